Context: an optimization exercise on an open-source flow, tuned for a short achievable clock period and few clock cycles. The choices shown serve that exercise and are no tape-out recipe.
At most, simulation tests tie the RTL to the original design; equivalence was not proved.
Runs are listed by start time; runs that overlapped did not see each other's results, and the first one shown may already differ from the original design.
Not every run is shown, and edits may drop behaviour that the tests do not exercise.
The RTL of runs 3 to 6 was laid out without a check of its function.
No activity file was given, so power comes from the tool's default toggle rates.

[design/flow/config.mk]
export PLATFORM = sky130hd
export DESIGN_NAME = line_i_cache
export DESIGN_NICKNAME = line_i_cache
export VERILOG_FILES = /design/flow/design.v
export SDC_FILE = /design/flow/constraint.sdc
export NUM_CORES = 4
export LEC_CHECK = 0
export CAP_MARGIN = 20
export CORE_MARGIN = 2
export CORE_UTILIZATION = 45
export PLACE_DENSITY = 0.6
export SLEW_MARGIN = 20
[design/flow/constraint.sdc]
create_clock -name core_clock -period 6.0 [get_ports {clock}]
set_input_delay 1.2000 -clock core_clock [delete_from_list [all_inputs] [get_ports {clock}]]
set_output_delay 1.2000 -clock core_clock [all_outputs]
set_load 0.01 [all_outputs]
[design/flow/design.v]
module line_i_cache #(
    parameter int data_width  = 32,
    parameter int addr_width  = 32,
    parameter int entries     = 16,
    parameter int line_words  = 4,
    parameter int count_width = 32
) (
    input  logic                   clock,
    input  logic                   reset_n,
    input  logic                   flush,
    input  logic                   ir_addr_valid,
    output logic                   ir_addr_ready,
    input  logic [addr_width-1:0]  ir_addr,
    output logic                   ir_data_valid,
    input  logic                   ir_data_ready,
    output logic [data_width-1:0]  ir_data,
    output logic                   bus_ir_addr_valid,
    input  logic                   bus_ir_addr_ready,
    output logic [addr_width-1:0]  bus_ir_addr,
    input  logic                   bus_ir_data_valid,
    output logic                   bus_ir_data_ready,
    input  logic [data_width-1:0]  bus_ir_data,
    output logic [count_width-1:0] hit_count,
    output logic [count_width-1:0] miss_count
);
    localparam int OFF_W  = $clog2(line_words);
    localparam int IDX_W  = $clog2(entries);
    localparam int SLOT_W = IDX_W + OFF_W;
    localparam int TAG_W  = addr_width - SLOT_W;
    localparam int QD     = 8;                
    localparam int QW     = $clog2(QD);
    localparam int RD     = 16;               
    localparam int RW     = $clog2(RD);
    localparam int SEQ_W  = RW + OFF_W;
    logic                  rdy_q;
    logic                  a_v, a_fl;
    logic [addr_width-1:0] a_addr;
    logic                  acc;
    logic [QW:0]           occ;       
    assign ir_addr_ready = rdy_q;
    assign acc = ir_addr_valid && rdy_q;
    always_ff @(posedge clock or negedge reset_n) begin
        if (!reset_n) begin
            a_v  <= 1'b0;
            a_fl <= 1'b0;
        end else begin
            a_v  <= acc;
            a_fl <= flush;
        end
    end
    always_ff @(posedge clock) a_addr <= ir_addr;
    logic [entries-1:0] vb;
    logic [TAG_W-1:0]   tag_mem [entries];
    logic                  b_v, b_vrd;
    logic [addr_width-1:0] b_addr;
    logic [TAG_W-1:0]      b_tagrd;
    logic [IDX_W-1:0]      a_idx, b_idx;
    logic [OFF_W-1:0]      b_off;
    logic [TAG_W-1:0]      b_tag;
    logic                  fwd;
    assign a_idx = a_addr[SLOT_W-1:OFF_W];
    assign b_idx = b_addr[SLOT_W-1:OFF_W];
    assign b_off = b_addr[OFF_W-1:0];
    assign b_tag = b_addr[addr_width-1:SLOT_W];
    assign fwd   = b_v && (b_idx == a_idx);
    always_ff @(posedge clock or negedge reset_n) begin
        if (!reset_n) b_v <= 1'b0;
        else          b_v <= a_v;
    end
    always_ff @(posedge clock) begin
        b_addr  <= a_addr;
        b_tagrd <= fwd ? b_tag : tag_mem[a_idx];
        b_vrd   <= !a_fl && (fwd || vb[a_idx]);
    end
    logic hit, miss;
    assign hit  = b_v && b_vrd && (b_tagrd == b_tag);
    assign miss = b_v && !hit;
    always_ff @(posedge clock or negedge reset_n) begin
        if (!reset_n)       vb <= '0;
        else if (a_fl)      vb <= '0;
        else if (b_v)       vb[b_idx] <= 1'b1;
    end
    always_ff @(posedge clock) begin
        if (b_v) tag_mem[b_idx] <= b_tag;
    end
    logic [RW-1:0]         alloc_rid, iss_rid, ret_rid;
    logic [OFF_W-1:0]      iss_pos, ret_pos;
    logic [addr_width-1:0] rf [RD];            
    logic [RW-1:0]         line_rid   [entries];
    logic [OFF_W-1:0]      line_start [entries];
    logic [line_words-1:0] pres [entries];     
    logic [data_width-1:0] data_mem [entries*line_words];
    logic                  bd_v;
    logic [data_width-1:0] bd_d;
    logic [SEQ_W-1:0]      bd_seq;
    logic [SLOT_W-1:0]     bd_slot;
    logic [IDX_W-1:0]      bd_idx;
    logic [OFF_W-1:0]      bd_w;
    logic                  bd_latest;
    assign bd_idx    = bd_slot[SLOT_W-1:OFF_W];
    assign bd_w      = bd_slot[OFF_W-1:0];
    assign bd_latest = (line_rid[bd_idx] == bd_seq[SEQ_W-1:OFF_W]);
    always_ff @(posedge clock or negedge reset_n) begin
        if (!reset_n) alloc_rid <= '0;
        else if (miss) alloc_rid <= alloc_rid + 1'b1;
    end
    always_ff @(posedge clock) begin
        if (b_v) rf[alloc_rid] <= b_addr;
        if (miss) begin
            line_rid[b_idx]   <= alloc_rid;
            line_start[b_idx] <= b_off;
        end
        if (bd_v) data_mem[bd_slot] <= bd_d;
        for (int i = 0; i < entries; i++) begin
            if (miss && b_idx == i)
                pres[i] <= '0;
            else if (bd_v && bd_latest && bd_idx == i)
                pres[i][bd_w] <= 1'b1;
        end
    end
    logic [QW:0]           q_head, q_tail;
    logic [QD-1:0]         q_dv;
    logic [data_width-1:0] q_data [QD];
    logic [SEQ_W-1:0]      q_need [QD];
    logic [SEQ_W-1:0]      hit_seq;
    logic                  pres_rd;
    logic [data_width-1:0] arr_rd;
    logic [OFF_W-1:0]      hit_pos;
    assign hit_pos = b_off - line_start[b_idx];
    assign hit_seq = {line_rid[b_idx], hit_pos};
    assign pres_rd = pres[b_idx][b_off];
    assign arr_rd  = data_mem[b_addr[SLOT_W-1:0]];
    always_ff @(posedge clock or negedge reset_n) begin
        if (!reset_n) q_tail <= '0;
        else if (b_v) q_tail <= q_tail + 1'b1;
    end
    always_ff @(posedge clock) begin
        for (int i = 0; i < QD; i++) begin
            if (b_v && q_tail[QW-1:0] == i) begin
                q_need[i] <= hit ? hit_seq : {alloc_rid, {OFF_W{1'b0}}};
                q_dv[i]   <= hit && (pres_rd || (bd_v && bd_seq == hit_seq));
                q_data[i] <= pres_rd ? arr_rd : bd_d;
            end else if (!q_dv[i] && bd_v && bd_seq == q_need[i]) begin
                q_dv[i]   <= 1'b1;
                q_data[i] <= bd_d;
            end
        end
    end
    logic                  out_v;
    logic [data_width-1:0] out_d;
    logic [QW-1:0]         hp;
    logic                  head_ok, pop;
    assign hp      = q_head[QW-1:0];
    assign head_ok = (q_head != q_tail) && (q_dv[hp] || (bd_v && bd_seq == q_need[hp]));
    assign pop     = head_ok && (!out_v || ir_data_ready);
    assign ir_data_valid = out_v;
    assign ir_data       = out_d;
    always_ff @(posedge clock or negedge reset_n) begin
        if (!reset_n) begin
            out_v  <= 1'b0;
            q_head <= '0;
        end else if (pop) begin
            out_v  <= 1'b1;
            q_head <= q_head + 1'b1;
        end else if (ir_data_ready) begin
            out_v  <= 1'b0;
        end
    end
    always_ff @(posedge clock) begin
        if (pop) out_d <= q_dv[hp] ? q_data[hp] : bd_d;
    end
    logic [QW:0] occ_nxt;
    assign occ_nxt = occ + {{QW{1'b0}}, acc} - {{QW{1'b0}}, pop};
    always_ff @(posedge clock or negedge reset_n) begin
        if (!reset_n) begin
            occ   <= '0;
            rdy_q <= 1'b1;
        end else begin
            occ   <= occ_nxt;
            rdy_q <= (occ_nxt < QD);
        end
    end
    logic                  bav;
    logic [addr_width-1:0] bad;
    logic                  have;
    logic [addr_width-1:0] iss_a;
    assign have  = (iss_rid != alloc_rid);
    assign iss_a = rf[iss_rid];
    assign bus_ir_addr_valid = bav;
    assign bus_ir_addr       = bad;
    always_ff @(posedge clock or negedge reset_n) begin
        if (!reset_n) begin
            bav     <= 1'b0;
            iss_rid <= '0;
            iss_pos <= '0;
        end else if (!bav || bus_ir_addr_ready) begin
            bav <= have;
            if (have) begin
                iss_pos <= iss_pos + 1'b1;
                if (iss_pos == OFF_W'(line_words - 1)) iss_rid <= iss_rid + 1'b1;
            end
        end
    end
    always_ff @(posedge clock) begin
        if ((!bav || bus_ir_addr_ready) && have)
            bad <= {iss_a[addr_width-1:OFF_W], iss_a[OFF_W-1:0] + iss_pos};
    end
    logic [addr_width-1:0] ret_a;
    assign ret_a = rf[ret_rid];
    assign bus_ir_data_ready = 1'b1;
    always_ff @(posedge clock or negedge reset_n) begin
        if (!reset_n) begin
            bd_v    <= 1'b0;
            ret_rid <= '0;
            ret_pos <= '0;
        end else begin
            bd_v <= bus_ir_data_valid;
            if (bus_ir_data_valid) begin
                ret_pos <= ret_pos + 1'b1;
                if (ret_pos == OFF_W'(line_words - 1)) ret_rid <= ret_rid + 1'b1;
            end
        end
    end
    always_ff @(posedge clock) begin
        bd_d    <= bus_ir_data;
        bd_seq  <= {ret_rid, ret_pos};
        bd_slot <= {ret_a[SLOT_W-1:OFF_W], ret_a[OFF_W-1:0] + ret_pos};
    end
    logic c_hit, c_miss;
    always_ff @(posedge clock or negedge reset_n) begin
        if (!reset_n) begin
            c_hit      <= 1'b0;
            c_miss     <= 1'b0;
            hit_count  <= '0;
            miss_count <= '0;
        end else begin
            c_hit  <= hit;
            c_miss <= miss;
            if (c_hit && hit_count != '1)   hit_count  <= hit_count + 1'b1;
            if (c_miss && miss_count != '1) miss_count <= miss_count + 1'b1;
        end
    end
endmodule
[design/flow/run.sh]
#!/bin/bash
# synth_recipe.tcl (not shown) runs the flow's synth.tcl, then flattens the netlist and writes it again
# the make line also repeats each setting of config.mk as NAME=value (left out here)
make -C /OpenROAD-flow-scripts/flow DESIGN_CONFIG=/design/flow/config.mk WORK_HOME=/design/flow/orfs CLKGATE_MAP_FILE= SYNTH_SCRIPT=/design/flow/synth_recipe.tcl finish
==> reports/results.ini, run 1 <==
[drt]
vias = 72200
drt_pass1_iterations = 9
wire_per_inst_um = 32.0
dr.first_iter.drc_count = 8792
vias_per_cell = 6.02
antenna_left = 0
routed_wirelength_um = 383000
drc = 0

[global_routing]
grt_max_degree = 106
overflow = 0
grt_pass1_vias = 74400
grt_usage_pct = 23.1
antenna_found_initial = 25
grt_pass1_wl_um = 550000

[run]
maxCapViolations = 0

[worst_setup_path]
crit_path_frequent_cell = nor2_1
path_max_fanout = 50
arrival_ns = 5.62
path_cells = buf_4 > mux4_2 > mux2i_1 > xor2_1 > nand3_1 > o21ai_0 > o21ai_1 > nor2_1 > nand4_1 > nor2_1
worstSetupEndpointType = flip-flop
crit_slowest_cell = dfxtp_4
critPathMaxStageDelay_ns = 0.91
crit_required_ns = 6.67
critical_path_class = reg2reg
crit_path_start_kind = flip-flop

[die]
die_w_um = 575
io_pins = 203
coreArea_sq_um = 324000
rows = 209
initial_core_util_pct = 45.2
die-area_sq_um = 330000
die_y_um = 575

[outcome]
status = finished clean

[power_and_ir_drop]
p_total_mw = 66.2
powerDensity_nw_per_um2 = 393
leakage_nw = 53.8
ir_drop_v = 0.000406

[final_layout]
layout.nets = 7442
area_delta_synth_final_pct = 15.0
fill_cells = 25200
layout-drive-gt1-share_pct = 30.7
layout.cells.non_filler = 12000

[sta]
max_slew_margin_pct = 20.3
clock_skew_ns = 0.0974
maxSlewViolCount = 0
tightest_slew_ns = 1.18
finalHoldViolations = 0
setup_viol = 0
fin_setup_tns_ns = 0
fmax_mhz = 202
setup_ws_ns = 1.05
grt_setup_unrepaired = no
fin_crit_sh_pct = 82.6
min_period_ns = 4.95
holdWs_ns = 0.270

[clock_network]
numCtsBuffers = 389
clk_path_buf_depth = 4
clk_pin_slew_ns = 0.06
holdBufCountCts = 0
cts_tree = done
clock-sinks = 3738
h-tree-depth = 5
post_cts_resize_count = 0
clock_latency_ns = 0.95
clockRootBuffer = clkbuf_16
post_cts_buffers = 0

[synthesis]
synth_area_sq_um = 147000
yosysSeqAreaShare_pct = 75.0
synth-edff-count = 3448
synthCells = 6832
ys_types = 84
synth_nets = 6938
ys.flop_type = edfxtp_1
synth_warnings = 4
ys_seq_elements = 3738
avgSynthCellArea_sq_um = 21.5
async_reset_ff_share_pct = 3.13

[place]
pre_cts_ws_ns = 1.03
io_buffers = 201
dp_hpwl_um = 219000
dp.cells = 11300
gp_congestion = 0.873

[hold_path]
hp-class = in2async

[synth_stat cells (8+ instances only)]
cell type,instances,area (sq um)
ha_1,34,425
buf_1,57,214
dfxtp_1,173,3460
buf_6,18,203
a22oi_1,68,510
nor3_1,44,220
buf_2,31,155
mux2i_1,95,951
nor2_1,208,781
and2_1,36,225
nor2_2,17,106
nand2_2,8,50.1
a41o_1,8,80.1
a31oi_1,24,150
dfrtp_1,116,2900
o21ai_0,93,465
nand4_1,58,363
nand3_1,47,235
nand2_1,167,627
nand2b_1,10,62.6
nor2b_1,11,68.8
a21oi_1,85,425
xor2_1,86,753
mux2_2,316,3560
a222oi_1,41,410
a221oi_1,9,78.8
xnor2_1,99,867
mux4_2,986,22200
buf_4,39,293
clkbuf_1,216,811
edfxtp_1,3448,104000
inv_1,50,188
nor3b_1,10,75.1
and3_1,17,106
[flip-flops by register name, indices dropped and copies added, names as in the netlist, 6 cells and up]
| name | flops |
|---|---|
| bd_seq | 6 |
| b_addr | 32 |
| a_addr | 32 |
| tag_mem | 416 |
| q_dv | 8 |
| bad | 32 |
| hit_count | 32 |
| bd_slot | 6 |
| line_rid | 64 |
| pres | 64 |
| rf | 512 |
| vb | 16 |
| bd_d | 32 |
| q_data | 256 |
| data_mem | 2048 |
| out_d | 32 |
| miss_count | 32 |
| line_start | 32 |
| q_need | 48 |
[kinds of logic (layout without fill, tap and decap cells)]
| group | count (synthesis) | count (layout) | share of synthesized area (%) |
|---|---|---|---|
| mux | 1401 | 1401 | 18.3 |
| fa+ha+maj | 35 | 35 | 0.304 |
| other cells | 1 | 8 | 0.00256 |
| xor+xnor | 185 | 185 | 1.11 |
| buf+inv | 416 | 1247 | 1.30 |
| compound gates | 390 | 390 | 1.81 |
| flops | 3738 | 3738 | 75.0 |
| simple gates | 666 | 666 | 2.19 |
[layout by cell type, fill, tap and decap left out, types with 44 or more instances in the layout]
cell type,Yosys,routed
clkinv_2,0,60
clkbuf_16,0,400
dfrtp_1,116,110
xor2_1,86,86
nor2_1,208,128
xnor2_1,99,99
clkbuf_1,216,83
mux2_2,316,316
bufinv_16,0,48
clkinv_1,1,70
a21oi_1,85,84
nor3_1,44,44
clkdlybuf4s50_1,0,200
mux4_2,986,986
mux2i_1,95,94
edfxtp_1,3448,3448
buf_4,39,245
dfxtp_1,173,132
nand4_1,58,58
nand3_1,47,47
nand2_1,167,167
a22oi_1,68,68
inv_1,50,50
o21ai_0,93,93
nor2_4,0,80
[worst max-delay path: cells and delay by family (launching register included)]
family / cells / cell delay, ns
AOI/OAI and AO/OA: 2 / 0.74
xor gates and xnor gates: 1 / 0.17
buffers and inverters: 1 / 0.49
DFF: 1 / 0.91
muxes: 2 / 0.74
and+or+nand+nor: 4 / 1.56
[layout make-up]
class	instances	area [sq um]	share of cell area [%]
tap	4325	5410	3.21
clock buffer	500	10500	6.26
antenna	7	17.5	0.0104
timing repair buffer	476	4480	2.66
multi-input combinational	2678	35400	21.0
sequential	3738	110000	65.2
clock inverter	218	2500	1.49
inverter	53	209	0.124
[per-stage QoR]
step / utilization, % / cell area (sq um)
6_report: 52.0 / 169000
5_1_grt: 52.0 / 169000
4_1_cts: 52.0 / 169000
3_5_place_dp: 47.9 / 155000
3_3_place_gp: 47.9 / 155000
2_1_floorplan: - / 147000
[final timing paths]
path                       startpoint             end  slack [ns]  cells past startpoint
min reg2reg                a_addr[18]      b_addr[18]        0.32                      0
min in group core_clock    a_addr[18]      b_addr[18]        0.32                      0
max reg2reg                 b_addr[2]    q_need[1][1]        1.05                     10
max in group asynchronous     reset_n      ret_rid[0]        4.50                      2
min                           reset_n  miss_count[16]        0.27                      1
max                         b_addr[2]    q_need[1][1]        1.05                     10
[metal layers]
layer	part of all wire [%]	wire length [um]	vias up	global-route usage (%)
met5	0.020	78	-	0
li1	-	-	29600	-
met3	6.9	26500	590	2.99
met2	49	188000	2965	37.8
met4	2.5	9610	12	5.82
met1	42	159000	39100	33.1
[where the power goes]
part	total (mW)	internal, mW	switching, mW
clock	24.6	14.5	10.1
sequential	31.5	30.4	1.08
combinational	10.1	4.12	5.95
total	66.2	49.0	17.1
Testbench counts, summed over its fixed seeds: cycles 16,214.
==> run 2, diff against run 1 <==
--- a/design/flow/config.mk
+++ b/design/flow/config.mk
@@ -7,2 +7,3 @@
 export LEC_CHECK = 0
+export ABC_CLOCK_PERIOD_IN_PS = 1500
 export CAP_MARGIN = 20
@@ -11,2 +12,3 @@
 export PLACE_DENSITY = 0.6
+export SETUP_SLACK_MARGIN = 4.5
 export SLEW_MARGIN = 20
==> reports/results.ini, run 2 <==
[synthesis]
ys.flop_type = edfxtp_1
yosys-top-cells-count = edfxtp_1 (3448), mux4_2 (986), mux2_2 (316)
yosysTopAreaCell = edfxtp_1
synth_warnings = 4
synthTopCellsByArea = edfxtp_1 (71%), mux4_2 (15%), mux2_2 (2.4%)
avgSynthCellArea_sq_um = 21.5
synth-edff-count = 3448
ys_seq_elements = 3738
ys_types = 84
async_reset_ff_share_pct = 3.13
yosysMostFrequentCell = edfxtp_1
synth_nets = 6938
yosysTopAreaCellShare_pct = 70.6
synth_area_sq_um = 147000
yosysSeqAreaShare_pct = 75.0
synthCells = 6832

[clock_network]
cts_tree = done
clockRootBuffer = clkbuf_16
clock_latency_ns = 0.97
clock-sinks = 3738
clk_pin_slew_ns = 0.06
clk_path_buf_depth = 4
h-tree-depth = 5
holdBufCountCts = 0
numCtsBuffers = 391

[sta]
grt_setup_unrepaired = yes
setup_ws_ns = 2.13
tightest_slew_ns = 1.08
min_period_ns = 3.87
maxSlewViolCount = 0
fmax_mhz = 258
clock_skew_ns = 0.0907
setup_viol = 0
finalHoldViolations = 0
fin_crit_sh_pct = 64.6
fin_setup_tns_ns = 0
max_slew_margin_pct = 28.3

[power_and_ir_drop]
p_int_mw = 52.9
ir_drop_v = 0.000317
comb_power_share_pct = 24.5
p_total_mw = 73.7
p_sw_mw = 20.8
leakage_nw = 68.0
switching_share_pct = 28.2
power.share.clock_pct = 33.0
powerDensity_nw_per_um2 = 370
seqPwrFrac_pct = 42.5

[run]
maxCapViolations = 0

[final_layout]
final_common_cell = edfxtp_1
layout.nets = 8939
top_regs = data_mem: 2048 flops, rf: 512 flops, tag_mem: 416 flops
area_delta_synth_final_pct = 35.8
top_register = data_mem
final_cell_mix = edfxtp_1 (3448), mux4_2 (986), buf_12 (482), clkbuf_16 (447), buf_4 (397)
layout-drive-gt1-share_pct = 47.8
largest_register_ffs = 2048

[worst_setup_path]
crit_slowest_cell = or4_4
critPathTopFamily = simple AND/OR/NAND/NOR gates
critical_path_class = reg2reg
critPathMaxStageDelay_ns = 0.57
worstSetupEndpointType = flip-flop
crit_required_ns = 6.83
path_depth = 17
path_max_fanout = 5
arrival_ns = 4.71
path_buf_inv = 6
worstRegToRegCells = 17
path_cells = inv_4 > ha_4 > buf_12 > or4_4 > or2_4 > nand4_1 > o21ai_1 > xnor2_1 > o41ai_4 > nand3_2 > clkinvlp_4 > ha_4 > inv_2 > ha_4 > inv_2 > fa_2 > inv_2
crit_path_start_kind = flip-flop

[die]
rows = 209
die_y_um = 575
io_pins = 203
coreArea_sq_um = 324000
die_w_um = 575
die-area_sq_um = 330000
initial_core_util_pct = 45.2

[outcome]
status = finished clean

[global_routing]
grt_pass1_wl_um = 685000
antenna_found_initial = 39
grt_max_degree = 83
grt_pass1_vias = 83700
grt_usage_pct = 30.0
overflow = 0

[place]
pre_cts_ws_ns = 1.03
dp_hpwl_um = 218000
io_buffers = 201
gp_congestion = 0.843

[drt]
dr.first_iter.drc_count = 13100
wire_per_inst_um = 38.4
antenna_left = 0
routed_wirelength_um = 519000
vias_per_cell = 6.39
drt_pass1_iterations = 10
vias = 86200
drc = 0

[hold_path]
hp-class = in2async

## run 2: power by group through the flow
stage | clock network [mW] | logic, mW | registers [mW]
finish | 24.3 | 18.0 | 31.3
global route | 25.4 | 18.5 | 31.4
CTS | 24.4 | 16.5 | 31.3
detailed placement | 0 | 10.6 | 32.2
global placement | 0 | 10.5 | 32.1
floorplan | 0 | 7.39 | 31.7
## run 2: through the flow
stage	utilization [%]	instance area (sq um)	cells	hold slack, ns
after global routing	61.4	199000	13500	0.326
final	61.4	199000	13500	0.289
after CTS	60.0	194000	13200	0.316
after floorplan	-	151000	6832	0.310
after detailed placement	48.6	157000	11200	0.313
after global placement	48.5	157000	11200	0.311
## run 2: final timing paths
path | from | end | slack (ns)
max reg2reg | q_head[1] | occ[1] | 2.13
min in group core_clock | a_addr[14] | b_addr[14] | 0.33
max in group asynchronous | reset_n | hit_count[8] | 4.76
min | reset_n | iss_pos[0] | 0.29
min reg2reg | a_addr[14] | b_addr[14] | 0.33
max | q_head[1] | occ[1] | 2.13
## run 2: layout make-up
class                   instances  area [sq um]
fillers                     21600        125000
flip-flops and latches       3738        110000
multi-input cells            2734         40200
repair buffers               1913         30300
clock buffers                 511         10700
well taps                    4325          5410
clock inverters               209          1960
inverters                      53           300
diodes                         13          32.5
repair inverters                2          25.0
## run 2: per-layer routing
metal / up-vias / global-route usage (%) / part of all wire, %
li1: 32900 / - / -
met1: 45400 / 39.9 / 35
met2: 6298 / 47.8 / 47
met3: 1578 / 6.03 / 11
met4: 26 / 14.0 / 6.4
met5: - / 0 / 0.034
## run 2: repair_timing
item,CTS,global route
setup buffers,955,197
gates resized for setup,1999,397
cloned,335,47
endpoints found under the setup margin,4479,4306
pin swaps,227,160
## run 2: kinds of logic (layout without fill, tap and decap cells)
logic type / after synthesis / in the layout / synth area share, %
flip-flops: 3738 / 3738 / 75.0
AND/OR/NAND/NOR: 666 / 713 / 2.19
other: 1 / 14 / 0.00256
buffers and inverters: 416 / 2688 / 1.30
adder cells (fa/ha/maj): 35 / 35 / 0.304
multiplexers: 1401 / 1401 / 18.3
AO/OA/AOI/OAI: 390 / 399 / 1.81
XOR/XNOR: 185 / 185 / 1.11
==> run 3, diff against run 2 <==
==> design/flow/design.v (replaced) <==
module line_i_cache #(
    parameter int data_width  = 32,
    parameter int addr_width  = 32,
    parameter int entries     = 16,
    parameter int line_words  = 4,
    parameter int count_width = 32
) (
    input  logic                   clock,
    input  logic                   reset_n,
    input  logic                   flush,
    input  logic                   ir_addr_valid,
    output logic                   ir_addr_ready,
    input  logic [addr_width-1:0]  ir_addr,
    output logic                   ir_data_valid,
    input  logic                   ir_data_ready,
    output logic [data_width-1:0]  ir_data,
    output logic                   bus_ir_addr_valid,
    input  logic                   bus_ir_addr_ready,
    output logic [addr_width-1:0]  bus_ir_addr,
    input  logic                   bus_ir_data_valid,
    output logic                   bus_ir_data_ready,
    input  logic [data_width-1:0]  bus_ir_data,
    output logic [count_width-1:0] hit_count,
    output logic [count_width-1:0] miss_count
);
    localparam int OFF_W  = $clog2(line_words);
    localparam int IDX_W  = $clog2(entries);
    localparam int SLOT_W = IDX_W + OFF_W;
    localparam int NSLOT  = entries * line_words;
    localparam int TAG_W  = addr_width - SLOT_W;
    localparam int QD     = 8;                
    localparam int RD     = 16;               
    localparam int RW     = $clog2(RD);
    localparam int SEQ_W  = RW + OFF_W;
    logic                  rdy_q;
    logic                  a_v, a_fl;
    logic [addr_width-1:0] a_addr;
    logic                  acc;
    logic                  pop;
    assign ir_addr_ready = rdy_q;
    assign acc = ir_addr_valid && rdy_q;
    always_ff @(posedge clock or negedge reset_n) begin
        if (!reset_n) begin
            a_v  <= 1'b0;
            a_fl <= 1'b0;
        end else begin
            a_v  <= acc;
            a_fl <= flush;
        end
    end
    always_ff @(posedge clock) a_addr <= ir_addr;
    logic [QD-1:0] occ_t;
    logic          occ_up, occ_dn;
    assign occ_up = acc && !pop;
    assign occ_dn = pop && !acc;
    always_ff @(posedge clock or negedge reset_n) begin
        if (!reset_n) begin
            occ_t <= '0;
            rdy_q <= 1'b1;
        end else begin
            if (occ_up)      occ_t <= {occ_t[QD-2:0], 1'b1};
            else if (occ_dn) occ_t <= {1'b0, occ_t[QD-1:1]};
            rdy_q <= occ_up ? !occ_t[QD-2] : (occ_dn ? 1'b1 : !occ_t[QD-1]);
        end
    end
    logic [entries-1:0]    vb;
    logic [TAG_W-1:0]      tag_mem    [entries];
    logic [RW-1:0]         line_rid   [entries];    
    logic [OFF_W-1:0]      line_start [entries];    
    logic [line_words-1:0] pres       [entries];    
    logic [data_width-1:0] data_mem   [NSLOT];
    logic [addr_width-1:0] rf         [RD];         
    logic [RW-1:0]         alloc_rid, iss_rid, ret_rid;
    logic [OFF_W-1:0]      iss_pos, ret_pos;
    logic                  bd_v;
    logic [data_width-1:0] bd_d;
    logic [RW-1:0]         bd_rid;
    logic [OFF_W-1:0]      bd_pos;
    logic [SEQ_W-1:0]      bd_seq;
    logic [IDX_W-1:0]      bd_idx;
    logic [OFF_W-1:0]      bd_w;
    logic [SLOT_W-1:0]     bd_slot;
    logic                  bd_latest;
    assign bd_seq    = {bd_rid, bd_pos};
    assign bd_slot   = {bd_idx, bd_w};
    assign bd_latest = (line_rid[bd_idx] == bd_rid);
    logic                  b_v, b_hit, b_pres;
    logic [addr_width-1:0] b_addr;
    logic [SEQ_W-1:0]      b_hseq;
    logic [NSLOT-1:0]      b_soh;
    logic [IDX_W-1:0]      a_idx, b_idx;
    logic [OFF_W-1:0]      a_off, b_off;
    logic [TAG_W-1:0]      a_tag, b_tag;
    logic [SLOT_W-1:0]     a_slot;
    assign a_idx  = a_addr[SLOT_W-1:OFF_W];
    assign a_off  = a_addr[OFF_W-1:0];
    assign a_tag  = a_addr[addr_width-1:SLOT_W];
    assign a_slot = a_addr[SLOT_W-1:0];
    assign b_idx  = b_addr[SLOT_W-1:OFF_W];
    assign b_off  = b_addr[OFF_W-1:0];
    assign b_tag  = b_addr[addr_width-1:SLOT_W];
    logic                  fwd, fwd_miss, hit_mem, hit_fwd, l1_hit, l1_pres;
    logic [entries-1:0]    mt;
    logic [RW-1:0]         l1_rid;
    logic [OFF_W-1:0]      l1_start;
    always_comb begin
        for (int i = 0; i < entries; i++)
            mt[i] = vb[i] && (tag_mem[i] == a_tag);
    end
    assign fwd      = b_v && (b_idx == a_idx);
    assign fwd_miss = fwd && !b_hit;
    assign hit_mem  = mt[a_idx];
    assign hit_fwd  = (b_tag == a_tag);
    assign l1_hit   = !a_fl && (fwd ? hit_fwd : hit_mem);
    assign l1_rid   = fwd_miss ? alloc_rid : line_rid[a_idx];
    assign l1_start = fwd_miss ? b_off : line_start[a_idx];
    assign l1_pres  = !fwd_miss &&
                      (pres[a_idx][a_off] || (bd_v && bd_latest && bd_slot == a_slot));
    always_ff @(posedge clock or negedge reset_n) begin
        if (!reset_n) b_v <= 1'b0;
        else          b_v <= a_v;
    end
    always_ff @(posedge clock) begin
        b_addr <= a_addr;
        b_hit  <= l1_hit;
        b_pres <= l1_pres;
        b_hseq <= {l1_rid, a_off - l1_start};
        for (int k = 0; k < NSLOT; k++) b_soh[k] <= (a_slot == k);
    end
    logic miss;
    assign miss = b_v && !b_hit;
    always_ff @(posedge clock or negedge reset_n) begin
        if (!reset_n)       vb <= '0;
        else if (a_fl)      vb <= '0;
        else if (b_v)       vb[b_idx] <= 1'b1;
    end
    always_ff @(posedge clock) begin
        if (b_v) tag_mem[b_idx] <= b_tag;
    end
    always_ff @(posedge clock or negedge reset_n) begin
        if (!reset_n)  alloc_rid <= '0;
        else if (miss) alloc_rid <= alloc_rid + 1'b1;
    end
    always_ff @(posedge clock) begin
        rf[alloc_rid] <= b_addr;
        if (miss) begin
            line_rid[b_idx]   <= alloc_rid;
            line_start[b_idx] <= b_off;
        end
        if (bd_v) data_mem[bd_slot] <= bd_d;
        for (int i = 0; i < entries; i++) begin
            if (miss && b_idx == i)
                pres[i] <= '0;
            else if (bd_v && bd_latest && bd_idx == i)
                pres[i][bd_w] <= 1'b1;
        end
    end
    logic [QD-1:0]         q_head, q_tail;      
    logic [QD-1:0]         q_occ, q_dv, q_rdy;
    logic [data_width-1:0] q_data [QD];
    logic [SEQ_W-1:0]      q_need [QD];
    logic [data_width-1:0] arr_rd;
    logic                  new_dv;
    logic [SEQ_W-1:0]      new_need;
    logic [data_width-1:0] new_data;
    always_comb begin
        arr_rd = '0;
        for (int k = 0; k < NSLOT; k++)
            arr_rd = arr_rd | (data_mem[k] & {data_width{b_soh[k]}});
    end
    assign new_need = b_hit ? b_hseq : {alloc_rid, {OFF_W{1'b0}}};
    assign new_dv   = b_hit && (b_pres || (bd_v && bd_seq == b_hseq));
    assign new_data = b_pres ? arr_rd : bd_d;
    always_comb begin
        for (int i = 0; i < QD; i++)
            q_rdy[i] = q_dv[i] || (bd_v && bd_seq == q_need[i]);
    end
    always_ff @(posedge clock) begin
        for (int i = 0; i < QD; i++) begin
            if (b_v && q_tail[i]) begin
                q_need[i] <= new_need;
                q_dv[i]   <= new_dv;
                q_data[i] <= new_data;
            end else if (!q_dv[i] && q_rdy[i]) begin
                q_dv[i]   <= 1'b1;
                q_data[i] <= bd_d;
            end
        end
    end
    logic                  out_v;
    logic [data_width-1:0] out_d;
    logic                  head_ok, head_dv;
    logic [data_width-1:0] head_data;
    assign head_ok = |(q_head & q_occ & q_rdy);
    assign head_dv = |(q_head & q_dv);
    always_comb begin
        head_data = '0;
        for (int i = 0; i < QD; i++)
            head_data = head_data | (q_data[i] & {data_width{q_head[i]}});
    end
    assign pop = head_ok && (!out_v || ir_data_ready);
    assign ir_data_valid = out_v;
    assign ir_data       = out_d;
    always_ff @(posedge clock or negedge reset_n) begin
        if (!reset_n) begin
            out_v  <= 1'b0;
            q_head <= {{(QD-1){1'b0}}, 1'b1};
            q_tail <= {{(QD-1){1'b0}}, 1'b1};
            q_occ  <= '0;
        end else begin
            if (pop)                out_v <= 1'b1;
            else if (ir_data_ready) out_v <= 1'b0;
            if (pop)  q_head <= {q_head[QD-2:0], q_head[QD-1]};
            if (b_v)  q_tail <= {q_tail[QD-2:0], q_tail[QD-1]};
            q_occ <= (q_occ & ~(pop ? q_head : '0)) | (b_v ? q_tail : '0);
        end
    end
    always_ff @(posedge clock) begin
        if (pop) out_d <= head_dv ? head_data : bd_d;
    end
    logic                  bav;
    logic [addr_width-1:0] bad;
    logic                  have, adv;
    logic [addr_width-1:0] iss_a;
    assign have  = (iss_rid != alloc_rid);
    assign adv   = !bav || bus_ir_addr_ready;
    assign iss_a = rf[iss_rid];
    assign bus_ir_addr_valid = bav;
    assign bus_ir_addr       = bad;
    always_ff @(posedge clock or negedge reset_n) begin
        if (!reset_n) begin
            bav     <= 1'b0;
            iss_rid <= '0;
            iss_pos <= '0;
        end else if (adv) begin
            bav <= have;
            if (have) begin
                iss_pos <= iss_pos + 1'b1;
                if (iss_pos == OFF_W'(line_words - 1)) iss_rid <= iss_rid + 1'b1;
            end
        end
    end
    always_ff @(posedge clock) begin
        if (adv && have)
            bad <= {iss_a[addr_width-1:OFF_W], iss_a[OFF_W-1:0] + iss_pos};
    end
    logic [addr_width-1:0] ret_a;
    assign ret_a = rf[ret_rid];
    assign bus_ir_data_ready = 1'b1;
    always_ff @(posedge clock or negedge reset_n) begin
        if (!reset_n) begin
            bd_v    <= 1'b0;
            ret_rid <= '0;
            ret_pos <= '0;
        end else begin
            bd_v <= bus_ir_data_valid;
            if (bus_ir_data_valid) begin
                ret_pos <= ret_pos + 1'b1;
                if (ret_pos == OFF_W'(line_words - 1)) ret_rid <= ret_rid + 1'b1;
            end
        end
    end
    always_ff @(posedge clock) begin
        bd_d   <= bus_ir_data;
        bd_rid <= ret_rid;
        bd_pos <= ret_pos;
        bd_idx <= ret_a[SLOT_W-1:OFF_W];
        bd_w   <= ret_a[OFF_W-1:0] + ret_pos;
    end
    logic c_hit, c_miss;
    logic [count_width-1:0] hit_inc, miss_inc;
    always_comb begin
        for (int i = 0; i < count_width; i++) begin
            hit_inc[i]  = hit_count[i]  ^ (&(hit_count  | ~({count_width{1'b1}} >> (count_width - i))));
            miss_inc[i] = miss_count[i] ^ (&(miss_count | ~({count_width{1'b1}} >> (count_width - i))));
        end
    end
    always_ff @(posedge clock or negedge reset_n) begin
        if (!reset_n) begin
            c_hit      <= 1'b0;
            c_miss     <= 1'b0;
            hit_count  <= '0;
            miss_count <= '0;
        end else begin
            c_hit  <= b_v && b_hit;
            c_miss <= miss;
            if (c_hit && !(&hit_count))   hit_count  <= hit_inc;
            if (c_miss && !(&miss_count)) miss_count <= miss_inc;
        end
    end
endmodule
--- a/design/flow/config.mk
+++ b/design/flow/config.mk
@@ -7,3 +7,3 @@
 export LEC_CHECK = 0
-export ABC_CLOCK_PERIOD_IN_PS = 1500
+export ABC_CLOCK_PERIOD_IN_PS = 1800
 export CAP_MARGIN = 20
@@ -12,3 +12,4 @@
 export PLACE_DENSITY = 0.6
-export SETUP_SLACK_MARGIN = 4.5
+export SETUP_SLACK_MARGIN = 4.2
 export SLEW_MARGIN = 20
+export TNS_END_PERCENT = 10
==> reports/results.ini, run 3 <==
[drt]
routed_wirelength_um = 584000
antenna_left = 0
wire_per_inst_um = 41.1
vias_per_cell = 6.81
dr.first_iter.drc_count = 18400
vias = 96800
drt_pass1_iterations = 9
drc = 0

[final_layout]
largest_register_ffs = 2048
final_cell_area_sq_um = 181000
area_delta_synth_final_pct = 25.9
layout.nets = 9745
top_register = data_mem
final_cell_mix = edfxtp_1 (3448), buf_4 (745), a22oi_1 (533), nand2_1 (435), clkbuf_16 (431)
final_common_cell = edfxtp_1
top_regs = data_mem: 2048 flops, rf: 512 flops, tag_mem: 416 flops
fill_cells = 23600
layout-drive-gt1-share_pct = 30.3

[power_and_ir_drop]
powerDensity_nw_per_um2 = 372
p_total_mw = 67.3
ir_drop_v = 0.000288
leakage_nw = 60.4

[die]
initial_core_util_pct = 45.2
coreArea_sq_um = 318000
rows = 207
io_pins = 203
die_y_um = 569
die_w_um = 569
die-area_sq_um = 324000

[global_routing]
antenna_found_initial = 40
grt_pass1_vias = 88600
grt_usage_pct = 34.4
grt_pass1_wl_um = 759000
overflow = 0
grt_max_degree = 75

[place]
pre_cts_ws_ns = 1.83
gp_congestion = 0.964
dp_hpwl_um = 315000
io_buffers = 201
postPlaceCellArea_sq_um = 154000

[clock_network]
h-tree-depth = 5
clk_pin_slew_ns = 0.06
clockRootBuffer = clkbuf_16
cts_tree = done
clk_path_buf_depth = 4
clock-sinks = 3825
clock_latency_ns = 1.04
numCtsBuffers = 390

[sta]
fmax_mhz = 305
grt_setup_unrepaired = yes
finalHoldViolations = 0
max_slew_margin_pct = 23.2
maxSlewViolCount = 0
tightest_slew_ns = 1.15
min_period_ns = 3.28
clock_skew_ns = 0.122
setup_ws_ns = 2.72
fin_setup_tns_ns = 0
setup_viol = 0
fin_crit_sh_pct = 54.7

[worst_setup_path]
crit_required_ns = 6.67
worstRegToRegCells = 8
critical_path_class = reg2reg
r2r_slack_ns = 2.72
worstSetupEndpointType = flip-flop
timing.rr.end = q_data[0][30]
arrival_ns = 3.95
rr_startpoint = b_soh[7]
crit_path_start_kind = flip-flop
path_max_fanout = 15

[synthesis]
yosysTopAreaCell = edfxtp_1
yosys-top-cells-count = edfxtp_1 (3448), a22oi_1 (649), nand2_1 (459)
ys_seq_elements = 3825
synthTopCellsByArea = edfxtp_1 (72%), mux4_2 (3.7%), a22oi_1 (3.4%)
ys_types = 63
ys.flop_type = edfxtp_1
synth-edff-count = 3448
synth_nets = 8411
yosysTopAreaCellShare_pct = 72.0
avgSynthCellArea_sq_um = 17.3
synth_area_sq_um = 144000
yosysMostFrequentCell = edfxtp_1
synth_warnings = 4
synthCells = 8313
async_reset_ff_share_pct = 3.58
yosysSeqAreaShare_pct = 77.7

[run]
maxCapViolations = 0

[outcome]
status = finished clean

[hold_path]
hp-class = in2async

## run 3: changes by cell type after synthesis, sizes merged, moves of 233 or more
cell	previous run	this run
mux4	988	237
a22oi	68	649
mux2	318	16
nand2	175	459
xnor2	99	360
o21ai	97	330
## run 3: logic make-up after synthesis
| kind of cell | count (synthesis) | synth area share [%] |
|---|---|---|
| mux | 265 | 3.92 |
| simple gates | 1407 | 4.75 |
| other cells | 1 | 0.00261 |
| compound gates | 1652 | 8.35 |
| buf+inv | 554 | 1.46 |
| flops | 3825 | 77.7 |
| fa+ha+maj | 27 | 0.235 |
| xor+xnor | 582 | 3.55 |
## run 3: stage by stage
| step | hold WS (ns) | util (%) | cells |
|---|---|---|---|
| 3_3_place_gp | 0.345 | 48.2 | 12600 |
| 6_report | 0.185 | 56.9 | 14200 |
| 2_1_floorplan | 0.327 | - | 8313 |
| 4_1_cts | 0.192 | 54.3 | 13700 |
| 3_5_place_dp | 0.336 | 48.4 | 12600 |
| 5_1_grt | 0.253 | 56.9 | 14200 |
## run 3: worst max-delay path by stage
stage,end,depth (start not counted),from
floorplan,iss_rid[1],4,bus_ir_addr_ready
global route,q_data[0][30],8,b_soh[14]
global placement,data_mem[17][12],4,bd_idx[2]
CTS,bus_ir_addr[21],1,bad[21]
finish,q_data[0][30],8,b_soh[7]
detailed placement,pres[14][0],7,bd_idx[0]
## run 3: power breakdown
| group | leakage [nW] | switching, mW | internal (mW) | total, mW |
|---|---|---|---|---|
| Sequential | 35.0 | 0.971 | 31.0 | 32.0 |
| Clock | 6.24 | 10.6 | 13.8 | 24.5 |
| Combinational | 19.2 | 6.26 | 4.61 | 10.9 |
| Total | 60.4 | 17.9 | 49.5 | 67.3 |
## run 3: layout make-up
cell class / instances / area, sq um / share of cell area, %
flip-flops and latches: 3825 / 112000 / 62.0
multi-input cells: 3938 / 34100 / 18.8
repair buffers: 1439 / 16400 / 9.06
clock buffers: 534 / 10900 / 6.03
well taps: 4180 / 5230 / 2.89
clock inverters: 201 / 1850 / 1.02
inverters: 53 / 258 / 0.142
diodes: 42 / 105 / 0.0581
## run 3: timing repair
item / CTS / global route
pin swaps: 116 / 296
hold buffers: 0 / 0
setup endpoints to repair: 4479 / 4540
cloned: 52 / 42
setup buffers: 293 / 425
resized for setup: 850 / 1164
## run 3: critical path, cell delays in order, from the launching register on
cell and delay, ns:
dfxtp_4 0.45, buf_8 0.22, a22oi_1 0.32, nand4_1 0.26
nor4_4 0.39, nand4_1 0.53, o22ai_4 0.39, buf_6 0.18
o21ai_1 0.08
## run 3: metal layers
| layer | global-route usage, % | vias up | part of all wire [%] |
|---|---|---|---|
| met1 | 43.0 | 49000 | 33 |
| met3 | 11.9 | 2466 | 15 |
| met4 | 22.6 | 40 | 8.5 |
| met2 | 50.8 | 9081 | 43 |
| met5 | 0.788 | - | 0.18 |
| li1 | - | 36200 | - |
==> run 4, diff against run 3 <==
--- a/design/flow/design.v
+++ b/design/flow/design.v
@@ -30,3 +30,3 @@
     localparam int TAG_W  = addr_width - SLOT_W;
-    localparam int QD     = 8;                
+    localparam int QD     = 10;               
     localparam int RD     = 16;               
@@ -82,6 +82,5 @@
     logic [SLOT_W-1:0]     bd_slot;
-    logic                  bd_latest;
+    logic                  bd_latest;                 
     assign bd_seq    = {bd_rid, bd_pos};
     assign bd_slot   = {bd_idx, bd_w};
-    assign bd_latest = (line_rid[bd_idx] == bd_rid);
     logic                  b_v, b_hit, b_pres;
@@ -170,5 +169,18 @@
     end
-    assign new_need = b_hit ? b_hseq : {alloc_rid, {OFF_W{1'b0}}};
-    assign new_dv   = b_hit && (b_pres || (bd_v && bd_seq == b_hseq));
-    assign new_data = b_pres ? arr_rd : bd_d;
+    logic                  c_v, c_hit, c_dv;
+    logic [SEQ_W-1:0]      c_need;
+    logic [data_width-1:0] c_data;
+    always_ff @(posedge clock or negedge reset_n) begin
+        if (!reset_n) c_v <= 1'b0;
+        else          c_v <= b_v;
+    end
+    always_ff @(posedge clock) begin
+        c_hit  <= b_hit;
+        c_need <= b_hit ? b_hseq : {alloc_rid, {OFF_W{1'b0}}};
+        c_dv   <= b_hit && (b_pres || (bd_v && bd_seq == b_hseq));
+        c_data <= b_pres ? arr_rd : bd_d;
+    end
+    assign new_need = c_need;
+    assign new_dv   = c_dv || (bd_v && bd_seq == c_need);
+    assign new_data = c_dv ? c_data : bd_d;
     always_comb begin
@@ -179,3 +191,3 @@
         for (int i = 0; i < QD; i++) begin
-            if (b_v && q_tail[i]) begin
+            if (c_v && q_tail[i]) begin
                 q_need[i] <= new_need;
@@ -213,4 +225,4 @@
             if (pop)  q_head <= {q_head[QD-2:0], q_head[QD-1]};
-            if (b_v)  q_tail <= {q_tail[QD-2:0], q_tail[QD-1]};
-            q_occ <= (q_occ & ~(pop ? q_head : '0)) | (b_v ? q_tail : '0);
+            if (c_v)  q_tail <= {q_tail[QD-2:0], q_tail[QD-1]};
+            q_occ <= (q_occ & ~(pop ? q_head : '0)) | (c_v ? q_tail : '0);
         end
@@ -264,2 +276,4 @@
         bd_d   <= bus_ir_data;
+        bd_latest <= (line_rid[ret_a[SLOT_W-1:OFF_W]] == ret_rid) &&
+                     !(miss && b_idx == ret_a[SLOT_W-1:OFF_W]);
         bd_rid <= ret_rid;
@@ -269,3 +283,3 @@
     end
-    logic c_hit, c_miss;
+    logic k_hit, k_miss;
     logic [count_width-1:0] hit_inc, miss_inc;
@@ -279,4 +293,4 @@
         if (!reset_n) begin
-            c_hit      <= 1'b0;
-            c_miss     <= 1'b0;
+            k_hit      <= 1'b0;
+            k_miss     <= 1'b0;
             hit_count  <= '0;
@@ -284,6 +298,6 @@
         end else begin
-            c_hit  <= b_v && b_hit;
-            c_miss <= miss;
-            if (c_hit && !(&hit_count))   hit_count  <= hit_inc;
-            if (c_miss && !(&miss_count)) miss_count <= miss_inc;
+            k_hit  <= b_v && b_hit;
+            k_miss <= miss;
+            if (k_hit && !(&hit_count))   hit_count  <= hit_inc;
+            if (k_miss && !(&miss_count)) miss_count <= miss_inc;
         end
==> reports/results.ini, run 4 <==
[drt]
antenna_left = 0
vias = 99200
routed_wirelength_um = 590000
dr.first_iter.drc_count = 19600
drt_pass1_iterations = 9
drc = 0
wire_per_inst_um = 39.8
vias_per_cell = 6.71

[clock_network]
cts_tree = done
clock_latency_ns = 1.00
h-tree-depth = 5
clockRootBuffer = clkbuf_16
clk_path_buf_depth = 4
holdBufCountCts = 0
numCtsBuffers = 401
clock-sinks = 3952
clk_pin_slew_ns = 0.06

[place]
dp_hpwl_um = 313000
gp_congestion = 0.923
io_buffers = 201

[die]
rows = 211
initial_core_util_pct = 45.2
die_y_um = 580
io_pins = 203
coreArea_sq_um = 330000
die_w_um = 580
die-area_sq_um = 336000

[synthesis]
ys_seq_elements = 3952
synth_warnings = 4
synth_nets = 8913
synthTopCellsByArea = edfxtp_1 (71%), a22oi_1 (4.0%), dfxtp_1 (3.8%)
yosys-top-cells-count = edfxtp_1 (3526), a22oi_1 (790), clkbuf_1 (445)
yosysSeqAreaShare_pct = 77.2
yosysTopAreaCellShare_pct = 71.0
ys_types = 65
yosysMostFrequentCell = edfxtp_1
yosysTopAreaCell = edfxtp_1
synthCells = 8814
avgSynthCellArea_sq_um = 16.9
ys.flop_type = edfxtp_1
synth_area_sq_um = 149000
synth-edff-count = 3526
async_reset_ff_share_pct = 3.69

[sta]
clock_skew_ns = 0.102
grt_setup_unrepaired = yes
finalHoldViolations = 0
tightest_slew_ns = 1.32
setup_viol = 0
fmax_mhz = 322
maxSlewViolCount = 0
min_period_ns = 3.10
fin_setup_tns_ns = 0
max_slew_margin_pct = 12.1
fin_crit_sh_pct = 51.7

[worst_setup_path]
crit_path_start_kind = flip-flop
path_max_fanout = 18
arrival_ns = 3.78
r2r_slack_ns = 2.90
crit_required_ns = 6.68
worstSetupEndpointType = flip-flop
critical_path_class = reg2reg

[run]
maxCapViolations = 0

[global_routing]
grt_pass1_vias = 91400
grt_pass1_wl_um = 769000
overflow = 0
grt_max_degree = 78
antenna_found_initial = 43
grt_usage_pct = 33.2

[final_layout]
largest_register_ffs = 2048
area_delta_synth_final_pct = 24.0
top_regs = data_mem: 2048 flops, rf: 512 flops, tag_mem: 416 flops
layout.nets = 10200
final_common_cell = edfxtp_1
top_register = data_mem
layout-drive-gt1-share_pct = 26.6
final_cell_mix = edfxtp_1 (3526), a22oi_1 (760), buf_4 (727), clkbuf_16 (435), xnor2_1 (355)

[power_and_ir_drop]
powerDensity_nw_per_um2 = 376
leakage_nw = 62.0
p_total_mw = 69.6
ir_drop_v = 0.000331

[outcome]
status = finished clean

[hold_path]
hp-class = in2async

-- run 4: layout make-up --
cell class / instances / area (sq um)
clock inverters: 202 / 1840
well taps: 4366 / 5460
repair buffers: 1362 / 15300
inverters: 46 / 216
flip-flops and latches: 3952 / 116000
diodes: 31 / 77.6
fillers: 25200 / 145000
multi-input cells: 4297 / 35500
clock buffers: 543 / 11100
-- run 4: cell families (layout without fill, tap and decap cells) --
family	after synthesis	count (layout)	share of synthesized area (%)
AOI/OAI and AO/OA	1771	1771	8.50
xor gates and xnor gates	602	602	3.53
adders and majority gates	28	28	0.235
buffers and inverters	574	2153	1.47
DFF	3952	3952	77.2
muxes	336	336	4.07
other	1	32	0.00251
and+or+nand+nor	1550	1559	4.99
-- run 4: path summary, 6_finish.rpt --
| path | from | end | depth (start not counted) |
|---|---|---|---|
| setup / recovery | b_soh[4] | c_data[30] | 5 |
| max in group asynchronous | reset_n | miss_count[25] | 2 |
| hold reg to reg | a_v | b_v | 0 |
| hold / removal | reset_n | bav | 1 |
| min in group core_clock | a_v | b_v | 0 |
| setup reg to reg | b_soh[4] | c_data[30] | 5 |
-- run 4: where the power goes --
| group | switching, mW | internal (mW) |
|---|---|---|
| sequential | 0.996 | 31.9 |
| combinational | 6.62 | 5.03 |
| clock | 10.9 | 14.1 |
-- run 4: layer usage --
layer / wire [um] / up-vias / global-route usage [%]
met1: 202000 / 50100 / 43.3
met5: 371 / - / 0.0425
li1: - / 37800 / -
met2: 255000 / 9199 / 49.1
met4: 42700 / 24 / 18.6
met3: 90100 / 2074 / 10.5
-- run 4: repair_timing --
item / CTS / global route
pin swaps: 61 / 167
gates resized for setup: 538 / 1127
gates cloned: 47 / 39
setup buffers: 235 / 445
setup endpoints to repair: 4536 / 4666
-- run 4: critical path, cell delays in order (launching register included) --
cell and delay (ns):
dfxtp_4 0.48, buf_12 0.25, a22oi_1 0.30, nand4_1 0.58, nor4_2 0.69, a21oi_1 0.45
-- run 4: metrics by stage --
step / util (%) / area [sq um] / cells / worst slack (ns) / hold slack, ns
2_1_floorplan: - / 150000 / 8814 / 3.16 / 0.327
6_report: 56.1 / 185000 / 14800 / 2.90 / 0.187
5_1_grt: 56.1 / 185000 / 14800 / 2.99 / 0.173
3_5_place_dp: 48.2 / 159000 / 13300 / 2.04 / 0.341
3_3_place_gp: 48.2 / 159000 / 13200 / 2.05 / 0.346
4_1_cts: 53.6 / 177000 / 14300 / 3.10 / 0.149
==> run 5, diff against run 4 <==
--- a/design/flow/design.v
+++ b/design/flow/design.v
@@ -34,2 +34,4 @@
     localparam int SEQ_W  = RW + OFF_W;
+    localparam int NGRP   = 4;                
+    localparam int GSZ    = NSLOT / NGRP;
     logic                  rdy_q;
@@ -37,2 +39,4 @@
     logic [addr_width-1:0] a_addr;
+    logic [NSLOT-1:0]      a_soh;             
+    logic [entries-1:0]    a_loh;             
     logic                  acc;
@@ -50,3 +54,7 @@
     end
-    always_ff @(posedge clock) a_addr <= ir_addr;
+    always_ff @(posedge clock) begin
+        a_addr <= ir_addr;
+        for (int k = 0; k < NSLOT; k++)   a_soh[k] <= (ir_addr[SLOT_W-1:0] == k);
+        for (int i = 0; i < entries; i++) a_loh[i] <= (ir_addr[SLOT_W-1:OFF_W] == i);
+    end
     logic [QD-1:0] occ_t;
@@ -69,3 +77,3 @@
     logic [OFF_W-1:0]      line_start [entries];    
-    logic [line_words-1:0] pres       [entries];    
+    logic [NSLOT-1:0]      pres;                    
     logic [data_width-1:0] data_mem   [NSLOT];
@@ -73,2 +81,3 @@
     logic [RW-1:0]         alloc_rid, iss_rid, ret_rid;
+    logic [RD-1:0]         iss_oh, ret_oh;          
     logic [OFF_W-1:0]      iss_pos, ret_pos;
@@ -82,9 +91,18 @@
     logic [SLOT_W-1:0]     bd_slot;
-    logic                  bd_latest;                 
-    assign bd_seq    = {bd_rid, bd_pos};
-    assign bd_slot   = {bd_idx, bd_w};
-    logic                  b_v, b_hit, b_pres;
+    logic [NSLOT-1:0]      bd_soh;
+    logic [entries-1:0]    bd_loh;
+    logic                  bd_latest;               
+    assign bd_seq  = {bd_rid, bd_pos};
+    assign bd_slot = {bd_idx, bd_w};
+    always_comb begin
+        bd_latest = 1'b0;
+        for (int i = 0; i < entries; i++)
+            bd_latest = bd_latest | (bd_loh[i] && line_rid[i] == bd_rid);
+    end
+    logic                  b_v, b_hit, b_pres, b_fwd;
     logic [addr_width-1:0] b_addr;
     logic [SEQ_W-1:0]      b_hseq;
-    logic [NSLOT-1:0]      b_soh;
+    logic [entries-1:0]    b_loh;
+    logic [data_width-1:0] b_grp [NGRP];
+    logic [data_width-1:0] b_fwd_d;
     logic [IDX_W-1:0]      a_idx, b_idx;
@@ -100,9 +118,17 @@
     assign b_tag  = b_addr[addr_width-1:SLOT_W];
-    logic                  fwd, fwd_miss, hit_mem, hit_fwd, l1_hit, l1_pres;
+    logic                  fwd, fwd_miss, hit_mem, hit_fwd, l1_hit, l1_pres, pres_rd;
     logic [entries-1:0]    mt;
-    logic [RW-1:0]         l1_rid;
-    logic [OFF_W-1:0]      l1_start;
+    logic [RW-1:0]         l1_rid, rid_rd;
+    logic [OFF_W-1:0]      l1_start, start_rd;
     always_comb begin
-        for (int i = 0; i < entries; i++)
-            mt[i] = vb[i] && (tag_mem[i] == a_tag);
+        hit_mem  = 1'b0;
+        rid_rd   = '0;
+        start_rd = '0;
+        for (int i = 0; i < entries; i++) begin
+            mt[i]    = vb[i] && (tag_mem[i] == a_tag);
+            hit_mem  = hit_mem | (a_loh[i] && mt[i]);
+            rid_rd   = rid_rd   | (line_rid[i]   & {RW{a_loh[i]}});
+            start_rd = start_rd | (line_start[i] & {OFF_W{a_loh[i]}});
+        end
+        pres_rd = |(pres & a_soh);
     end
@@ -110,9 +136,7 @@
     assign fwd_miss = fwd && !b_hit;
-    assign hit_mem  = mt[a_idx];
     assign hit_fwd  = (b_tag == a_tag);
     assign l1_hit   = !a_fl && (fwd ? hit_fwd : hit_mem);
-    assign l1_rid   = fwd_miss ? alloc_rid : line_rid[a_idx];
-    assign l1_start = fwd_miss ? b_off : line_start[a_idx];
-    assign l1_pres  = !fwd_miss &&
-                      (pres[a_idx][a_off] || (bd_v && bd_latest && bd_slot == a_slot));
+    assign l1_rid   = fwd_miss ? alloc_rid : rid_rd;
+    assign l1_start = fwd_miss ? b_off : start_rd;
+    assign l1_pres  = !fwd_miss && (pres_rd || (bd_v && bd_latest && bd_slot == a_slot));
     always_ff @(posedge clock or negedge reset_n) begin
@@ -122,7 +146,16 @@
     always_ff @(posedge clock) begin
-        b_addr <= a_addr;
-        b_hit  <= l1_hit;
-        b_pres <= l1_pres;
-        b_hseq <= {l1_rid, a_off - l1_start};
-        for (int k = 0; k < NSLOT; k++) b_soh[k] <= (a_slot == k);
+        b_addr  <= a_addr;
+        b_loh   <= a_loh;
+        b_hit   <= l1_hit;
+        b_pres  <= l1_pres;
+        b_hseq  <= {l1_rid, a_off - l1_start};
+        b_fwd   <= bd_v && (bd_slot == a_slot);
+        b_fwd_d <= bd_d;
+        for (int g = 0; g < NGRP; g++) begin
+            logic [data_width-1:0] acc_d;
+            acc_d = '0;
+            for (int k = g * GSZ; k < (g + 1) * GSZ; k++)
+                acc_d = acc_d | (data_mem[k] & {data_width{a_soh[k]}});
+            b_grp[g] <= acc_d;
+        end
     end
@@ -144,28 +177,23 @@
         rf[alloc_rid] <= b_addr;
-        if (miss) begin
-            line_rid[b_idx]   <= alloc_rid;
-            line_start[b_idx] <= b_off;
-        end
-        if (bd_v) data_mem[bd_slot] <= bd_d;
         for (int i = 0; i < entries; i++) begin
-            if (miss && b_idx == i)
-                pres[i] <= '0;
-            else if (bd_v && bd_latest && bd_idx == i)
-                pres[i][bd_w] <= 1'b1;
+            if (miss && b_loh[i]) begin
+                line_rid[i]   <= alloc_rid;
+                line_start[i] <= b_off;
+            end
+        end
+        for (int k = 0; k < NSLOT; k++) begin
+            if (bd_v && bd_soh[k]) data_mem[k] <= bd_d;
+            if (miss && b_loh[k / line_words])
+                pres[k] <= 1'b0;
+            else if (bd_v && bd_latest && bd_soh[k])
+                pres[k] <= 1'b1;
         end
     end
-    logic [QD-1:0]         q_head, q_tail;      
-    logic [QD-1:0]         q_occ, q_dv, q_rdy;
-    logic [data_width-1:0] q_data [QD];
-    logic [SEQ_W-1:0]      q_need [QD];
     logic [data_width-1:0] arr_rd;
-    logic                  new_dv;
-    logic [SEQ_W-1:0]      new_need;
-    logic [data_width-1:0] new_data;
     always_comb begin
         arr_rd = '0;
-        for (int k = 0; k < NSLOT; k++)
-            arr_rd = arr_rd | (data_mem[k] & {data_width{b_soh[k]}});
+        for (int g = 0; g < NGRP; g++) arr_rd = arr_rd | b_grp[g];
+        if (b_fwd) arr_rd = b_fwd_d;
     end
-    logic                  c_v, c_hit, c_dv;
+    logic                  c_v, c_dv;
     logic [SEQ_W-1:0]      c_need;
@@ -177,3 +205,2 @@
     always_ff @(posedge clock) begin
-        c_hit  <= b_hit;
         c_need <= b_hit ? b_hseq : {alloc_rid, {OFF_W{1'b0}}};
@@ -182,3 +209,8 @@
     end
-    assign new_need = c_need;
+    logic [QD-1:0]         q_head, q_tail;      
+    logic [QD-1:0]         q_occ, q_dv, q_rdy;
+    logic [data_width-1:0] q_data [QD];
+    logic [SEQ_W-1:0]      q_need [QD];
+    logic                  new_dv;
+    logic [data_width-1:0] new_data;
     assign new_dv   = c_dv || (bd_v && bd_seq == c_need);
@@ -192,3 +224,3 @@
             if (c_v && q_tail[i]) begin
-                q_need[i] <= new_need;
+                q_need[i] <= c_need;
                 q_dv[i]   <= new_dv;
@@ -235,6 +267,13 @@
     logic                  have, adv;
-    logic [addr_width-1:0] iss_a;
+    logic [addr_width-1:0] iss_a, ret_a;
+    always_comb begin
+        iss_a = '0;
+        ret_a = '0;
+        for (int r = 0; r < RD; r++) begin
+            iss_a = iss_a | (rf[r] & {addr_width{iss_oh[r]}});
+            ret_a = ret_a | (rf[r] & {addr_width{ret_oh[r]}});
+        end
+    end
     assign have  = (iss_rid != alloc_rid);
     assign adv   = !bav || bus_ir_addr_ready;
-    assign iss_a = rf[iss_rid];
     assign bus_ir_addr_valid = bav;
@@ -245,2 +284,3 @@
             iss_rid <= '0;
+            iss_oh  <= {{(RD-1){1'b0}}, 1'b1};
             iss_pos <= '0;
@@ -250,3 +290,6 @@
                 iss_pos <= iss_pos + 1'b1;
-                if (iss_pos == OFF_W'(line_words - 1)) iss_rid <= iss_rid + 1'b1;
+                if (iss_pos == OFF_W'(line_words - 1)) begin
+                    iss_rid <= iss_rid + 1'b1;
+                    iss_oh  <= {iss_oh[RD-2:0], iss_oh[RD-1]};
+                end
             end
@@ -258,4 +301,4 @@
     end
-    logic [addr_width-1:0] ret_a;
-    assign ret_a = rf[ret_rid];
+    logic [OFF_W-1:0] ret_w;
+    assign ret_w = ret_a[OFF_W-1:0] + ret_pos;
     assign bus_ir_data_ready = 1'b1;
@@ -265,2 +308,3 @@
             ret_rid <= '0;
+            ret_oh  <= {{(RD-1){1'b0}}, 1'b1};
             ret_pos <= '0;
@@ -270,3 +314,6 @@
                 ret_pos <= ret_pos + 1'b1;
-                if (ret_pos == OFF_W'(line_words - 1)) ret_rid <= ret_rid + 1'b1;
+                if (ret_pos == OFF_W'(line_words - 1)) begin
+                    ret_rid <= ret_rid + 1'b1;
+                    ret_oh  <= {ret_oh[RD-2:0], ret_oh[RD-1]};
+                end
             end
@@ -276,4 +323,2 @@
         bd_d   <= bus_ir_data;
-        bd_latest <= (line_rid[ret_a[SLOT_W-1:OFF_W]] == ret_rid) &&
-                     !(miss && b_idx == ret_a[SLOT_W-1:OFF_W]);
         bd_rid <= ret_rid;
@@ -281,3 +326,5 @@
         bd_idx <= ret_a[SLOT_W-1:OFF_W];
-        bd_w   <= ret_a[OFF_W-1:0] + ret_pos;
+        bd_w   <= ret_w;
+        for (int k = 0; k < NSLOT; k++)   bd_soh[k] <= ({ret_a[SLOT_W-1:OFF_W], ret_w} == k);
+        for (int i = 0; i < entries; i++) bd_loh[i] <= (ret_a[SLOT_W-1:OFF_W] == i);
     end
==> reports/results.ini, run 5 <==
[outcome]
status = complete, but fails checks
so_faults = antenna violations

[die]
die-area_sq_um = 350000
coreArea_sq_um = 344000
die_y_um = 592
initial_core_util_pct = 45.3
io_pins = 203
die_w_um = 592
rows = 215

[drt]
vias_per_cell = 6.32
wire_per_inst_um = 34.1
vias = 94600
drt_pass1_iterations = 6
drc = 0
dr.first_iter.drc_count = 13500
routed_wirelength_um = 510000
antenna_left = 1

[final_layout]
top_regs = data_mem: 2048 flops, rf: 512 flops, tag_mem: 416 flops
final_cell_mix = edfxtp_1 (3526), a22o_1 (708), a221oi_1 (701), clkbuf_16 (464), buf_4 (446)
layout-drive-gt1-share_pct = 19.8
top_register = data_mem
fill_cells = 26700
layout.nets = 10100
final_common_cell = edfxtp_1
area_delta_synth_final_pct = 18.5
largest_register_ffs = 2048

[sta]
fin_setup_tns_ns = 0
maxSlewViolCount = 0
setup_ws_ns = 3.19
clock_skew_ns = 0.0590
fmax_mhz = 356
max_slew_margin_pct = 26.3
tightest_slew_ns = 1.10
setup_viol = 0
fin_crit_sh_pct = 46.8
min_period_ns = 2.81
finalHoldViolations = 0
grt_setup_unrepaired = yes

[synthesis]
yosys-top-cells-count = edfxtp_1 (3526), a221oi_1 (708), a22o_1 (708)
ys_seq_elements = 4260
synth_nets = 9423
avgSynthCellArea_sq_um = 16.7
synth_warnings = 7
synth_area_sq_um = 156000
yosysSeqAreaShare_pct = 78.1
yosysMostFrequentCell = edfxtp_1
ys.flop_type = edfxtp_1
synthTopCellsByArea = edfxtp_1 (68%), dfxtp_1 (7.2%), a221oi_1 (4.0%)
yosysTopAreaCell = edfxtp_1
synth-edff-count = 3526
ys_types = 58
yosysTopAreaCellShare_pct = 68.1
async_reset_ff_share_pct = 4.18
synthCells = 9324

[clock_network]
clk_path_buf_depth = 4
clk_pin_slew_ns = 0.06
clock-sinks = 4260
h-tree-depth = 5
numCtsBuffers = 425
holdBufCountCts = 0
cts_tree = done
clock_latency_ns = 0.99
clockRootBuffer = clkbuf_16

[place]
dp_hpwl_um = 264000
io_buffers = 201
pre_cts_ws_ns = 2.18
gp_congestion = 0.861

[worst_setup_path]
worstSetupEndpointType = output pin
r2r_slack_ns = 3.31
crit_required_ns = 4.80
path_buf_inv = 1
arrival_ns = 1.61
crit_slowest_cell = dfstp_2
path_cells = buf_6
critPathMaxStageDelay_ns = 0.56
critPathTopFamily = flip-flops
crit_path_start_kind = flip-flop
critical_path_class = reg2out
path_max_fanout = 2

[global_routing]
grt_usage_pct = 27.9
overflow = 0
grt_pass1_wl_um = 692000
grt_pass1_vias = 90500
antenna_found_initial = 31
grt_max_degree = 79

[power_and_ir_drop]
p_int_mw = 50.5
comb_power_share_pct = 7.3
powerDensity_nw_per_um2 = 357
switching_share_pct = 23.2
power.share.clock_pct = 40.5
ir_drop_v = 0.000297
seqPwrFrac_pct = 52.3
p_sw_mw = 15.3
leakage_nw = 62.9

[hold_path]
hp-class = in2async

[run]
maxCapViolations = 0

## run 5: changes by cell type in the layout (fill, tap and decap cells not counted), sizes merged, moves of 170 or more
cell    change
a22oi     -633
a21oi     -170
xor2      +193
buf       -416
a22o      +537
a221oi    +506
dfxtp     +276
nor2      -173
mux4      -210
## run 5: repair_timing
item	4_1_cts	5_1_grt
pin swaps	106	43
endpoints found under the setup margin	4418	4463
gates cloned	31	38
resized for setup	929	336
setup buffers	205	104
## run 5: through the flow
stage / instance area (sq um) / utilization [%] / instances / hold WS [ns] / power [mW]
after detailed placement: 164000 / 47.6 / 13800 / 0.343 / 38.7
final: 184000 / 53.7 / 15000 / 0.259 / 65.8
after global routing: 184000 / 53.6 / 14900 / 0.298 / 67.5
after floorplan: 156000 / - / 9324 / 0.329 / 36.7
after global placement: 164000 / 47.6 / 13800 / 0.346 / 38.6
after CTS: 181000 / 52.8 / 14800 / 0.246 / 65.5
## run 5: area by class of cell
| cell class | count | area, sq um | area share (%) |
|---|---|---|---|
| Timing Repair Buffer | 873 | 9340 | 5.07 |
| Antenna cell | 25 | 62.6 | 0.0339 |
| Clock inverter | 181 | 1850 | 1.00 |
| Tap cell | 4557 | 5700 | 3.09 |
| Sequential cell | 4260 | 122000 | 66.1 |
| Inverter | 79 | 312 | 0.169 |
| Multi-Input combinational cell | 4367 | 33200 | 18.0 |
| Clock buffer | 617 | 12100 | 6.55 |
## run 5: metal layers
layer	global-route usage, %	wire length, um
met1	38.2	197000
met2	44.8	239000
met3	5.17	54000
met4	9.59	20400
met5	0	26
## run 5: path summary, 6_finish.rpt
check	from	endpoint	depth (start not counted)
setup / recovery	rdy_q	ir_addr_ready	1
hold / removal	reset_n	vb[0]	1
setup reg to reg	bd_rid[3]	occ_t[4]	14
hold reg to reg	a_v	b_v	0
max in group asynchronous	reset_n	c_v	2
min in group core_clock	a_v	b_v	0
## run 5: logic make-up (layout without fill, tap and decap cells)
group | count (synthesis) | in the layout | share of synthesized area [%]
multiplexers | 165 | 165 | 1.18
AO/OA/AOI/OAI | 2097 | 2097 | 10.5
AND/OR/NAND/NOR | 1409 | 1421 | 4.43
XOR/XNOR | 655 | 655 | 3.69
adder cells (fa/ha/maj) | 28 | 28 | 0.225
flip-flops | 4260 | 4260 | 78.1
other | 1 | 26 | 0.00241
buffers and inverters | 709 | 1750 | 1.83
## run 5: power groups by stage
| stage | Clock, mW | Sequential (mW) | Combinational, mW |
|---|---|---|---|
| 5_1_grt | 28.0 | 34.5 | 4.98 |
| 3_3_place_gp | 0 | 35.1 | 3.43 |
| 4_1_cts | 26.8 | 34.4 | 4.29 |
| 6_report | 26.6 | 34.4 | 4.78 |
| 3_5_place_dp | 0 | 35.2 | 3.47 |
| 2_1_floorplan | 0 | 34.7 | 2.05 |
==> run 6, diff against run 5 <==
--- a/design/flow/design.v
+++ b/design/flow/design.v
@@ -261,4 +261,5 @@
     end
-    always_ff @(posedge clock) begin
-        if (pop) out_d <= head_dv ? head_data : bd_d;
+    always_ff @(posedge clock or negedge reset_n) begin
+        if (!reset_n)  out_d <= '0;
+        else if (pop)  out_d <= head_dv ? head_data : bd_d;
     end
@@ -297,5 +298,5 @@
     end
-    always_ff @(posedge clock) begin
-        if (adv && have)
-            bad <= {iss_a[addr_width-1:OFF_W], iss_a[OFF_W-1:0] + iss_pos};
+    always_ff @(posedge clock or negedge reset_n) begin
+        if (!reset_n)          bad <= '0;
+        else if (adv && have)  bad <= {iss_a[addr_width-1:OFF_W], iss_a[OFF_W-1:0] + iss_pos};
     end
--- a/design/flow/config.mk
+++ b/design/flow/config.mk
@@ -10,4 +10,6 @@
 export CORE_MARGIN = 2
-export CORE_UTILIZATION = 45
-export PLACE_DENSITY = 0.6
+export CORE_UTILIZATION = 55
+export CTS_CLUSTER_DIAMETER = 100
+export CTS_CLUSTER_SIZE = 30
+export PLACE_DENSITY = 0.65
 export SETUP_SLACK_MARGIN = 4.2
==> reports/results.ini, run 6 <==
[worst_setup_path]
crit_slowest_cell = dfstp_2
crit_path_start_kind = flip-flop
critical_path_class = reg2out
worstSetupEndpointType = output pin
path_buf_inv = 1
arrival_ns = 1.59
crit_required_ns = 4.80
path_max_fanout = 2
critPathMaxStageDelay_ns = 0.58
critPathTopFamily = flip-flops
path_cells = buf_6

[sta]
finalHoldViolations = 0
max_slew_margin_pct = 23.6
maxSlewViolCount = 0
tightest_slew_ns = 1.13
clock_skew_ns = 0.0557
setup_viol = 0
fin_setup_tns_ns = 0
grt_setup_unrepaired = yes
fin_crit_sh_pct = 46.4
fmax_mhz = 359
min_period_ns = 2.79

[final_layout]
top_register = data_mem
final_common_cell = edfxtp_1
largest_register_ffs = 2048
top_regs = data_mem: 2048 flops, rf: 512 flops, tag_mem: 416 flops
utilization_pct = 62.8
final_cell_mix = edfxtp_1 (3462), a221oi_1 (645), a22o_1 (627), buf_4 (601), nand2_1 (505)
final_cell_area_sq_um = 177000
layout.cells.non_filler = 14000
layout-drive-gt1-share_pct = 17.9
area_delta_synth_final_pct = 13.5
layout.nets = 10200

[clock_network]
cts_tree = done
clk_path_buf_depth = 4
numCtsBuffers = 167
h-tree-depth = 4
clock-sinks = 4260
clk_pin_slew_ns = 0.11
holdBufCountCts = 0
clockRootBuffer = clkbuf_16
clock_latency_ns = 0.93

[global_routing]
overflow = 0
antenna_found_initial = 43
grt_pass1_vias = 89200
grt_pass1_wl_um = 675000
grt_max_degree = 104
grt_usage_pct = 33.2

[drt]
vias_per_cell = 6.80
dr.first_iter.drc_count = 15600
antenna_left = 0
routed_wirelength_um = 505000
drc = 0
drt_pass1_iterations = 8
wire_per_inst_um = 36.0
vias = 95400

[power_and_ir_drop]
ir_drop_v = 0.000342
leakage_nw = 59.9
p_total_mw = 54.0
powerDensity_nw_per_um2 = 305

[synthesis]
yosysTopAreaCellShare_pct = 66.7
synth_nets = 9626
ys_seq_elements = 4260
avgSynthCellArea_sq_um = 16.4
ys_types = 63
yosysSeqAreaShare_pct = 77.7
synth_area_sq_um = 156000
ys.flop_type = edfxtp_1
synth-edff-count = 3462
yosys-top-cells-count = edfxtp_1 (3462), a221oi_1 (660), a22o_1 (628)
yosysTopAreaCell = edfxtp_1
yosysMostFrequentCell = edfxtp_1
synth_warnings = 7
synthTopCellsByArea = edfxtp_1 (67%), dfxtp_1 (7.1%), dfrtp_1 (3.8%)
synthCells = 9527
async_reset_ff_share_pct = 5.68

[run]
maxCapViolations = 0

[place]
postPlaceCellArea_sq_um = 163000
gp_congestion = 0.878
io_buffers = 201
dp_hpwl_um = 258000
dp.cells = 13100

[hold_path]
hp-class = in2async

[die]
coreArea_sq_um = 282000
initial_core_util_pct = 55.3
die_y_um = 537
die-area_sq_um = 288000
die_w_um = 537
io_pins = 203
rows = 195

[outcome]
status = finished clean

==> run 6: cell types whose count changed in the layout (fill, tap and decap cells not counted), moves of 48 or more <==
cell       delta
a22o_1       -81
edfxtp_1     -64
clkinv_1     -52
nand2_1      +61
buf_4       +155
a221oi_1     -56
clkinv_2     -64
clkbuf_16   -245
clkbuf_8     -48
a21oi_1      +70
dfrtp_1      +63
a22oi_1     +128
==> run 6: area by class of cell <==
cell class | count | area (sq um)
Tap cell | 3743 | 4680
Sequential cell | 4260 | 122000
Antenna cell | 14 | 35.0
Clock inverter | 17 | 214
Multi-Input combinational cell | 4532 | 34100
Inverter | 110 | 420
Clock buffer | 285 | 4750
Fill cell | 20000 | 105000
Timing Repair Buffer | 1070 | 11400
==> run 6: cells by family (layout without fill, tap and decap cells) <==
family,after synthesis,count (layout),synth area share (%)
AOI/OAI and AO/OA,2186,2187,10.7
xor gates and xnor gates,655,655,3.68
adders and majority gates,28,28,0.225
buffers and inverters,755,1482,1.98
DFF,4260,4260,77.7
muxes,165,165,1.15
other,1,15,0.00240
and+or+nand+nor,1477,1496,4.55
==> run 6: repair_timing <==
action                                  in CTS  in global routing
endpoints found under the setup margin    4416               4496
gates cloned                                32                 55
setup buffers                              206                300
pin swaps                                   82                100
gates resized for setup                    878                527
==> run 6: routing by layer <==
metal  share of wire (%)  track usage, %  up-vias
li1                    -               -    38600
met1                  37            46.1    49000
met3                  13            8.21     1046
met4                 4.2            11.4       24
met2                  45            51.7     6741
met5               0.029               0        -
==> run 6: worst paths after layout <==
path / start / end / slack (ns) / cells after the start
worst max-delay path: rdy_q / ir_addr_ready / 3.21 / 1
worst min-delay path: reset_n / occ_t[7] / 0.29 / 1
worst max register to register: bd_rid[0] / occ_t[2] / 3.22 / 15
worst min register to register: a_addr[8] / b_addr[8] / 0.40 / 0
max in group asynchronous: reset_n / alloc_rid[1] / 4.39 / 2
min in group core_clock: a_addr[8] / b_addr[8] / 0.40 / 0
==> run 6: power breakdown <==
part / total, mW / switching, mW / internal (mW)
clock: 14.5 / 8.85 / 5.62
combinational: 5.30 / 3.37 / 1.93
sequential: 34.2 / 0.882 / 33.3
==> run 6: through the flow <==
| step | setup slack [ns] | hold slack, ns |
|---|---|---|
| floorplan | 3.57 | 0.326 |
| CTS | 3.14 | 0.302 |
| detailed placement | 2.23 | 0.353 |
| global route | 3.16 | 0.350 |
| global placement | 2.24 | 0.348 |
| finish | 3.21 | 0.289 |
==> run 7, diff against run 6 <==
--- a/design/flow/design.v
+++ b/design/flow/design.v
@@ -66,3 +66,2 @@
             occ_t <= '0;
-            rdy_q <= 1'b1;
         end else begin
@@ -70,5 +69,7 @@
             else if (occ_dn) occ_t <= {1'b0, occ_t[QD-1:1]};
-            rdy_q <= occ_up ? !occ_t[QD-2] : (occ_dn ? 1'b1 : !occ_t[QD-1]);
         end
     end
+    always_ff @(posedge clock) begin
+        rdy_q <= occ_up ? !occ_t[QD-2] : (occ_dn ? 1'b1 : !occ_t[QD-1]);
+    end
     logic [entries-1:0]    vb;
@@ -94,2 +95,5 @@
     logic                  bd_latest;               
+    logic                  wr_v;                    
+    logic [SLOT_W-1:0]     wr_slot;
+    logic [NSLOT-1:0]      wr_soh;
     assign bd_seq  = {bd_rid, bd_pos};
@@ -140,3 +144,4 @@
     assign l1_start = fwd_miss ? b_off : start_rd;
-    assign l1_pres  = !fwd_miss && (pres_rd || (bd_v && bd_latest && bd_slot == a_slot));
+    assign l1_pres  = !fwd_miss && (pres_rd || (bd_v && bd_latest && bd_slot == a_slot) ||
+                                    (wr_v && wr_slot == a_slot));
     always_ff @(posedge clock or negedge reset_n) begin
@@ -187,3 +192,3 @@
                 pres[k] <= 1'b0;
-            else if (bd_v && bd_latest && bd_soh[k])
+            else if (wr_v && wr_soh[k])
                 pres[k] <= 1'b1;
@@ -197,3 +202,3 @@
     end
-    logic                  c_v, c_dv;
+    logic                  c_v, c_dv, c_em;
     logic [SEQ_W-1:0]      c_need;
@@ -206,2 +211,3 @@
         c_need <= b_hit ? b_hseq : {alloc_rid, {OFF_W{1'b0}}};
+        c_em   <= (b_hit ? b_hseq : {alloc_rid, {OFF_W{1'b0}}}) == {ret_rid, ret_pos};
         c_dv   <= b_hit && (b_pres || (bd_v && bd_seq == b_hseq));
@@ -211,2 +217,3 @@
     logic [QD-1:0]         q_occ, q_dv, q_rdy;
+    logic [QD-1:0]         q_em;                
     logic [data_width-1:0] q_data [QD];
@@ -215,3 +222,3 @@
     logic [data_width-1:0] new_data;
-    assign new_dv   = c_dv || (bd_v && bd_seq == c_need);
+    assign new_dv   = c_dv || (bd_v && c_em);
     assign new_data = c_dv ? c_data : bd_d;
@@ -219,3 +226,7 @@
         for (int i = 0; i < QD; i++)
-            q_rdy[i] = q_dv[i] || (bd_v && bd_seq == q_need[i]);
+            q_rdy[i] = q_dv[i] || (bd_v && q_em[i]);
+    end
+    always_ff @(posedge clock) begin
+        for (int i = 0; i < QD; i++)
+            q_em[i] <= ((c_v && q_tail[i]) ? c_need : q_need[i]) == {ret_rid, ret_pos};
     end
@@ -277,3 +288,10 @@
     end
-    assign have  = (iss_rid != alloc_rid);
+    logic [RW-1:0] iss_rid_nx, alloc_rid_nx;
+    assign alloc_rid_nx = alloc_rid + {{(RW-1){1'b0}}, miss};
+    assign iss_rid_nx   = iss_rid + {{(RW-1){1'b0}},
+                                     adv && have && iss_pos == OFF_W'(line_words - 1)};
+    always_ff @(posedge clock or negedge reset_n) begin
+        if (!reset_n) have <= 1'b0;
+        else          have <= (iss_rid_nx != alloc_rid_nx);
+    end
     assign adv   = !bav || bus_ir_addr_ready;
@@ -306,2 +324,10 @@
     always_ff @(posedge clock or negedge reset_n) begin
+        if (!reset_n) wr_v <= 1'b0;
+        else          wr_v <= bd_v && bd_latest && !(miss && |(b_loh & bd_loh));
+    end
+    always_ff @(posedge clock) begin
+        wr_slot <= bd_slot;
+        wr_soh  <= bd_soh;
+    end
+    always_ff @(posedge clock or negedge reset_n) begin
         if (!reset_n) begin
==> reports/results.ini, run 7 <==
[clock_network]
numCtsBuffers = 169
clk_path_buf_depth = 4
clock_latency_ns = 0.96
clk_pin_slew_ns = 0.12
h-tree-depth = 4
clock-sinks = 4343
cts_tree = done
holdBufCountCts = 0
clockRootBuffer = clkbuf_16

[power_and_ir_drop]
p_total_mw = 53.9
powerDensity_nw_per_um2 = 303
leakage_nw = 60.7
ir_drop_v = 0.000228

[worst_setup_path]
rr_startpoint = bd_d[29]
worstSetupEndpointType = output pin
path_max_fanout = 2
worstRegToRegCells = 3
critical_path_class = reg2out
crit_required_ns = 4.80
arrival_ns = 1.56
crit_slowest_cell = dfrtp_2
crit_path_start_kind = flip-flop
timing.rr.end = q_data[2][29]
path_buf_inv = 1
r2r_slack_ns = 3.54
critPathTopFamily = flip-flops
path_cells = buf_6
critPathMaxStageDelay_ns = 0.50

[sta]
max_slew_margin_pct = 15.9
setup_viol = 0
fin_crit_sh_pct = 46.0
finalHoldViolations = 0
clock_skew_ns = 0.0605
grt_setup_unrepaired = yes
min_period_ns = 2.76
fmax_mhz = 362
fin_setup_tns_ns = 0
setup_ws_ns = 3.24
tightest_slew_ns = 1.25
maxSlewViolCount = 0

[final_layout]
final_common_cell = edfxtp_1
largest_register_ffs = 2048
top_regs = data_mem: 2048 flops, rf: 512 flops, tag_mem: 416 flops
area_delta_synth_final_pct = 13.0
final_cell_mix = edfxtp_1 (3402), nand2_1 (637), buf_4 (622), a221oi_1 (607), a22o_1 (597)
layout-drive-gt1-share_pct = 17.6
top_register = data_mem
layout.nets = 10500
fill_cells = 20300

[run]
maxCapViolations = 0

[place]
pre_cts_ws_ns = 2.37
io_buffers = 201
dp_hpwl_um = 261000
gp_congestion = 0.898

[global_routing]
grt_pass1_wl_um = 687000
antenna_found_initial = 50
overflow = 0
grt_pass1_vias = 91100
grt_usage_pct = 33.2
grt_max_degree = 101

[synthesis]
synthTopCellsByArea = edfxtp_1 (65%), dfxtp_1 (8.9%), dfrtp_1 (3.8%)
synth-edff-count = 3402
avgSynthCellArea_sq_um = 16.1
async_reset_ff_share_pct = 5.60
yosysTopAreaCellShare_pct = 64.8
yosysTopAreaCell = edfxtp_1
synth_area_sq_um = 158000
synth_warnings = 7
yosysSeqAreaShare_pct = 77.5
synthCells = 9804
ys_types = 61
synth_nets = 9906
yosysMostFrequentCell = edfxtp_1
ys_seq_elements = 4343
yosys-top-cells-count = edfxtp_1 (3402), dfxtp_1 (698), nand2_1 (675)
ys.flop_type = edfxtp_1

[drt]
vias = 96500
drt_pass1_iterations = 14
wire_per_inst_um = 35.1
dr.first_iter.drc_count = 15300
routed_wirelength_um = 502000
antenna_left = 0
drc = 0
vias_per_cell = 6.74

[die]
die_y_um = 540
die-area_sq_um = 291000
coreArea_sq_um = 285000
io_pins = 203
rows = 196
initial_core_util_pct = 55.3
die_w_um = 540

[outcome]
status = finished clean

[hold_path]
hp-class = in2async

[run 7: power by group]
group          internal, mW  total [mW]  switching (mW)
Combinational          1.43        4.47            3.03
Sequential             33.8        34.7           0.895
Clock                  5.64        14.8            9.14
Total                  40.8        53.9            13.1
[run 7: cell families after synthesis]
logic type | after synthesis | share of synthesized area (%)
buffers and inverters | 732 | 1.82
XOR/XNOR | 665 | 3.70
flip-flops | 4343 | 77.5
adder cells (fa/ha/maj) | 31 | 0.246
other | 1 | 0.00238
multiplexers | 163 | 1.13
AO/OA/AOI/OAI | 2244 | 10.7
AND/OR/NAND/NOR | 1625 | 4.93
[run 7: cell type report]
type                       instances  area (sq um)  area share (%)
timing repair inverter             2          17.5         0.00983
tap                             3762          4710            2.64
timing repair buffer            1036         10400            5.86
multi-input combinational       4749         35100            19.7
sequential                      4343        123000            68.8
antenna                           28          70.1          0.0393
clock inverter                    20           238           0.133
inverter                          74           297           0.166
clock buffer                     292          4800            2.69
[run 7: routing by layer]
metal  GRT usage (%)  vias up  share of wire [%]
li1                -    39300                  -
met4            11.9       22                4.1
met3            7.59     1031                 13
met5               0        -              0.038
met1            46.3    49200                 37
met2            51.4     6850                 46
[run 7: what timing repair did]
item                                    4_1_cts  5_1_grt
setup buffers                               214      258
gates cloned                                 39       19
resized for setup                           958      419
pin swaps                                   114       62
endpoints found under the setup margin     4570     4232
[run 7: per-stage QoR]
step | cell area [sq um] | std cells | hold WS (ns) | util (%)
2_1_floorplan | 158000 | 9804 | 0.324 | -
6_report | 178000 | 14300 | 0.286 | 62.5
4_1_cts | 174000 | 14000 | 0.274 | 60.9
3_5_place_dp | 165000 | 13400 | 0.330 | 57.8
5_1_grt | 178000 | 14300 | 0.320 | 62.4
3_3_place_gp | 165000 | 13400 | 0.327 | 57.8
[run 7: worst max-delay path by stage]
stage                       from             end  cells after the start
3_5_place_dp       ir_data_ready        occ_t[7]                      6
6_report                  bad[5]  bus_ir_addr[5]                      1
4_1_cts                   bad[5]  bus_ir_addr[5]                      1
5_1_grt                   bad[5]  bus_ir_addr[5]                      1
2_1_floorplan  bus_ir_addr_ready            have                     10
3_3_place_gp       ir_data_ready        occ_t[8]                      6
Testbench counts for the RTL of run 7, summed over its fixed seeds: cycles 16,115.
==> run 8, diff against run 7 <==
--- a/design/flow/design.v
+++ b/design/flow/design.v
@@ -37,2 +37,3 @@
     logic                  rdy_q;
+    logic                  nrdy_i;            
     logic                  a_v, a_fl;
@@ -44,3 +45,3 @@
     assign ir_addr_ready = rdy_q;
-    assign acc = ir_addr_valid && rdy_q;
+    assign acc = ir_addr_valid && !nrdy_i;
     always_ff @(posedge clock or negedge reset_n) begin
@@ -71,4 +72,7 @@
     end
+    logic rdy_nx;
+    assign rdy_nx = occ_up ? !occ_t[QD-2] : (occ_dn ? 1'b1 : !occ_t[QD-1]);
     always_ff @(posedge clock) begin
-        rdy_q <= occ_up ? !occ_t[QD-2] : (occ_dn ? 1'b1 : !occ_t[QD-1]);
+        rdy_q  <= rdy_nx;
+        nrdy_i <= !rdy_nx;
     end
@@ -86,2 +90,3 @@
     logic [data_width-1:0] bd_d;
+    logic [data_width-1:0] bd_dg [NGRP];            
     logic [RW-1:0]         bd_rid;
@@ -189,3 +194,3 @@
         for (int k = 0; k < NSLOT; k++) begin
-            if (bd_v && bd_soh[k]) data_mem[k] <= bd_d;
+            if (bd_v && bd_soh[k]) data_mem[k] <= bd_dg[k / GSZ];
             if (miss && b_loh[k / line_words])
@@ -245,2 +250,3 @@
     logic                  out_v;
+    logic                  nout_v;            
     logic [data_width-1:0] out_d;
@@ -255,5 +261,7 @@
     end
-    assign pop = head_ok && (!out_v || ir_data_ready);
+    assign pop = head_ok && (nout_v || ir_data_ready);
     assign ir_data_valid = out_v;
     assign ir_data       = out_d;
+    logic out_v_nx;
+    assign out_v_nx = pop || (!nout_v && !ir_data_ready);
     always_ff @(posedge clock or negedge reset_n) begin
@@ -261,2 +269,10 @@
             out_v  <= 1'b0;
+            nout_v <= 1'b1;
+        end else begin
+            out_v  <= out_v_nx;
+            nout_v <= !out_v_nx;
+        end
+    end
+    always_ff @(posedge clock or negedge reset_n) begin
+        if (!reset_n) begin
             q_head <= {{(QD-1){1'b0}}, 1'b1};
@@ -265,4 +281,2 @@
         end else begin
-            if (pop)                out_v <= 1'b1;
-            else if (ir_data_ready) out_v <= 1'b0;
             if (pop)  q_head <= {q_head[QD-2:0], q_head[QD-1]};
@@ -272,7 +286,13 @@
     end
+    logic [data_width-1:0] out_h, out_nx;
+    assign out_nx = head_dv ? head_data : bd_d;
+    always_ff @(posedge clock) begin
+        if (pop) out_h <= out_nx;
+    end
     always_ff @(posedge clock or negedge reset_n) begin
-        if (!reset_n)  out_d <= '0;
-        else if (pop)  out_d <= head_dv ? head_data : bd_d;
+        if (!reset_n) out_d <= '0;
+        else          out_d <= pop ? out_nx : out_h;
     end
     logic                  bav;
+    logic                  nbav;              
     logic [addr_width-1:0] bad;
@@ -296,3 +316,3 @@
     end
-    assign adv   = !bav || bus_ir_addr_ready;
+    assign adv   = nbav || bus_ir_addr_ready;
     assign bus_ir_addr_valid = bav;
@@ -302,2 +322,3 @@
             bav     <= 1'b0;
+            nbav    <= 1'b1;
             iss_rid <= '0;
@@ -306,3 +327,4 @@
         end else if (adv) begin
-            bav <= have;
+            bav  <= have;
+            nbav <= !have;
             if (have) begin
@@ -316,5 +338,10 @@
     end
+    logic [addr_width-1:0] bad_h, bad_nx;
+    assign bad_nx = {iss_a[addr_width-1:OFF_W], iss_a[OFF_W-1:0] + iss_pos};
+    always_ff @(posedge clock) begin
+        if (adv && have) bad_h <= bad_nx;
+    end
     always_ff @(posedge clock or negedge reset_n) begin
-        if (!reset_n)          bad <= '0;
-        else if (adv && have)  bad <= {iss_a[addr_width-1:OFF_W], iss_a[OFF_W-1:0] + iss_pos};
+        if (!reset_n) bad <= '0;
+        else          bad <= (adv && have) ? bad_nx : bad_h;
     end
@@ -350,2 +377,4 @@
         bd_d   <= bus_ir_data;
+        for (int g = 0; g < NGRP; g++)
+            if (bus_ir_data_valid && ret_a[SLOT_W-1:SLOT_W-2] == g) bd_dg[g] <= bus_ir_data;
         bd_rid <= ret_rid;
@@ -358,9 +387,16 @@
     logic k_hit, k_miss;
+    logic h_sat, m_sat;              
     logic [count_width-1:0] hit_inc, miss_inc;
+    logic [count_width-1:0] hc_n, mc_n;       
+    logic [count_width-1:0] hc, mc, hc_nx, mc_nx;
+    assign hc = ~hc_n;
+    assign mc = ~mc_n;
     always_comb begin
         for (int i = 0; i < count_width; i++) begin
-            hit_inc[i]  = hit_count[i]  ^ (&(hit_count  | ~({count_width{1'b1}} >> (count_width - i))));
-            miss_inc[i] = miss_count[i] ^ (&(miss_count | ~({count_width{1'b1}} >> (count_width - i))));
+            hit_inc[i]  = hc[i] ^ (&(hc | ~({count_width{1'b1}} >> (count_width - i))));
+            miss_inc[i] = mc[i] ^ (&(mc | ~({count_width{1'b1}} >> (count_width - i))));
         end
     end
+    assign hc_nx = (k_hit && !h_sat)  ? hit_inc  : hc;
+    assign mc_nx = (k_miss && !m_sat) ? miss_inc : mc;
     always_ff @(posedge clock or negedge reset_n) begin
@@ -369,4 +405,8 @@
             k_miss     <= 1'b0;
+            h_sat      <= 1'b0;
+            m_sat      <= 1'b0;
             hit_count  <= '0;
             miss_count <= '0;
+            hc_n       <= '1;
+            mc_n       <= '1;
         end else begin
@@ -374,4 +414,8 @@
             k_miss <= miss;
-            if (k_hit && !(&hit_count))   hit_count  <= hit_inc;
-            if (k_miss && !(&miss_count)) miss_count <= miss_inc;
+            hit_count  <= hc_nx;
+            miss_count <= mc_nx;
+            hc_n       <= ~hc_nx;
+            mc_n       <= ~mc_nx;
+            if (k_hit && hc == {{(count_width-1){1'b1}}, 1'b0})  h_sat <= 1'b1;
+            if (k_miss && mc == {{(count_width-1){1'b1}}, 1'b0}) m_sat <= 1'b1;
         end
--- a/design/flow/config.mk
+++ b/design/flow/config.mk
@@ -12,3 +12,3 @@
 export CTS_CLUSTER_DIAMETER = 100
-export CTS_CLUSTER_SIZE = 30
+export CTS_CLUSTER_SIZE = 24
 export PLACE_DENSITY = 0.65
==> reports/results.ini, run 8 <==
[die]
die-area_sq_um = 304000
coreArea_sq_um = 299000
die_y_um = 552
die_w_um = 552
io_pins = 203
rows = 201
initial_core_util_pct = 55.1

[worst_setup_path]
crit_path_start_kind = flip-flop
critical_path_class = reg2out
arrival_ns = 1.57
worstSetupEndpointType = output pin
crit_required_ns = 4.80
worstRegToRegCells = 11
path_depth = 1
startpoint = out_d[14]
rr_startpoint = ret_oh[13]
path_max_fanout = 1
critPathMaxStageDelay_ns = 0.45
critPathTopFamily = flip-flops
path_buf_inv = 1
path_cells = buf_2
crit_slowest_cell = dfrtp_1

[synthesis]
synthCells = 10100
yosys-top-cells-count = edfxtp_1 (3530), dfxtp_1 (763), nand2_1 (653)
synthTopCellsByArea = edfxtp_1 (64%), dfxtp_1 (9.3%), dfrtp_1 (3.7%)
synth_warnings = 8
yosysTopAreaCellShare_pct = 64.3
avgSynthCellArea_sq_um = 16.3
synth-edff-count = 3530
yosysSeqAreaShare_pct = 78.3
ys_types = 55
yosysTopAreaCell = edfxtp_1
ys_seq_elements = 4604
yosysMostFrequentCell = edfxtp_1
synth_area_sq_um = 165000
async_reset_ff_share_pct = 6.75
synth_nets = 10200
ys.flop_type = edfxtp_1

[final_layout]
area_delta_synth_final_pct = 12.3
layout.nets = 10700
layout-drive-gt1-share_pct = 16.6
fill_cells = 21500
top_register = data_mem
final_common_cell = edfxtp_1
final_cell_mix = edfxtp_1 (3530), dfxtp_1 (684), a221oi_1 (624), a22o_1 (609), nand2_1 (583)
utilization_pct = 61.9
top_regs = data_mem: 2048 flops, rf: 512 flops, tag_mem: 416 flops
largest_register_ffs = 2048

[run]
maxCapViolations = 0

[sta]
grt_setup_unrepaired = yes
min_period_ns = 2.77
maxSlewViolCount = 0
max_slew_margin_pct = 22.4
setup_viol = 0
fmax_mhz = 361
tightest_slew_ns = 1.16
clock_skew_ns = 0.0464
fin_setup_tns_ns = 0
fin_crit_sh_pct = 46.2
finalHoldViolations = 0

[drt]
vias_per_cell = 6.69
dr.first_iter.drc_count = 14800
drt_pass1_iterations = 6
drc = 0
antenna_left = 0
wire_per_inst_um = 34.8
vias = 98600
routed_wirelength_um = 513000

[clock_network]
cts_tree = done
clk_pin_slew_ns = 0.10
h-tree-depth = 4
numCtsBuffers = 214
holdBufCountCts = 0
clock-sinks = 4604
clockRootBuffer = clkbuf_16
clock_latency_ns = 0.96
clk_path_buf_depth = 4

[power_and_ir_drop]
switching_share_pct = 26.2
comb_power_share_pct = 13.3
p_sw_mw = 16.4
seqPwrFrac_pct = 60.0
ir_drop_v = 0.000273
powerDensity_nw_per_um2 = 337
power.share.clock_pct = 26.7
leakage_nw = 62.5
p_int_mw = 46.0

[outcome]
status = finished clean

[place]
io_buffers = 201
dp_hpwl_um = 266000
gp_congestion = 0.894

[hold_path]
hp-class = in2async

[global_routing]
overflow = 0
grt_usage_pct = 32.8
grt_pass1_wl_um = 704000
grt_pass1_vias = 93800
grt_max_degree = 102
antenna_found_initial = 38

==> run 8: changes by cell type after synthesis, sizes merged, moves of 24 or more <==
| cell | previous run | this run |
|---|---|---|
| edfxtp | 3402 | 3530 |
| dfstp | 4 | 70 |
| dfxtp | 698 | 763 |
| inv | 74 | 135 |
| clkbuf | 537 | 579 |
| buf | 121 | 83 |
| a22oi | 353 | 329 |
==> run 8: worst paths after layout <==
path	slack, ns	end
min in group core_clock	0.35	wr_soh[62]
setup / recovery	3.23	ir_data[14]
hold reg to reg	0.35	wr_soh[62]
max in group asynchronous	4.59	iss_oh[2]
hold / removal	0.17	miss_count[13]
setup reg to reg	3.38	bd_soh[59]
==> run 8: kinds of logic after synthesis <==
family	share of synthesized area, %
flip-flops	78.3
multiplexers	1.02
XOR/XNOR	3.63
adder cells (fa/ha/maj)	0.258
AO/OA/AOI/OAI	10.2
AND/OR/NAND/NOR	4.67
other	0.00227
buffers and inverters	1.85
==> run 8: cell type report <==
class / count / area (sq um) / share of cell area [%]
flip-flops and latches: 4604 / 129000 / 69.9
multi-input cells: 4754 / 35400 / 19.1
repair buffers: 834 / 8510 / 4.60
clock buffers: 386 / 6010 / 3.25
well taps: 3958 / 4950 / 2.68
inverters: 135 / 544 / 0.294
clock inverters: 12 / 181 / 0.0980
diodes: 65 / 163 / 0.0879
repair inverters: 3 / 23.8 / 0.0128
==> run 8: timing repair <==
action,CTS,global route
pin swaps,127,75
cloned,36,15
resized for setup,998,486
hold endpoints to repair,0,0
setup buffers,116,172
setup endpoints to repair,4554,4535
==> run 8: routing by layer <==
layer,track usage (%),up-vias,part of all wire [%]
li1,-,40200,-
met5,0,-,0.013
met2,52.6,6682,47
met3,5.11,1147,11
met1,44.0,50600,36
met4,16.0,10,5.4
==> run 8: through the flow <==
step           hold slack, ns  power (mW)  area, sq um  instances  setup WS [ns]
2_1_floorplan           0.324        40.9       165000      10100           3.55
3_3_place_gp            0.328        43.9       172000      13900           2.16
3_5_place_dp            0.329        44.2       172000      13900           2.14
4_1_cts                 0.128        61.5       181000      14500           3.19
5_1_grt                 0.169        64.0       185000      14700           3.23
6_report                0.166        62.4       185000      14800           3.23
==> run 8: power by group through the flow <==
stage	combinational, mW	sequential [mW]	clock [mW]
floorplan	3.41	37.5	0
global placement	5.88	38.1	0
detailed placement	6.02	38.1	0
CTS	7.31	37.4	16.8
global route	8.65	37.6	17.8
finish	8.29	37.4	16.7
Testbench counts for the RTL of run 8, summed over its fixed seeds: cycles 16,115.
==> run 9, diff against run 8 <==
--- a/design/flow/design.v
+++ b/design/flow/design.v
@@ -288,8 +288,8 @@
     assign out_nx = head_dv ? head_data : bd_d;
-    always_ff @(posedge clock) begin
-        if (pop) out_h <= out_nx;
-    end
     always_ff @(posedge clock or negedge reset_n) begin
-        if (!reset_n) out_d <= '0;
-        else          out_d <= pop ? out_nx : out_h;
+        if (!reset_n) out_h <= '0;
+        else if (pop) out_h <= out_nx;
+    end
+    always_ff @(posedge clock) begin
+        out_d <= pop ? out_nx : out_h;
     end
@@ -340,8 +340,8 @@
     assign bad_nx = {iss_a[addr_width-1:OFF_W], iss_a[OFF_W-1:0] + iss_pos};
-    always_ff @(posedge clock) begin
-        if (adv && have) bad_h <= bad_nx;
-    end
     always_ff @(posedge clock or negedge reset_n) begin
-        if (!reset_n) bad <= '0;
-        else          bad <= (adv && have) ? bad_nx : bad_h;
+        if (!reset_n)         bad_h <= '0;
+        else if (adv && have) bad_h <= bad_nx;
+    end
+    always_ff @(posedge clock) begin
+        bad <= (adv && have) ? bad_nx : bad_h;
     end
--- a/design/flow/config.mk
+++ b/design/flow/config.mk
@@ -13,3 +13,3 @@
 export CTS_CLUSTER_SIZE = 24
-export PLACE_DENSITY = 0.65
+export PLACE_DENSITY = 0.62
 export SETUP_SLACK_MARGIN = 4.2
==> reports/results.ini, run 9 <==
[outcome]
status = finished clean

[worst_setup_path]
critical_path_class = reg2out
crit_required_ns = 4.80
critPathMaxStageDelay_ns = 0.42
path_cells = buf_2
worstSetupEndpointType = output pin
crit_slowest_cell = dfrtp_1
path_max_fanout = 2
path_buf_inv = 1
crit_path_start_kind = flip-flop
arrival_ns = 1.53
critPathTopFamily = flip-flops

[global_routing]
grt_pass1_wl_um = 716000
antenna_found_initial = 53
grt_pass1_vias = 92900
overflow = 0
grt_max_degree = 121
grt_usage_pct = 33.7

[sta]
tightest_slew_ns = 1.18
max_slew_margin_pct = 21.1
fin_setup_tns_ns = 0
fin_crit_sh_pct = 45.5
clock_skew_ns = 0.0667
grt_setup_unrepaired = yes
finalHoldViolations = 0
setup_viol = 0
fmax_mhz = 366
holdWs_ns = 0.146
maxSlewViolCount = 0
min_period_ns = 2.73

[hold_path]
hp-class = in2async

[drt]
dr.first_iter.drc_count = 14600
vias = 98500
drt_pass1_iterations = 6
wire_per_inst_um = 35.4
vias_per_cell = 6.64
routed_wirelength_um = 526000
drc = 0
antenna_left = 0

[clock_network]
clock_latency_ns = 0.97
clk_path_buf_depth = 4
cts_tree = done
holdBufCountCts = 0
h-tree-depth = 4
clk_pin_slew_ns = 0.10
clock-sinks = 4604
numCtsBuffers = 214
clockRootBuffer = clkbuf_16

[synthesis]
yosysSeqAreaShare_pct = 78.3
ys_types = 55
synth_area_sq_um = 165000
synth-edff-count = 3530
synthTopCellsByArea = edfxtp_1 (64%), dfxtp_1 (9.3%), dfrtp_1 (3.7%)
ys.flop_type = edfxtp_1
yosys-top-cells-count = edfxtp_1 (3530), dfxtp_1 (763), nand2_1 (653)
async_reset_ff_share_pct = 6.75
yosysMostFrequentCell = edfxtp_1
yosysTopAreaCellShare_pct = 64.3
synthCells = 10100
yosysTopAreaCell = edfxtp_1
synth_nets = 10200
synth_warnings = 8
ys_seq_elements = 4604
avgSynthCellArea_sq_um = 16.3

[final_layout]
final_common_cell = edfxtp_1
top_regs = data_mem: 2048 flops, rf: 512 flops, tag_mem: 416 flops
layout-drive-gt1-share_pct = 17.7
largest_register_ffs = 2048
layout.nets = 10700
top_register = data_mem
final_cell_mix = edfxtp_1 (3530), dfxtp_1 (620), a22o_1 (609), nand2_1 (608), a221oi_1 (606)
area_delta_synth_final_pct = 13.2

[die]
die-area_sq_um = 304000
io_pins = 203
die_y_um = 552
coreArea_sq_um = 299000
initial_core_util_pct = 55.1
rows = 201
die_w_um = 552

[place]
dp_hpwl_um = 274000
gp_congestion = 0.892
io_buffers = 201

[run]
maxCapViolations = 0

[power_and_ir_drop]
ir_drop_v = 0.000243
powerDensity_nw_per_um2 = 335
leakage_nw = 63.3

[run 9: cell counts after synthesis]
No cell type changed its count.
[run 9: timing repair]
action | 4_1_cts | 5_1_grt
setup endpoints to repair | 4558 | 4338
pin swaps | 70 | 122
gates cloned | 49 | 16
setup buffers | 130 | 215
gates resized for setup | 1060 | 530
[run 9: final timing paths]
kind,start,to,slack (ns),cells past startpoint
min,reset_n,k_miss,0.15,1
max reg2reg,bd_v,occ_t[7],3.33,13
min reg2reg,bd_soh[16],wr_soh[16],0.35,0
max,bav,bus_ir_addr_valid,3.27,1
min in group core_clock,bd_soh[16],wr_soh[16],0.35,0
max in group asynchronous,reset_n,out_h[29],4.68,2
[run 9: report_power, final]
group | internal [mW] | total, mW | switching [mW]
registers | 36.1 | 37.5 | 1.36
logic | 3.13 | 8.27 | 5.13
clock network | 7.00 | 16.8 | 9.82
[run 9: final cells by class]
cell class / count / area (sq um)
clock inverters: 10 / 129
inverters: 135 / 543
repair inverters: 2 / 15.0
multi-input cells: 4753 / 35300
flip-flops and latches: 4604 / 129000
diodes: 70 / 175
fillers: 21400 / 112000
clock buffers: 392 / 6140
repair buffers: 908 / 9940
well taps: 3958 / 4950
[run 9: kinds of logic (layout without fill, tap and decap cells)]
logic type | count (synthesis) | in the layout | share of synthesized area, %
buf+inv | 797 | 1447 | 1.85
other cells | 1 | 71 | 0.00227
flops | 4604 | 4604 | 78.3
xor+xnor | 684 | 684 | 3.63
mux | 154 | 154 | 1.02
compound gates | 2247 | 2248 | 10.2
simple gates | 1622 | 1632 | 4.67
fa+ha+maj | 34 | 34 | 0.258
[run 9: through the flow]
stage	instances	area, sq um	util (%)	setup WS [ns]	power [mW]
3_5_place_dp	14000	172000	57.6	2.28	44.2
3_3_place_gp	14000	172000	57.6	2.24	44.0
2_1_floorplan	10100	165000	-	3.55	40.9
4_1_cts	14500	182000	60.9	3.22	61.6
5_1_grt	14800	187000	62.4	3.25	64.2
6_report	14800	187000	62.4	3.27	62.6
[run 9: metal layers]
layer	wire length [um]	vias up	GRT usage, %	part of all wire [%]
li1	-	40300	-	-
met1	195000	50600	46.2	37
met2	243000	6450	52.4	46
met3	58400	1104	6.00	11
met4	29400	8	16.6	5.6
met5	49	-	0	0.0093
Testbench counts for the RTL of run 9, summed over its fixed seeds: cycles 16,115.
==> run 10, diff against run 9 <==
--- a/design/flow/design.v
+++ b/design/flow/design.v
@@ -30,3 +30,3 @@
     localparam int TAG_W  = addr_width - SLOT_W;
-    localparam int QD     = 10;               
+    localparam int QD     = 12;               
     localparam int RD     = 16;               
--- a/design/flow/config.mk
+++ b/design/flow/config.mk
@@ -13,3 +13,3 @@
 export CTS_CLUSTER_SIZE = 24
-export PLACE_DENSITY = 0.62
+export PLACE_DENSITY = 0.65
 export SETUP_SLACK_MARGIN = 4.2
==> reports/results.ini, run 10 <==
[synthesis]
synth-edff-count = 3596
yosysMostFrequentCell = edfxtp_1
synth_nets = 10600
yosysTopAreaCellShare_pct = 64.0
yosysTopAreaCell = edfxtp_1
synthCells = 10500
yosysSeqAreaShare_pct = 78.0
synth_area_sq_um = 169000
synthTopCellsByArea = edfxtp_1 (64%), dfxtp_1 (9.2%), dfrtp_1 (3.7%)
ys_seq_elements = 4692
yosys-top-cells-count = edfxtp_1 (3596), dfxtp_1 (777), nand2_1 (715)
ys.flop_type = edfxtp_1
ys_types = 53
avgSynthCellArea_sq_um = 16.1
async_reset_ff_share_pct = 6.80
synth_warnings = 8

[final_layout]
layout.nets = 11000
final_cell_area_sq_um = 189000
layout-drive-gt1-share_pct = 15.9
layout.cells.non_filler = 15200
area_delta_synth_final_pct = 12.2
utilization_pct = 62.0
largest_register_ffs = 2048
top_regs = data_mem: 2048 flops, rf: 512 flops, tag_mem: 416 flops
top_register = data_mem
final_cell_mix = edfxtp_1 (3596), a22o_1 (698), a221oi_1 (685), nand2_1 (675), dfxtp_1 (642)
final_common_cell = edfxtp_1
fill_cells = 21900

[worst_setup_path]
critPathMaxStageDelay_ns = 0.42
worstRegToRegCells = 9
path_max_fanout = 2
path_cells = buf_2
worstSetupEndpointType = output pin
critPathTopFamily = flip-flops
r2r_slack_ns = 3.34
critical_path_class = reg2out
rr_startpoint = ret_oh[9]
crit_required_ns = 4.80
crit_slowest_cell = dfrtp_1
crit_path_start_kind = flip-flop
arrival_ns = 1.53
path_buf_inv = 1
timing.rr.end = bd_soh[62]

[power_and_ir_drop]
ir_drop_v = 0.000435
powerDensity_nw_per_um2 = 348
leakage_nw = 64.2
p_total_mw = 65.9

[drt]
drt_pass1_iterations = 14
wire_per_inst_um = 34.3
vias_per_cell = 6.61
routed_wirelength_um = 521000
drc = 0
dr.first_iter.drc_count = 14400
antenna_left = 0
vias = 100000

[clock_network]
cts_tree = done
clockRootBuffer = clkbuf_16
numCtsBuffers = 219
holdBufCountCts = 0
clk_pin_slew_ns = 0.10
clock-sinks = 4692
clock_latency_ns = 0.96
h-tree-depth = 4
clk_path_buf_depth = 4

[global_routing]
grt_usage_pct = 32.7
grt_pass1_vias = 96600
antenna_found_initial = 34
overflow = 0
grt_pass1_wl_um = 720000
grt_max_degree = 155

[die]
die_w_um = 558
die-area_sq_um = 311000
coreArea_sq_um = 306000
die_y_um = 558
initial_core_util_pct = 55.2
io_pins = 203
rows = 203

[sta]
finalHoldViolations = 0
fin_setup_tns_ns = 0
tightest_slew_ns = 1.32
fmax_mhz = 366
setup_viol = 0
fin_crit_sh_pct = 45.6
min_period_ns = 2.73
holdWs_ns = 0.200
max_slew_margin_pct = 12.0
maxSlewViolCount = 0
clock_skew_ns = 0.0821
setup_ws_ns = 3.27
grt_setup_unrepaired = yes

[place]
postPlaceCellArea_sq_um = 176000
dp.cells = 14400
dp_hpwl_um = 268000
pre_cts_ws_ns = 2.24
io_buffers = 201
gp_congestion = 0.883

[run]
maxCapViolations = 0

[outcome]
status = finished clean

[hold_path]
hp-class = in2async

==> run 10: how the worst max path moves through the flow <==
stage                                 start           endpoint  slack (ns)  cells after the start
after global placement    bus_ir_data_valid       bd_dg[1][25]        2.23                      2
after CTS                               bav  bus_ir_addr_valid        3.23                      1
after floorplan           bus_ir_addr_ready               have        3.55                     10
after global routing                    bav  bus_ir_addr_valid        3.25                      1
after detailed placement  bus_ir_data_valid       bd_dg[1][25]        2.24                      2
final                                   bav  bus_ir_addr_valid        3.27                      1
==> run 10: area by class of cell <==
cell class	count	area, sq um	area share, %
clock buffers	386	6140	3.24
repair buffers	848	9030	4.77
multi-input cells	4937	36000	19.0
inverters	147	586	0.309
diodes	58	145	0.0767
repair inverters	6	105	0.0555
flip-flops and latches	4692	132000	69.7
well taps	4100	5130	2.71
clock inverters	18	312	0.165
==> run 10: cell families after synthesis <==
| kind of cell | count (synthesis) | synth area share [%] |
|---|---|---|
| flip-flops | 4692 | 78.0 |
| AO/OA/AOI/OAI | 2350 | 10.5 |
| AND/OR/NAND/NOR | 1690 | 4.69 |
| buffers and inverters | 872 | 1.95 |
| XOR/XNOR | 688 | 3.57 |
| multiplexers | 167 | 1.08 |
| adder cells (fa/ha/maj) | 34 | 0.252 |
| other | 1 | 0.00222 |
==> run 10: metal layers <==
| layer | part of all wire (%) | vias to the layer above | global-route usage [%] |
|---|---|---|---|
| met4 | 6.2 | 8 | 17.3 |
| met2 | 48 | 6542 | 53.2 |
| met3 | 11 | 1316 | 5.04 |
| li1 | - | 41300 | - |
| met5 | 0.0092 | - | 0 |
| met1 | 36 | 51200 | 42.8 |
==> run 10: power breakdown <==
group          internal, mW  switching, mW
Clock                  7.15           9.96
Combinational          4.10           6.68
Sequential             36.8           1.22
Total                  48.1           17.9
==> run 10: repair_timing <==
| item | in CTS | in global routing |
|---|---|---|
| setup buffers | 221 | 74 |
| endpoints found under the setup margin | 4648 | 4663 |
| gates resized for setup | 1043 | 324 |
| pin swaps | 100 | 49 |
| gates cloned | 40 | 11 |
Testbench counts for the RTL of run 10, summed over its fixed seeds: cycles 16,096.
==> run 11, diff against run 10 <==
--- a/design/flow/design.v
+++ b/design/flow/design.v
@@ -267,10 +267,6 @@
     always_ff @(posedge clock or negedge reset_n) begin
-        if (!reset_n) begin
-            out_v  <= 1'b0;
-            nout_v <= 1'b1;
-        end else begin
-            out_v  <= out_v_nx;
-            nout_v <= !out_v_nx;
-        end
+        if (!reset_n) nout_v <= 1'b1;
+        else          nout_v <= !out_v_nx;
     end
+    always_ff @(posedge clock) out_v <= out_v_nx;
     always_ff @(posedge clock or negedge reset_n) begin
@@ -318,2 +314,3 @@
     assign bus_ir_addr_valid = bav;
+    always_ff @(posedge clock) bav <= adv ? have : !nbav;
     assign bus_ir_addr       = bad;
@@ -321,3 +318,2 @@
         if (!reset_n) begin
-            bav     <= 1'b0;
             nbav    <= 1'b1;
@@ -327,3 +323,2 @@
         end else if (adv) begin
-            bav  <= have;
             nbav <= !have;
==> reports/results.ini, run 11 <==
[sta]
fmax_mhz = 373
maxSlewViolCount = 0
setup_viol = 0
clock_skew_ns = 0.0654
grt_setup_unrepaired = yes
fin_crit_sh_pct = 44.7
min_period_ns = 2.68
holdWs_ns = 0.267
fin_setup_tns_ns = 0
max_slew_margin_pct = 24.5
tightest_slew_ns = 1.13
finalHoldViolations = 0

[drt]
vias_per_cell = 6.67
vias = 102000
drt_pass1_iterations = 9
routed_wirelength_um = 532000
antenna_left = 0
dr.first_iter.drc_count = 15600
wire_per_inst_um = 34.8
drc = 0

[final_layout]
final_cell_mix = edfxtp_1 (3596), a22o_1 (695), a221oi_1 (682), nand2_1 (678), dfxtp_1 (654)
top_register = data_mem
final_cell_area_sq_um = 191000
layout-drive-gt1-share_pct = 16.9
area_delta_synth_final_pct = 13.1
layout.nets = 11000
final_common_cell = edfxtp_1
largest_register_ffs = 2048
top_regs = data_mem: 2048 flops, rf: 512 flops, tag_mem: 416 flops

[synthesis]
synth_warnings = 8
synth-edff-count = 3596
synthTopCellsByArea = edfxtp_1 (64%), dfxtp_1 (9.2%), dfrtp_1 (3.7%)
yosysTopAreaCellShare_pct = 64.0
async_reset_ff_share_pct = 6.76
yosysSeqAreaShare_pct = 78.0
avgSynthCellArea_sq_um = 16.1
ys.flop_type = edfxtp_1
ys_types = 57
synth_area_sq_um = 169000
ys_seq_elements = 4692
yosys-top-cells-count = edfxtp_1 (3596), dfxtp_1 (779), nand2_1 (710)
yosysMostFrequentCell = edfxtp_1
yosysTopAreaCell = edfxtp_1
synthCells = 10500
synth_nets = 10600

[place]
io_buffers = 201
postPlaceCellArea_sq_um = 176000
dp_hpwl_um = 269000
gp_congestion = 0.898

[hold_path]
hp-class = in2async

[run]
maxCapViolations = 0

[die]
io_pins = 203
die_y_um = 558
die_w_um = 558
coreArea_sq_um = 306000
rows = 203
die-area_sq_um = 311000
initial_core_util_pct = 55.3

[clock_network]
clockRootBuffer = clkbuf_16
clk_pin_slew_ns = 0.10
clock-sinks = 4692
holdBufCountCts = 0
clock_latency_ns = 0.97
h-tree-depth = 4
clk_path_buf_depth = 4
numCtsBuffers = 219
cts_tree = done

[worst_setup_path]
arrival_ns = 1.48
critPathMaxStageDelay_ns = 0.36
path_cells = buf_6
startpoint = out_d[30]
path_buf_inv = 1
crit_end = ir_data[30]
timing.rr.end = bd_soh[61]
crit_path_start_kind = flip-flop
crit_slowest_cell = dfxtp_2
worstRegToRegCells = 10
crit_required_ns = 4.80
path_max_fanout = 1
critical_path_class = reg2out
r2r_slack_ns = 3.43
worstSetupEndpointType = output pin
rr_startpoint = ret_oh[5]
critPathTopFamily = flip-flops
path_depth = 1

[power_and_ir_drop]
seqPwrFrac_pct = 58.1
p_sw_mw = 17.7
leakage_nw = 64.8
p_int_mw = 47.8
powerDensity_nw_per_um2 = 343
power.share.clock_pct = 26.1
comb_power_share_pct = 15.8
ir_drop_v = 0.000407
switching_share_pct = 27.0

[global_routing]
grt_pass1_vias = 95500
grt_pass1_wl_um = 714000
grt_max_degree = 127
overflow = 0
antenna_found_initial = 53
grt_usage_pct = 32.5

[outcome]
status = finished clean

-- run 11: how the worst min path moves through the flow --
stage	to	slack (ns)
global route	miss_count[14]	0.29
floorplan	wr_soh[0]	0.32
finish	miss_count[14]	0.27
CTS	miss_count[14]	0.24
global placement	wr_soh[19]	0.33
detailed placement	wr_soh[15]	0.33
-- run 11: kinds of logic after synthesis --
kind of cell    share of synthesized area (%)
flops                                    78.0
compound gates                           10.5
simple gates                             4.71
buf+inv                                  1.96
xor+xnor                                 3.57
mux                                      1.09
fa+ha+maj                               0.252
other cells                           0.00222
-- run 11: what timing repair did --
item,CTS,global route
cloned,35,44
endpoints found under the setup margin,4643,4550
resized for setup,1076,448
setup buffers,210,122
pin swaps,118,51
-- run 11: stage by stage --
step / setup WS (ns) / cells / utilization, % / total power [mW]
global placement: 2.10 / 14400 / 57.6 / 46.0
detailed placement: 2.10 / 14400 / 57.6 / 46.2
CTS: 3.23 / 15000 / 61.1 / 64.6
floorplan: 3.54 / 10500 / - / 42.6
global route: 3.25 / 15200 / 62.4 / 67.2
finish: 3.32 / 15300 / 62.5 / 65.5
-- run 11: metal layers --
layer / global-route usage (%) / wire (um) / up-vias
li1: - / - / 41500
met1: 43.1 / 190000 / 51900
met2: 52.0 / 250000 / 7219
met3: 5.65 / 62000 / 1314
met4: 16.2 / 31100 / 8
met5: 0 / 59 / -
-- run 11: power by group through the flow --
stage / Sequential (mW) / Combinational, mW / Clock [mW]
detailed placement: 38.7 / 7.47 / 0
floorplan: 38.2 / 4.35 / 0
finish: 38.1 / 10.3 / 17.1
global route: 38.2 / 10.7 / 18.2
global placement: 38.7 / 7.36 / 0
CTS: 38.0 / 9.42 / 17.1
-- run 11: area by class of cell --
class / instances / area (sq um)
Timing Repair inverter: 7 / 121
Multi-Input combinational cell: 4937 / 36400
Timing Repair Buffer: 907 / 10200
Fill cell: 21800 / 115000
Tap cell: 4100 / 5130
Antenna cell: 96 / 240
Clock buffer: 388 / 6170
Clock inverter: 15 / 205
Inverter: 147 / 591
Sequential cell: 4692 / 132000
Testbench counts for the RTL of run 11, summed over its fixed seeds: cycles 16,096.
==> run 12, diff against run 11 <==
--- a/design/flow/config.mk
+++ b/design/flow/config.mk
@@ -10,6 +10,6 @@
 export CORE_MARGIN = 2
-export CORE_UTILIZATION = 55
+export CORE_UTILIZATION = 62
 export CTS_CLUSTER_DIAMETER = 100
 export CTS_CLUSTER_SIZE = 24
-export PLACE_DENSITY = 0.65
+export PLACE_DENSITY = 0.7
 export SETUP_SLACK_MARGIN = 4.2
==> reports/results.ini, run 12 <==
[synthesis]
yosysSeqAreaShare_pct = 78.0
avgSynthCellArea_sq_um = 16.1
yosys-top-cells-count = edfxtp_1 (3596), dfxtp_1 (779), nand2_1 (710)
synth_mux_area_share_pct = 1.09
yosysTopAreaCellShare_pct = 64.0
async_reset_ff_share_pct = 6.76
synth_area_sq_um = 169000
synth_warnings = 8
ys.flop_type = edfxtp_1
synthTopCellsByArea = edfxtp_1 (64%), dfxtp_1 (9.2%), dfrtp_1 (3.7%)
ys_seq_elements = 4692
synth-simple-area-share_pct = 4.71
synth_comb_area_leader = compound AO/OA/AOI/OAI gates
synth-edff-count = 3596
synth_xor_area_share_pct = 3.57
yosysMostFrequentCell = edfxtp_1
synthCells = 10500
synth_compound_area_share_pct = 10.5
yosysTopAreaCell = edfxtp_1
ys_types = 57
synth-adder-area-share_pct = 0.252
synth_nets = 10600

[final_layout]
multi_input_area_sq_um = 36100
final_common_cell = edfxtp_1
top_regs = data_mem: 2048 flops, rf: 512 flops, tag_mem: 416 flops
top_register = data_mem
final_cell_area_sq_um = 188000
fill_cells = 17400
layout-drive-gt1-share_pct = 15.9
largest_register_ffs = 2048
utilization_pct = 69.5
area.sequential_sq_um = 132000
layout.nets = 10900
layout.cells.non_filler = 14600
area_delta_synth_final_pct = 11.5
final_cell_mix = edfxtp_1 (3596), a22o_1 (696), nand2_1 (685), a221oi_1 (674), dfxtp_1 (648)

[die]
die_w_um = 526
rows = 191
die-area_sq_um = 276000
die_y_um = 526
io_pins = 203
coreArea_sq_um = 271000
initial_core_util_pct = 62.3

[clock_network]
clk_pin_slew_ns = 0.09
cts_tree = done
clockRootBuffer = clkbuf_16
clock-sinks = 4692
clock_latency_ns = 0.95
clk_path_buf_depth = 4
numCtsBuffers = 218
h-tree-depth = 4

[drt]
wire_per_inst_um = 35.1
routed_wirelength_um = 514000
dr.first_iter.drc_count = 15500
vias_per_cell = 6.92
antenna_left = 0
vias = 101000
drt_pass1_iterations = 14
drc = 0

[worst_setup_path]
critPathMaxStageDelay_ns = 0.41
critPathTopFamily = flip-flops
crit_path_start_kind = flip-flop
crit_slowest_cell = dfrtp_1
worstRegToRegCells = 10
path_max_fanout = 1
timing.rr.end = bd_soh[45]
r2r_slack_ns = 3.46
path_cells = buf_2
critical_path_class = reg2out
worstSetupEndpointType = output pin
rr_startpoint = ret_oh[12]
arrival_ns = 1.49
path_buf_inv = 1
startpoint = hit_count[8]
crit_required_ns = 4.80

[place]
io_buffers = 201
dp_hpwl_um = 265000
pre_cts_ws_ns = 2.15
dp.cells = 13800
gp_congestion = 0.916
postPlaceCellArea_sq_um = 175000

[global_routing]
grt_pass1_wl_um = 703000
grt.met3_usage_pct = 6.90
use_met2_pct = 56.6
grt_pass1_vias = 96600
grt.busiest_layer = met2
antenna_found_initial = 33
grt_util_met1_pct = 46.9
grt_max_degree = 148
grt_usage_pct = 35.8
overflow = 0

[sta]
fmax_mhz = 371
grt_setup_unrepaired = yes
min_period_ns = 2.69
clock_skew_ns = 0.0601
setup_viol = 0
setup_ws_ns = 3.31
maxSlewViolCount = 0
fin_crit_sh_pct = 44.9
tightest_slew_ns = 1.22
finalHoldViolations = 0
fin_setup_tns_ns = 0
max_slew_margin_pct = 18.4

[power_and_ir_drop]
powerDensity_nw_per_um2 = 346
ir_drop_v = 0.000344
leakage_nw = 63.9

[run]
maxCapViolations = 0

[outcome]
status = finished clean

[hold_path]
hp-class = in2async

[run 12: logic make-up after synthesis]
family                   count (synthesis)
flip-flops                            4692
AO/OA/AOI/OAI                         2349
AND/OR/NAND/NOR                       1687
buffers and inverters                  866
XOR/XNOR                               689
multiplexers                           168
adder cells (fa/ha/maj)                 34
other                                    1
[run 12: per-stage QoR]
stage	hold slack, ns	power, mW
after detailed placement	0.330	46.2
final	0.216	65.0
after global placement	0.328	46.0
after floorplan	0.324	42.6
after CTS	0.190	64.2
after global routing	0.236	66.6
[run 12: worst max path at each step]
stage	endpoint	slack [ns]	depth (start not counted)
finish	hit_count[8]	3.31	1
floorplan	have	3.54	10
global placement	nrdy_i	2.14	9
detailed placement	nrdy_i	2.15	9
CTS	hit_count[6]	3.25	1
global route	hit_count[8]	3.25	1
[run 12: cell type report]
| class | instances | area share, % |
|---|---|---|
| clock inverters | 12 | 0.0731 |
| diodes | 80 | 0.106 |
| well taps | 3570 | 2.37 |
| flip-flops and latches | 4692 | 70.1 |
| repair buffers | 801 | 4.52 |
| repair inverters | 6 | 0.0578 |
| inverters | 147 | 0.316 |
| clock buffers | 392 | 3.28 |
| multi-input cells | 4942 | 19.2 |
[run 12: metal layers]
| metal | part of all wire, % | vias up | wire length [um] |
|---|---|---|---|
| li1 | - | 41300 | - |
| met4 | 6.7 | 14 | 34400 |
| met2 | 47 | 7528 | 240000 |
| met3 | 12 | 1413 | 62500 |
| met1 | 34 | 51100 | 177000 |
| met5 | 0.018 | - | 95 |
[run 12: report_power, final]
| part | switching, mW | internal, mW |
|---|---|---|
| registers | 1.28 | 36.8 |
| clock network | 9.88 | 7.05 |
| logic | 6.39 | 3.63 |
[run 12: what timing repair did]
action / in CTS / in global routing
endpoints found under the setup margin: 4676 / 4645
hold buffers: 0 / 0
setup buffers: 156 / 107
gates resized for setup: 1058 / 366
cloned: 31 / 26
pin swaps: 69 / 75
==> run 13, diff against run 12 <==
--- a/design/flow/design.v
+++ b/design/flow/design.v
@@ -342,4 +342,27 @@
     end
-    logic [OFF_W-1:0] ret_w;
-    assign ret_w = ret_a[OFF_W-1:0] + ret_pos;
+    logic [addr_width-1:0] nret_a;
+    logic [IDX_W-1:0]      cur_idx;
+    logic [OFF_W-1:0]      cur_w;
+    logic [entries-1:0]    cur_loh;
+    logic [line_words-1:0] cur_woh;
+    logic [addr_width-1:0] ld_a;
+    logic                  ld;
+    always_comb begin
+        nret_a = '0;
+        for (int r = 0; r < RD; r++)
+            nret_a = nret_a | (rf[r] & {addr_width{ret_oh[(r + RD - 1) % RD]}});
+    end
+    assign ld   = bus_ir_data_valid ? (ret_pos == OFF_W'(line_words - 1)) : (ret_pos == '0);
+    assign ld_a = bus_ir_data_valid ? nret_a : ret_a;
+    always_ff @(posedge clock) begin
+        if (ld) begin
+            cur_idx <= ld_a[SLOT_W-1:OFF_W];
+            cur_w   <= ld_a[OFF_W-1:0];
+            for (int i = 0; i < entries; i++)    cur_loh[i] <= (ld_a[SLOT_W-1:OFF_W] == i);
+            for (int w = 0; w < line_words; w++) cur_woh[w] <= (ld_a[OFF_W-1:0] == w);
+        end else if (bus_ir_data_valid) begin
+            cur_w   <= cur_w + 1'b1;
+            cur_woh <= {cur_woh[line_words-2:0], cur_woh[line_words-1]};
+        end
+    end
     assign bus_ir_data_ready = 1'b1;
@@ -373,9 +396,9 @@
         for (int g = 0; g < NGRP; g++)
-            if (bus_ir_data_valid && ret_a[SLOT_W-1:SLOT_W-2] == g) bd_dg[g] <= bus_ir_data;
+            if (bus_ir_data_valid && cur_idx[IDX_W-1:IDX_W-2] == g) bd_dg[g] <= bus_ir_data;
         bd_rid <= ret_rid;
         bd_pos <= ret_pos;
-        bd_idx <= ret_a[SLOT_W-1:OFF_W];
-        bd_w   <= ret_w;
-        for (int k = 0; k < NSLOT; k++)   bd_soh[k] <= ({ret_a[SLOT_W-1:OFF_W], ret_w} == k);
-        for (int i = 0; i < entries; i++) bd_loh[i] <= (ret_a[SLOT_W-1:OFF_W] == i);
+        bd_idx <= cur_idx;
+        bd_w   <= cur_w;
+        for (int k = 0; k < NSLOT; k++)   bd_soh[k] <= cur_loh[k / line_words] && cur_woh[k % line_words];
+        bd_loh <= cur_loh;
     end
--- a/design/flow/config.mk
+++ b/design/flow/config.mk
@@ -10,6 +10,6 @@
 export CORE_MARGIN = 2
-export CORE_UTILIZATION = 62
+export CORE_UTILIZATION = 55
 export CTS_CLUSTER_DIAMETER = 100
 export CTS_CLUSTER_SIZE = 24
-export PLACE_DENSITY = 0.7
+export PLACE_DENSITY = 0.65
 export SETUP_SLACK_MARGIN = 4.2
==> reports/results.ini, run 13 <==
[outcome]
status = finished clean

[drt]
drc = 0
vias = 102000
dr.first_iter.drc_count = 16200
drt_pass1_iterations = 12
wire_per_inst_um = 34.8
antenna_left = 0
vias_per_cell = 6.67
routed_wirelength_um = 531000

[place]
io_buffers = 201
dp_hpwl_um = 270000
postPlaceCellArea_sq_um = 177000
gp_congestion = 0.882

[final_layout]
final_common_cell = edfxtp_1
layout.nets = 11000
area_delta_synth_final_pct = 11.7
top_register = data_mem
fill_cells = 22500
final_cell_mix = edfxtp_1 (3622), a22o_1 (684), a221oi_1 (675), dfxtp_1 (673), nand2_1 (667)
final_cell_area_sq_um = 190000
largest_register_ffs = 2048
top_regs = data_mem: 2048 flops, rf: 512 flops, tag_mem: 416 flops
layout-drive-gt1-share_pct = 14.9

[power_and_ir_drop]
seqPwrFrac_pct = 61.1
leakage_nw = 64.6
powerDensity_nw_per_um2 = 365
switching_share_pct = 27.4
power.share.clock_pct = 24.9
p_int_mw = 50.4
comb_power_share_pct = 13.9
ir_drop_v = 0.000327
p_sw_mw = 19.1

[clock_network]
clock_latency_ns = 0.99
cts_tree = done
clock-sinks = 4718
clockRootBuffer = clkbuf_16
clk_path_buf_depth = 4
holdBufCountCts = 0
h-tree-depth = 4
numCtsBuffers = 221
clk_pin_slew_ns = 0.10

[synthesis]
avgSynthCellArea_sq_um = 16.1
synthTopCellsByArea = edfxtp_1 (64%), dfxtp_1 (9.2%), dfrtp_1 (3.6%)
ys_types = 58
yosys-top-cells-count = edfxtp_1 (3622), dfxtp_1 (779), nand2_1 (705)
yosysMostFrequentCell = edfxtp_1
ys_seq_elements = 4718
synthCells = 10600
yosysTopAreaCell = edfxtp_1
yosysSeqAreaShare_pct = 77.8
synth-edff-count = 3622
synth_nets = 10700
async_reset_ff_share_pct = 6.72
synth_area_sq_um = 170000
yosysTopAreaCellShare_pct = 63.9
ys.flop_type = edfxtp_1
synth_warnings = 8

[worst_setup_path]
crit_slowest_cell = dfxtp_4
crit_required_ns = 4.80
critPathMaxStageDelay_ns = 0.41
path_buf_inv = 1
path_max_fanout = 1
path_cells = buf_6
worstSetupEndpointType = output pin
critPathTopFamily = flip-flops
crit_path_start_kind = flip-flop
arrival_ns = 1.50
critical_path_class = reg2out

[global_routing]
antenna_found_initial = 56
grt_pass1_vias = 96400
overflow = 0
grt_pass1_wl_um = 718000
grt_max_degree = 131
grt_usage_pct = 32.1

[sta]
fin_setup_tns_ns = 0
max_slew_margin_pct = 17.1
fin_crit_sh_pct = 45.1
tightest_slew_ns = 1.23
maxSlewViolCount = 0
fmax_mhz = 370
holdWs_ns = 0.202
setup_viol = 0
clock_skew_ns = 0.0678
min_period_ns = 2.70
finalHoldViolations = 0
grt_setup_unrepaired = yes

[die]
die-area_sq_um = 314000
die_w_um = 560
initial_core_util_pct = 55.2
die_y_um = 560
rows = 204
coreArea_sq_um = 308000
io_pins = 203

[hold_path]
hp-class = in2async

[run]
maxCapViolations = 0

[run 13: timing repair]
action	CTS	global route
gates resized for setup	970	347
endpoints found under the setup margin	4673	4409
pin swaps	68	35
setup buffers	96	167
cloned	26	36
[run 13: cell type report]
cell class              instances  area, sq um  area share, %
diodes                         69          173         0.0908
clock buffers                 400         6320           3.32
clock inverters                12          174         0.0915
inverters                     132          515          0.271
multi-input cells            5015        36300           19.1
flip-flops and latches       4718       133000           69.8
well taps                    4120         5150           2.71
repair buffers                825         8820           4.64
repair inverters                2         12.5        0.00658
[run 13: kinds of logic (layout without fill, tap and decap cells)]
kind of cell               after synthesis  after routing  synth area share, %
DFF                                   4718           4718                 77.8
muxes                                  166            166                 1.07
AOI/OAI and AO/OA                     2400           2400                 10.6
buffers and inverters                  843           1371                 1.86
and+or+nand+nor                       1719           1725                 4.87
adders and majority gates               34             34                0.250
xor gates and xnor gates               689            689                 3.55
other                                    1             70              0.00220
[run 13: final timing paths]
kind / from / to / slack, ns / cells after the start
worst max-delay path: out_d[14] / ir_data[14] / 3.30 / 1
worst min-delay path: reset_n / k_miss / 0.20 / 1
worst max register to register: ret_oh[2] / cur_loh[0] / 3.32 / 7
worst min register to register: bd_soh[49] / wr_soh[49] / 0.33 / 0
max in group asynchronous: reset_n / out_h[13] / 4.45 / 2
min in group core_clock: bd_soh[49] / wr_soh[49] / 0.33 / 0
[run 13: power groups by stage]
| stage | clock network (mW) | logic [mW] | registers, mW |
|---|---|---|---|
| finish | 17.3 | 9.67 | 42.5 |
| global route | 18.5 | 10.1 | 42.8 |
| CTS | 17.4 | 9.03 | 42.4 |
| detailed placement | 0 | 8.02 | 43.1 |
| global placement | 0 | 7.90 | 42.9 |
| floorplan | 0 | 4.44 | 41.9 |
[run 13: routing by layer]
layer | up-vias | wire, um | GRT usage (%)
li1 | 41700 | - | -
met1 | 52100 | 196000 | 44.0
met2 | 6914 | 247000 | 51.1
met3 | 1158 | 62000 | 5.38
met4 | 22 | 26300 | 14.0
met5 | - | 131 | 0
[run 13: through the flow]
stage	setup WS (ns)	power [mW]	std cells	utilization, %
after floorplan	3.24	46.3	10600	-
after global placement	1.99	50.8	14500	57.5
after detailed placement	2.00	51.1	14500	57.5
after CTS	3.27	68.8	15000	60.4
after global routing	3.29	71.3	15200	61.6
final	3.30	69.4	15300	61.6
Testbench counts for the RTL of run 13, summed over its fixed seeds: cycles 16,096.
==> run 14, diff against run 13 <==
--- a/design/flow/config.mk
+++ b/design/flow/config.mk
@@ -11,4 +11,4 @@
 export CORE_UTILIZATION = 55
-export CTS_CLUSTER_DIAMETER = 100
-export CTS_CLUSTER_SIZE = 24
+export CTS_CLUSTER_DIAMETER = 50
+export CTS_CLUSTER_SIZE = 28
 export PLACE_DENSITY = 0.65
==> reports/results.ini, run 14 <==
[place]
dp_hpwl_um = 270000
postPlaceCellArea_sq_um = 177000
gp_congestion = 0.882
io_buffers = 201

[sta]
max_slew_margin_pct = 19.5
tightest_slew_ns = 1.20
fin_setup_tns_ns = 0
fin_crit_sh_pct = 45.1
finalHoldViolations = 0
grt_setup_unrepaired = yes
setup_viol = 0
holdWs_ns = 0.144
clock_skew_ns = 0.0533
min_period_ns = 2.71
fmax_mhz = 370
maxSlewViolCount = 0

[drt]
routed_wirelength_um = 544000
met3_length_um = 65400
wire_per_inst_um = 34.5
dr_wl_met2_um = 252000
top_layer = met5
drt_pass1_iterations = 12
vias_per_cell = 6.65
drc = 0
dr.first_iter.drc_count = 16300
vias = 105000
antenna_left = 0
drt-met1-wl_um = 198000

[synthesis]
ys_seq_elements = 4718
yosysMostFrequentCell = edfxtp_1
yosysSeqAreaShare_pct = 77.8
ys_types = 58
synth-edff-count = 3622
yosysTopAreaCell = edfxtp_1
synth_warnings = 8
yosys-top-cells-count = edfxtp_1 (3622), dfxtp_1 (779), nand2_1 (705)
synth_area_sq_um = 170000
synthTopCellsByArea = edfxtp_1 (64%), dfxtp_1 (9.2%), dfrtp_1 (3.6%)
yosysTopAreaCellShare_pct = 63.9
synth_nets = 10700
ys.flop_type = edfxtp_1
async_reset_ff_share_pct = 6.72
avgSynthCellArea_sq_um = 16.1
synthCells = 10600

[die]
die_w_um = 560
die_y_um = 560
rows = 204
coreArea_sq_um = 308000
initial_core_util_pct = 55.2
io_pins = 203
die-area_sq_um = 314000

[final_layout]
top_register = data_mem
top_regs = data_mem: 2048 flops, rf: 512 flops, tag_mem: 416 flops
final_cell_area_sq_um = 200000
final_common_cell = edfxtp_1
area_delta_synth_final_pct = 17.5
layout-drive-gt1-share_pct = 20.0
largest_register_ffs = 2048
final_cell_mix = edfxtp_1 (3622), a22o_1 (684), a221oi_1 (669), dfxtp_1 (669), nand2_1 (664)
layout.nets = 11300

[clock_network]
clock-sinks = 4718
clk_path_buf_depth = 4
cts_tree = done
clk_pin_slew_ns = 0.08
clock_latency_ns = 1.00
numCtsBuffers = 431
h-tree-depth = 5
clockRootBuffer = clkbuf_16

[global_routing]
grt_usage_pct = 32.7
grt_max_degree = 131
overflow = 0
antenna_found_initial = 52
grt_pass1_wl_um = 731000
grt_pass1_vias = 99500

[worst_setup_path]
r2r_slack_ns = 3.46
rr_startpoint = c_v
path_depth = 1
worstRegToRegCells = 6
critical_path_class = reg2out
arrival_ns = 1.51
critPathMaxStageDelay_ns = 0.37
crit_slowest_cell = dfrtp_1
worstSetupEndpointType = output pin
critPathTopFamily = flip-flops
path_max_fanout = 1
path_cells = buf_2
crit_required_ns = 4.80
crit_path_start_kind = flip-flop
timing.rr.end = q_data[11][16]
path_buf_inv = 1

[run]
maxCapViolations = 0

[power_and_ir_drop]
leakage_nw = 69.4
ir_drop_v = 0.000292
powerDensity_nw_per_um2 = 410

[outcome]
status = finished clean

[hold_path]
hp-class = in2async

[run 14: cell counts after synthesis]
Identical to the previous run, type by type.
[run 14: cell families (layout without fill, tap and decap cells)]
family / Yosys count / in the layout / synth area share (%)
other: 1 / 71 / 0.00220
DFF: 4718 / 4718 / 77.8
and+or+nand+nor: 1719 / 1726 / 4.87
adders and majority gates: 34 / 34 / 0.250
muxes: 166 / 166 / 1.07
AOI/OAI and AO/OA: 2400 / 2400 / 10.6
xor gates and xnor gates: 689 / 689 / 3.55
buffers and inverters: 843 / 1819 / 1.86
[run 14: power breakdown]
part / switching [mW] / leakage (nW) / internal (mW)
clock network: 14.1 / 7.55 / 15.5
logic: 6.56 / 18.6 / 3.23
registers: 2.60 / 43.2 / 39.9
[run 14: worst max path at each step]
stage                      start  slack (ns)      endpoint
6_report            hit_count[8]        3.29  hit_count[8]
5_1_grt             hit_count[2]        3.26  hit_count[2]
4_1_cts             hit_count[3]        3.23  hit_count[3]
3_5_place_dp   bus_ir_addr_ready        2.00          have
3_3_place_gp   bus_ir_addr_ready        1.99          have
2_1_floorplan  bus_ir_data_valid        3.24   bd_dg[0][0]
[run 14: stage by stage]
| stage | cells | worst slack (ns) | util, % | power, mW |
|---|---|---|---|---|
| after floorplan | 10600 | 3.24 | - | 46.3 |
| after global placement | 14500 | 1.99 | 57.5 | 50.8 |
| after detailed placement | 14500 | 2.00 | 57.5 | 51.1 |
| after CTS | 15400 | 3.23 | 63.3 | 81.2 |
| after global routing | 15700 | 3.26 | 64.8 | 84.0 |
| final | 15700 | 3.29 | 64.8 | 81.9 |
[run 14: layout make-up]
type / count / area, sq um
flip-flops and latches: 4718 / 133000
fillers: 21400 / 108000
multi-input cells: 5016 / 36600
clock buffers: 470 / 11400
repair buffers: 866 / 9140
well taps: 4120 / 5150
clock inverters: 349 / 4200
inverters: 132 / 515
diodes: 70 / 175
repair inverters: 2 / 12.5
[run 14: metal layers]
metal | vias to the layer above | global-route usage, %
met1 | 53100 | 44.4
met3 | 1391 | 5.77
met2 | 7557 | 51.6
met4 | 16 | 15.3
met5 | - | 0
li1 | 42600 | -
[run 14: timing repair]
action,in CTS,in global routing
pin swaps,62,55
gates resized for setup,964,454
setup buffers,94,207
setup endpoints to repair,4669,4420
cloned,25,41
hold buffers,0,0

## port drivers added, routing unchanged
The results above use ideal ports. As a check the final layouts listed here were re-extracted and re-timed, cells and wires unchanged. Step 1, drivers: a clkbuf_16 drives clock and a buf_2 each remaining input, both assumed. Step 2 times the ports against the registers' clock, not the clock port: input delays grow and output delays shrink by t, the midpoint of the rising clock arrivals with the driver on. a / b / c = ideal ports / drivers / drivers and shift; a / b = the first two.
| run | t (ns) | slack for setup (ns) | worst setup path after step 2 | pins driven straight from the clock port |
|---|---|---|---|---|
| run 1 | 0.999 | 1.046 / 1.046 / 1.046 | register to register | 1 |
| run 2 | 1.025 | 2.125 / 2.125 / 2.125 | register to register | 1 |
| run 3 | 1.091 | 2.719 / 2.719 / 2.719 | register to register | 1 |
| run 4 | 1.058 | 2.895 / 2.895 / 2.895 | register to register | 1 |
| run 5 | 1.064 | 3.191 / 3.086 / 2.481 | input to register | 1 |
| run 6 | 1.008 | 3.213 / 3.105 / 2.612 | input to register | 1 |
| run 7 | 1.021 | 3.241 / 3.143 / 2.720 | input to register | 1 |
| run 8 | 1.046 | 3.226 / 3.122 / 2.680 | input to register | 1 |
| run 9 | 1.041 | 3.270 / 3.168 / 2.525 | input to register | 1 |
| run 10 | 1.031 | 3.267 / 3.163 / 2.979 | input to register | 1 |
| run 11 | 1.049 | 3.316 / 3.211 / 3.028 | input to register | 1 |
| run 12 | 1.027 | 3.308 / 3.209 / 3.045 | input to register | 1 |
| run 13 | 1.057 | 3.296 / 3.184 / 2.806 | input to register | 1 |
| run 14 | 1.082 | 3.294 / 3.186 / 2.753 | input to register | 1 |
For run 9, which loses most, drivers alone change the setup slack by -0.102 ns; drivers and shift together by -0.745 ns.
